From an optimization exercise on the open Yosys and OpenROAD flow, aimed at small area; shortcuts taken in it are not production practice. In this exercise RTL edits were held to simulation tests only and were not proved equivalent to the original. Order is by start time. A run may have started before the one above it ended, and the first run may already hold edits. Some runs may be left out. An edit can pass the tests and still lose a function that they never use.

`design/flow/config.mk`:
```
export PLATFORM = sky130hd
export DESIGN_NAME = pipe_collector
export DESIGN_NICKNAME = pipe_collector
export VERILOG_FILES = /design/flow/design.v
export SDC_FILE = /design/flow/constraint.sdc
export NUM_CORES = 4
export LEC_CHECK = 0
export CAP_MARGIN = 20
export CORE_MARGIN = 2
export CORE_UTILIZATION = 40
export SLEW_MARGIN = 20
```
`design/flow/run.sh`:
```
#!/bin/bash
# synth_recipe.tcl (not shown) runs the flow's synth.tcl, then flattens the netlist and writes it again
# the make line also repeats each setting of config.mk as NAME=value (left out here)
make -C /OpenROAD-flow-scripts/flow DESIGN_CONFIG=/design/flow/config.mk WORK_HOME=/design/flow/orfs CLKGATE_MAP_FILE= SYNTH_SCRIPT=/design/flow/synth_recipe.tcl finish
```
`design/flow/design.v`:
```
module pipe_collector #(
    parameter int unsigned WORDS = 64,
    parameter int unsigned WIDTH = 25
) (
    input  logic             clk,
    input  logic             rst,
    input  logic             col_valid,
    output logic             col_ready,
    input  logic [4:0]       col_idx,
    input  logic [WORDS-1:0] col_data,
    input  logic             flush,
    output logic             out_valid,
    input  logic             out_ready,
    output logic [5:0]       out_idx,
    output logic [WIDTH-1:0] out_word,
    output logic             done,
    output logic             idx_err
);
    typedef enum logic [0:0] {StCollect, StDrain} state_e;
    state_e                        state_q, state_d;
    logic [WORDS-1:0][WIDTH-1:0]   buf_q, buf_d;
    logic [WIDTH-1:0]              mask_q, mask_d;
    logic [5:0]                    out_idx_q, out_idx_d;
    logic                          done_q, done_d;
    logic                          idx_err_q, idx_err_d;
    logic col_accept;
    logic idx_ok;
    assign col_accept = col_valid & col_ready;
    assign idx_ok     = (col_idx < 5'(WIDTH));
    always_comb begin
        state_d   = state_q;
        buf_d     = buf_q;
        mask_d    = mask_q;
        out_idx_d = out_idx_q;
        done_d    = 1'b0;
        idx_err_d = idx_err_q;
        unique case (state_q)
            StCollect: begin
                if (col_accept) begin
                    if (idx_ok) begin
                        for (int c = 0; c < int'(WIDTH); c++) begin
                            if (col_idx == 5'(c)) begin
                                for (int n = 0; n < int'(WORDS); n++) begin
                                    buf_d[n][WIDTH-1-c] = col_data[n];
                                end
                                mask_d[c] = 1'b1;
                            end
                        end
                    end else begin
                        idx_err_d = 1'b1;
                    end
                end
                if ((&mask_d) || flush) begin
                    state_d = StDrain;
                end
            end
            StDrain: begin
                if (out_ready) begin
                    if (out_idx_q == 6'(WORDS-1)) begin
                        state_d   = StCollect;
                        buf_d     = '0;
                        mask_d    = '0;
                        out_idx_d = '0;
                        done_d    = 1'b1;
                    end else begin
                        out_idx_d = out_idx_q + 6'd1;
                    end
                end
            end
            default: state_d = StCollect;
        endcase
    end
    always_ff @(posedge clk or posedge rst) begin
        if (rst) begin
            state_q   <= StCollect;
            buf_q     <= '0;
            mask_q    <= '0;
            out_idx_q <= '0;
            done_q    <= 1'b0;
            idx_err_q <= 1'b0;
        end else begin
            state_q   <= state_d;
            buf_q     <= buf_d;
            mask_q    <= mask_d;
            out_idx_q <= out_idx_d;
            done_q    <= done_d;
            idx_err_q <= idx_err_d;
        end
    end
    assign col_ready = (state_q == StCollect);
    assign out_valid = (state_q == StDrain);
    assign out_idx   = out_idx_q;
    assign out_word  = buf_q[out_idx_q];
    assign done      = done_q;
    assign idx_err   = idx_err_q;
endmodule
```
`design/flow/constraint.sdc`:
```
create_clock -name core_clock -period 7.5 [get_ports {clk}]
set_input_delay 1.5000 -clock core_clock [delete_from_list [all_inputs] [get_ports {clk}]]
set_output_delay 1.5000 -clock core_clock [all_outputs]
set_load 0.01 [all_outputs]
```
==> results of run 1 <==
## Yosys cell counts, types with 30 or more instances
master / count / area share [%]
mux2i_1: 282 / 3.7
a21oi_1: 91 / 0.60
mux2_2: 1565 / 23
dfrtp_1: 1634 / 54
o221ai_1: 46 / 0.53
nor2_1: 41 / 0.20
buf_1: 77 / 0.38
nor2b_1: 79 / 0.66
a22oi_1: 41 / 0.41
o22ai_1: 74 / 0.61
buf_4: 39 / 0.39
mux4_2: 286 / 8.5
buf_6: 77 / 1.2
nand2_1: 41 / 0.20
clkbuf_1: 160 / 0.80
nor3_1: 34 / 0.23
buf_2: 103 / 0.68
mux2_4: 30 / 0.60
## flip-flops by register name, indices dropped and copies added, names as in the netlist
| name | cells |
|---|---|
| buf_q | 1600 |
| out_idx_q | 6 |
| state_q | 1 |
| done_q | 1 |
| idx_err_q | 1 |
| mask_q | 25 |
## critical path: cells and delay by family, from the launching register on
kind	cells	cell delay [ps]
multiplexers	1	590
buffers and inverters	3	1310
AO/OA/AOI/OAI	3	1430
flip-flops	1	910
## cell families after synthesis
| logic type | count (synthesis) | share of synthesized area, % |
|---|---|---|
| compound gates | 372 | 3.41 |
| xor+xnor | 2 | 0.0232 |
| fa+ha+maj | 1 | 0.0166 |
| buf+inv | 473 | 3.61 |
| flops | 1634 | 54.2 |
| mux | 2188 | 36.6 |
| simple gates | 256 | 2.05 |
## path summary, 6_finish.rpt
| path | start | to | slack (ps) | depth (start not counted) |
|---|---|---|---|---|
| worst max register to register | out_idx_q[2]$_DFFE_PP0P_ | buf_q[1367]$_DFFE_PP0P_ | 2820 | 8 |
| worst max-delay path | out_idx_q[0]$_DFFE_PP0P_ | out_word[19] | 900 | 7 |
| min in group asynchronous | rst | buf_q[13]$_DFFE_PP0P_ | 1280 | 2 |
| max in group asynchronous | rst | buf_q[1115]$_DFFE_PP0P_ | 4440 | 4 |
| worst min register to register | buf_q[667]$_DFFE_PP0P_ | buf_q[667]$_DFFE_PP0P_ | 480 | 1 |
| worst min-delay path | buf_q[667]$_DFFE_PP0P_ | buf_q[667]$_DFFE_PP0P_ | 480 | 1 |
## per-layer routing
layer / GRT usage [%] / wire length (µm) / up-vias
met5: 0 / 0 / -
met4: 6.61 / 6120 / 0
met3: 3.19 / 9760 / 282
met2: 34.6 / 98400 / 992
met1: 32.1 / 98000 / 23923
li1: - / - / 18269
## stage by stage
stage / worst slack, ps / cell area [µm²] / instances
detailed placement: 1680 / 78800 / 7218
global placement: 1230 / 78800 / 7216
floorplan: -16650 / 75400 / 4926
finish: 897 / 84800 / 7547
CTS: 783 / 84800 / 7540
global route: 674 / 84800 / 7543
## layout make-up
| type | instances | area [µm²] |
|---|---|---|
| clock buffer | 266 | 5210 |
| antenna | 4 | 10.0 |
| clock inverter | 56 | 741 |
| timing repair buffer | 265 | 2610 |
| tap | 2495 | 3120 |
| fill | 16527 | 103000 |
| multi-input combinational | 2819 | 32200 |
| inverter | 8 | 33.8 |
| sequential | 1634 | 40900 |
==> summary.txt, run 1 <==
Synth
  – Async SR Flop Fraction: 100%
  – Mapped Avg Cell Area: 15.3 µm²
  – Ys flop type: dfrtp_1
  – Register area share after synthesis: 54.2%
  – Mapped cell area: 75400 µm²
  – YS warnings: 1
  – Yosys reg bits: 1634
  – Post-Syn Instances: 4926
  – Post-synth cell types: 63
  – Post-synth EDFFs: 0
  – Net Count, Synth: 5001

Layout
  – Share of layout cells above drive strength 1: 48.1%
  – Most frequent cells in the layout: 1627 x dfrtp_1, 1565 x mux2_2, 286 x mux4_2
  – Final #Nets: 4979
  – Commonest non-fill, non-tap cell in the layout: dfrtp_1
  – Area delta synth->final: 12.6%
  – Post-layout util: 45.2%

Critical path
  – Endpoint class of the critical path: primary output
  – Critical-path top delay cell: dfrtp_4
  – Setup Crit Path Kind: reg -> out
  – Setup crit start kind: flop
  – Arrival @ worst endpoint: 5100 ps
  – Worst-path maximum fanout: 40
  – Max incr delay on CP: 910 ps
  – Crit path required time: 6000 ps
  – CP Cell Sequence: buf_12, buf_4, mux4_2, a21oi_1, a22oi_1, o211a_1, clkdlybuf4s50_1

Timing
  – Final Max Slew Viols: 0
  – Hold slack: 480 ps
  – Minimum clock period: 6600 ps
  – TNS Setup: 0 ps
  – Relative max-transition margin: 23.4%
  – Fmax: 151 MHz
  – Tcrit/Tclk final: 88.0%
  – Unrepaired setup endpoints after global routing: false
  – Final Hold Fails: 0
  – Final clock skew: 20.8 ps
  – Final setup viols: 0
  – Least-Margin Pin Slew: 1150 ps

Place
  – Gpl congestion: 0.805
  – I/O Buffers: 108
  – DP HPWL: 127000 µm

Clocking
  – CTS clk-pin slew, worst paths: 60 ps
  – # resized after CTS: 0
  – Cts bufs inserted: 176
  – Htree depth: 4
  – Postcts setup bufs: 0
  – CTS Buffer Depth: 3
  – Clk Latency, worst-skew pair: 810 ps
  – # hold bufs at CTS: 0
  – Clock sink count: 1634
  – CTS tree: done
  – CTS root buffer: clkbuf_16

Drt
  – ANT nets after route: 0
  – TritonRoute pass-1 iters: 7
  – Initial DRC Count: 3078
  – Avg Vias per Cell: 5.76
  – Number of remaining DRC errors: 0
  – Drt wl/cell: 28.1 µm
  – Final wirelength: 212000 µm
  – Routed vias: 43466

Floorplanning
  – Core Box Area: 188000 µm²
  – Die width: 438 µm
  – Die Y: 438 µm
  – IO Count: 109
  – Starting Density: 40.2%
  – Die Footprint: 192000 µm²
  – Std cell rows: 159

Global route
  – GR Overflow Total: 0
  – First-pass GRT wire length: 316000 µm
  – Number of global-route vias before repair: 45395
  – Initial antenna violation count: 4
  – All-layer global routing usage: 22.2%
  – Largest net degree at the start of global routing: 169

Hold path
  – Worst min path class: reg -> reg

Status
  – Run status: timing/DRC/antenna clean

Run
  – Maxcap violations: 0
Power of run 1 is not shown: the default activity estimate is doubtful for this run.
==> inputs of run 2 (changes only) <==
==> design/flow/design.v (replaced) <==
module pipe_collector #(
    parameter int unsigned WORDS = 64,
    parameter int unsigned WIDTH = 25
) (
    input  logic             clk,
    input  logic             rst,
    input  logic             col_valid,
    output logic             col_ready,
    input  logic [4:0]       col_idx,
    input  logic [WORDS-1:0] col_data,
    input  logic             flush,
    output logic             out_valid,
    input  logic             out_ready,
    output logic [5:0]       out_idx,
    output logic [WIDTH-1:0] out_word,
    output logic             done,
    output logic             idx_err
);
    logic                          drain_q;
    logic [WIDTH-1:0]              buf_q [WORDS];    
    logic [WIDTH-1:0]              mask_q;           
    logic [WIDTH-1:0]              we;
    logic [5:0]                    out_idx_q;
    logic                          done_q;
    logic                          idx_err_q;
    logic col_accept;
    logic last;
    assign col_accept = col_valid & ~drain_q;
    assign last       = drain_q & out_ready & (out_idx_q == 6'(WORDS-1));
    always_comb begin
        for (int c = 0; c < int'(WIDTH); c++) begin
            we[c] = col_accept & (col_idx == 5'(c));
        end
    end
    always_ff @(posedge clk) begin
        for (int c = 0; c < int'(WIDTH); c++) begin
            if (we[c]) begin
                for (int n = 0; n < int'(WORDS); n++) begin
                    buf_q[n][WIDTH-1-c] <= col_data[n];
                end
            end
        end
    end
    always_ff @(posedge clk or posedge rst) begin
        if (rst) begin
            drain_q   <= 1'b0;
            mask_q    <= '0;
            out_idx_q <= '0;
            done_q    <= 1'b0;
            idx_err_q <= 1'b0;
        end else begin
            done_q <= last;
            if (col_accept && col_idx >= 5'(WIDTH)) idx_err_q <= 1'b1;
            if (!drain_q) begin
                mask_q <= mask_q | we;
                if ((&(mask_q | we)) || flush) drain_q <= 1'b1;
            end else if (out_ready) begin
                out_idx_q <= out_idx_q + 6'd1;
                if (last) begin
                    drain_q <= 1'b0;
                    mask_q  <= '0;
                end
            end
        end
    end
    logic [WIDTH-1:0] word;
    assign word = buf_q[out_idx_q];
    always_comb begin
        for (int c = 0; c < int'(WIDTH); c++) begin
            out_word[WIDTH-1-c] = word[WIDTH-1-c] & mask_q[c];
        end
    end
    assign col_ready = ~drain_q;
    assign out_valid = drain_q;
    assign out_idx   = out_idx_q;
    assign done      = done_q;
    assign idx_err   = idx_err_q;
endmodule
==> run 2 against run 1 <==
Against the previous run:
- now fails the layout checks on negative setup slack
- utilization grew 1.6 points
- wire length grew 35%
- via count is 0.66% higher
- fmax fell by 14%
- synthesized area shrank 19%
- sequential share of layout area is 21 points higher
- clock skew up 6.6 ps
- global-route usage up 14 points
- first-iteration DRC count grew to 4.1 times the previous value
==> summary.txt, run 2 <==
Run
  – Maxcap violations: 0 (unchanged)

Clocking
  – CTS root buffer: clkbuf_16
  – CTS tree: done
  – Clock sink count: 1634 (unchanged)
  – CTS clk-pin slew, worst paths: 60 ps (about the same)
  – Cts bufs inserted: 166 (-5.7%)
  – # hold bufs at CTS: 0 (unchanged)
  – Htree depth: 4 (unchanged)
  – Clk Latency, worst-skew pair: 840 ps (+30 ps)
  – CTS Buffer Depth: 3 (unchanged)

Drt
  – Number of remaining DRC errors: 0 (unchanged)
  – Drt wl/cell: 47.5 µm (+69%)
  – TritonRoute pass-1 iters: 9 (+2)
  – Routed vias: 43751 (+0.66%)
  – Final wirelength: 286000 µm (+35%)
  – Avg Vias per Cell: 7.25 (+26%)
  – Initial DRC Count: 12635 (+310%)
  – ANT nets after route: 0 (unchanged)

Floorplanning
  – Die width: 394 µm (-10%)
  – IO Count: 109 (unchanged)
  – Die Y: 394 µm (-10%)
  – Die Footprint: 155000 µm² (-19%)
  – Std cell rows: 143 (-10%)
  – Starting Density: 40.2% (about the same)
  – Core Box Area: 152000 µm² (-19%)

Layout
  – Area delta synth->final: 16.6%
  – Max reg flops: 1600 (unchanged)
  – Commonest non-fill, non-tap cell in the layout: edfxtp_1
  – Final #Nets: 3902 (-22%)
  – Top Registers: buf_q: 1600 flops, mask_q: 25 flops, out_idx_q: 6 flops
  – Fillers: 12934 (-22%)
  – Area of the multi-input gates: 11600 µm² (-64%)
  – Largest reg by FF count: buf_q
  – Share of layout cells above drive strength 1: 16.6% (-32 points)
  – Most frequent cells in the layout: 1600 x edfxtp_1, 536 x a22oi_1, 230 x buf_4
  – Reg area: 48900 µm² (+20%)

Synth
  – Yosys reg bits: 1634 (unchanged)
  – Post-Syn Instances: 3527 (-28%)
  – Yosys top cell area share: 78.9% (+25 points)
  – Synth area leaders: edfxtp_1 79%, a22oi_1 6.6%, and3_1 1.6%
  – Synth area leader: edfxtp_1
  – Ys flop type: edfxtp_1
  – Most frequent cell after synthesis: edfxtp_1
  – Mapped cell area: 60900 µm² (-19%)
  – Async SR Flop Fraction: 2.08% (-98 points)
  – Register area share after synthesis: 80.3% (+26 points)
  – Post-synth EDFFs: 1600 (+1600)
  – Post-synth top cells: 1600 x edfxtp_1, 536 x a22oi_1, 162 x clkbuf_1
  – Post-synth cell types: 66 (+4.8%)
  – Mapped Avg Cell Area: 17.3 µm² (+13%)
  – Net Count, Synth: 3605 (-28%)
  – YS warnings: 2 (+1)

Place
  – I/O Buffers: 108 (unchanged)
  – Gpl congestion: 0.994 (+23%)
  – DP HPWL: 160000 µm (+26%)

Critical path
  – Reg2reg end: buf_q[1][1]$_DFFE_PP_
  – Worst-path maximum fanout: 19 (-53%)
  – R2r worst-path depth: 4 (-4)
  – Setup Crit Path Kind: reg -> out
  – R2r setup slk: 3530 ps (+710 ps)
  – Endpoint class of the critical path: primary output
  – Arrival @ worst endpoint: 6140 ps (+1040 ps)
  – Crit path required time: 6000 ps (about the same)
  – Setup crit start kind: flop
  – Reg2reg start: drain_q$_DFF_PP0_

Timing
  – Final clock skew: 27.4 ps (+6.59 ps)
  – Final Hold Fails: 0 (unchanged)
  – Fmax: 131 MHz (-14%)
  – Unrepaired setup endpoints after global routing: true
  – Least-Margin Pin Slew: 1350 ps (+198 ps)
  – Minimum clock period: 7640 ps (+1030 ps)
  – Final WS setup: -137 ps (-1030 ps)
  – Relative max-transition margin: 9.94% (-13 points)
  – Final setup viols: 2 (+2)
  – TNS Setup: -224 ps (-224 ps)
  – Tcrit/Tclk final: 102% (+14 points)
  – Final Max Slew Viols: 0 (unchanged)

Hold path
  – Hold Crit Start: idx_err_q$_DFFE_PP0P_
  – Hold depth: 1 (unchanged)
  – Worst min path class: reg -> reg
  – Hold Path Sink: idx_err_q$_DFFE_PP0P_

Global route
  – Initial antenna violation count: 69 (+65)
  – Number of global-route vias before repair: 38906 (-14%)
  – GR Overflow Total: 0 (unchanged)
  – All-layer global routing usage: 36.1% (+14 points)
  – Largest net degree at the start of global routing: 67 (-60%)
  – First-pass GRT wire length: 371000 µm (+18%)

Status
  – Layout check faults: negative setup slack
  – Run status: finished with violations
-- run 2: changes by cell type in the layout (fill, tap and decap cells not counted), moves of 61 or more --
cell / before / now
a22oi_1: 41 / 536
and3_1: 0 / 156
buf_2: 1 / 62
buf_4: 127 / 230
clkdlybuf4s50_1: 108 / 45
dfrtp_1: 1627 / 30
edfxtp_1: 0 / 1600
mux2_2: 1565 / 7
mux2i_1: 282 / 32
mux4_2: 286 / 1
nand3_1: 7 / 135
nand4_1: 7 / 118
o22ai_1: 74 / 6
-- run 2: worst max path at each step --
| stage | startpoint | to | slack [ps] | cells past startpoint |
|---|---|---|---|---|
| final | out_idx_q[0]$_DFFE_PP0P_ | out_word[17] | -140 | 12 |
| after detailed placement | out_idx_q[0]$_DFFE_PP0P_ | out_word[17] | 900 | 12 |
| after global placement | out_idx_q[1]$_DFFE_PP0P_ | out_word[2] | 980 | 9 |
| after floorplan | col_idx[1] | drain_q$_DFF_PP0_ | 30 | 8 |
| after global routing | out_idx_q[0]$_DFFE_PP0P_ | out_word[17] | 10 | 10 |
| after CTS | out_idx_q[0]$_DFFE_PP0P_ | out_word[17] | 20 | 12 |
-- run 2: per-layer routing --
metal	part of all wire [%]	global-route usage (%)	vias to the layer above
met4	8.8	24.9	34
met3	19	15.3	1261
li1	-	-	15373
met1	32	45.9	21617
met2	40	49.9	5466
met5	0.12	0.400	-
-- run 2: area by class of cell --
class / instances / area share, %
diodes: 42 / 0.148
clock buffers: 215 / 6.20
clock inverters: 88 / 1.05
inverters: 13 / 0.0705
multi-input cells: 1662 / 16.3
flip-flops and latches: 1634 / 68.9
well taps: 2030 / 3.58
repair buffers: 347 / 3.78
-- run 2: kinds of logic after synthesis --
group / after synthesis / share of synthesized area [%]
flip-flops: 1634 / 80.3
buffers and inverters: 231 / 1.58
adder cells (fa/ha/maj): 4 / 0.0822
XOR/XNOR: 5 / 0.0719
AND/OR/NAND/NOR: 786 / 7.02
AO/OA/AOI/OAI: 827 / 10.2
multiplexers: 40 / 0.693
-- run 2: what timing repair did --
item / CTS / global route
setup endpoints to repair: 0 / 2
resized for setup: 0 / 2
setup buffers: 0 / 0
-- run 2: worst max-delay path, cell delays in order (launching register included) --
cell,delay (ps)
dfrtp_1,450
inv_1,150
ha_2,510
buf_4,370
nand3_1,610
nor2_4,610
buf_4,420
a22oi_1,150
nand4_1,280
nor4_2,80
buf_4,180
a31oi_1,800
clkdlybuf4s50_1,700
-- run 2: through the flow --
step	util, %	instances	hold WS (ps)	setup slack (ps)	area (µm²)
after floorplan	-	3527	474	29.2	60900
after global placement	43.3	5680	468	976	65600
after detailed placement	43.3	5685	472	903	65700
after CTS	46.7	5988	489	24.0	70800
after global routing	46.8	5991	495	13.2	70900
final	46.8	6031	486	-137	71000
Power of run 2 is not shown: the default activity estimate is doubtful for this run.
==> inputs of run 3 (changes only) <==
--- a/design/flow/design.v
+++ b/design/flow/design.v
@@ -17,7 +17,7 @@
     output logic             idx_err
 );
     logic                          drain_q;
-    logic [WIDTH-1:0]              buf_q [WORDS];    
+    logic [WORDS-1:0][WIDTH-1:0]   buf_q;        
     logic [WIDTH-1:0]              mask_q;           
     logic [WIDTH-1:0]              we;
     logic [5:0]                    out_idx_q;
@@ -32,12 +32,16 @@
             we[c] = col_accept & (col_idx == 5'(c));
         end
     end
+    logic [WIDTH-1:0] hold;
+    always_comb begin
+        for (int c = 0; c < int'(WIDTH); c++) begin
+            hold[c] = ~we[c] & ~last;
+        end
+    end
     always_ff @(posedge clk) begin
         for (int c = 0; c < int'(WIDTH); c++) begin
-            if (we[c]) begin
-                for (int n = 0; n < int'(WORDS); n++) begin
-                    buf_q[n][WIDTH-1-c] <= col_data[n];
-                end
+            for (int n = 0; n < int'(WORDS); n++) begin
+                buf_q[n][WIDTH-1-c] <= (we[c] & col_data[n]) | (hold[c] & buf_q[n][WIDTH-1-c]);
             end
         end
     end
@@ -64,7 +68,12 @@
         end
     end
     logic [WIDTH-1:0] word;
-    assign word = buf_q[out_idx_q];
+    always_comb begin
+        word = '0;
+        for (int n = 0; n < int'(WORDS); n++) begin
+            word = word | (buf_q[n] & {WIDTH{out_idx_q == 6'(n)}});
+        end
+    end
     always_comb begin
         for (int c = 0; c < int'(WIDTH); c++) begin
             out_word[WIDTH-1-c] = word[WIDTH-1-c] & mask_q[c];
==> design/flow/flow/run.sh (new file) <==
#!/bin/bash
# Own layout flow: the standard synthesis (for the registers' names and cell
# types), then a hand-mapped netlist of the same design with those registers
# (flow/gen_netlist.py) in its place, then the standard layout steps.
set -euo pipefail
R=orfs/results/sky130hd/pipe_collector/base
bash standard.sh synth > synth_standard.log 2>&1
cp $R/1_2_yosys.v standard_1_2_yosys.v
python3 flow/gen_netlist.py standard_1_2_yosys.v handmap.v > gen_netlist.log 2>&1
cp handmap.v $R/1_2_yosys.v
rm -f $R/1_synth.odb $R/1_synth.sdc
bash standard.sh "CTS_ARGS=${CTS_ARGS_OVERRIDE:--sink_clustering_enable -repair_clock_nets -dont_use_dummy_load}" finish > layout.log 2>&1
==> design/flow/flow/gen_netlist.py (new file) <==
#!/usr/bin/env python3
"""Hand-mapped sky130hd netlist of pipe_collector (same function as rtl/pipe_collector.sv).

usage: gen_netlist.py STANDARD_NETLIST OUT_NETLIST

The registers keep the names and cell types that the standard synthesis gives
them (read from STANDARD_NETLIST and checked); the logic between them is built
here from library cells:
  * each buffer bit: dfxtp_1 + a22o_1 (load col_data when the column's write
    enable is high, keep when its hold is high, clear when neither);
  * read: one-hot word select; per output bit 21 a222oi_1 + 1 nand2_1, a
    nand4/nor4 tree and an a21boi_0 that applies the received-column mask.
"""
import re
import sys

WORDS, WIDTH = 64, 25
P = "sky130_fd_sc_hd__"

lines = []
wires = set()
count = [0]


def w(name):
    wires.add(name)
    return name


def cell(kind, pins, name=None):
    count[0] += 1
    inst = name or f"g{count[0]}"
    conns = ", ".join(f".{p}({n})" for p, n in pins.items())
    lines.append(f"  {P}{kind} {inst} ({conns});")


def net(prefix, *idx):
    return w(prefix + "".join(f"_{i}" for i in idx))


def inv(a, y):
    cell("inv_1", {"A": a, "Y": y})


def main():
    std, out = sys.argv[1], sys.argv[2]
    text = open(std).read()
    regs = {}
    for m in re.finditer(r"sky130_fd_sc_hd__(df\w+)\s+(\\\S+)\s*\(", text):
        regs[m.group(2)] = m.group(1)

    def reg_name(base):
        # \base$_..._ as the standard synthesis names it
        hits = [n for n in regs if n.startswith("\\" + base + "$")]
        assert len(hits) == 1, (base, hits)
        return hits[0]

    used = {}

    def flop(base, d, q, kind):
        name = reg_name(base)
        assert regs[name].startswith(kind.split("_")[0]), (name, regs[name], kind)
        used[name] = True
        pins = {"CLK": "clk", "D": d, "Q": q}
        if kind.startswith("dfrtp"):
            pins["RESET_B"] = "rst_n"
        cell(regs[name], pins, name + " ")

    inv("rst", w("rst_n"))

    # ---------------- control state ----------------
    drain = "out_valid"
    idx = [f"out_idx[{i}]" for i in range(6)]
    mask = [w(f"mask_{c}") for c in range(WIDTH)]
    idx_err = "idx_err"
    done = "done"

    # col_ready = ~drain; accepting a column: col_valid & ~drain
    inv(drain, "col_ready")
    acc = w("acc")
    cell("nor2b_1", {"A": drain, "B_N": "col_valid", "Y": acc})

    # last: drain & out_ready & out_idx == 63
    cell("nand4_1", {"A": idx[0], "B": idx[1], "C": idx[2], "D": idx[3], "Y": w("l_n1")})
    cell("nand4_1", {"A": idx[4], "B": idx[5], "C": drain, "D": "out_ready", "Y": w("l_n2")})
    last, nlast = w("last"), w("nlast")
    cell("nor2_1", {"A": "l_n1", "B": "l_n2", "Y": last})
    cell("or2_1", {"A": "l_n1", "B": "l_n2", "X": nlast})

    # column write decode: we[c] = acc & col_idx == c
    ci = [f"col_idx[{i}]" for i in range(5)]
    cin = [w(f"ci_n{i}") for i in range(5)]
    for i in range(5):
        inv(ci[i], cin[i])
    lo = []
    for k in range(8):
        b = [ci[i] if (k >> i) & 1 else cin[i] for i in range(3)]
        y = w(f"we_lo{k}")
        cell("and4_1", {"A": acc, "B": b[0], "C": b[1], "D": b[2], "X": y})
        lo.append(y)
    hi = []
    for m in range(4):
        a = ci[3] if m & 1 else cin[3]
        b = ci[4] if m & 2 else cin[4]
        y = w(f"we_hi{m}")
        cell("and2_1", {"A": a, "B": b, "X": y})
        hi.append(y)
    we, hold = [], []
    for c in range(WIDTH):
        y = w(f"we_{c}")
        cell("and2_1", {"A": hi[c >> 3], "B": lo[c & 7], "X": y})
        we.append(y)
        h = w(f"hold_{c}")
        cell("nor2_1", {"A": y, "B": last, "Y": h})
        hold.append(h)

    # idx_err: sticky, set by an accepted column with col_idx >= 25
    cell("or3_1", {"A": ci[0], "B": ci[1], "C": ci[2], "X": w("ie_t")})
    cell("and4_1", {"A": acc, "B": ci[3], "C": ci[4], "D": "ie_t", "X": w("ie_bad")})
    cell("or2_1", {"A": idx_err, "B": "ie_bad", "X": w("ie_d")})
    flop("idx_err_q", "ie_d", idx_err, "dfrtp")

    # done
    flop("done_q", last, done, "dfrtp")

    # mask: (mask | we) & ~last
    md = []
    for c in range(WIDTH):
        y = w(f"mask_d{c}")
        cell("o21a_1", {"A1": mask[c], "A2": we[c], "B1": nlast, "X": y})
        md.append(y)
        flop(f"mask_q[{c}]", y, mask[c], "dfrtp")

    # all columns received: AND of mask_d
    groups = [md[0:4], md[4:8], md[8:12], md[12:16], md[16:20], md[20:23], md[23:25]]
    g_n = []
    for gi, g in enumerate(groups):
        y = w(f"all_n1_{gi}")
        kind = {4: "nand4_1", 3: "nand3_1", 2: "nand2_1"}[len(g)]
        cell(kind, dict(zip("ABCD", g), Y=y))
        g_n.append(y)
    cell("nor4_1", {"A": g_n[0], "B": g_n[1], "C": g_n[2], "D": g_n[3], "Y": w("all_a")})
    cell("nor3_1", {"A": g_n[4], "B": g_n[5], "C": g_n[6], "Y": w("all_b")})
    cell("nand2_1", {"A": "all_a", "B": "all_b", "Y": w("all_n")})
    # collect: all | flush ; drain: ~last
    cell("nand2b_1", {"A_N": "flush", "B": "all_n", "Y": w("go")})
    cell("mux2_1", {"A0": "go", "A1": nlast, "S": drain, "X": w("drain_d")})
    flop("drain_q", "drain_d", drain, "dfrtp")

    # out_idx: += (drain & out_ready)
    carry = w("inc_0")
    cell("and2_1", {"A": drain, "B": "out_ready", "X": carry})
    for i in range(6):
        d = w(f"oidx_d{i}")
        cell("xor2_1", {"A": idx[i], "B": carry, "X": d})
        if i < 5:
            nc = w(f"inc_{i+1}")
            cell("and2_1", {"A": idx[i], "B": carry, "X": nc})
            carry = nc
        flop(f"out_idx_q[{i}]", d, idx[i], "dfrtp")

    # ---------------- buffer ----------------
    q = [[w(f"b_{n}_{b}") for b in range(WIDTH)] for n in range(WORDS)]
    for n in range(WORDS):
        for b in range(WIDTH):
            c = WIDTH - 1 - b
            d = w(f"bd_{n}_{b}")
            cell("a22o_1", {"A1": we[c], "A2": f"col_data[{n}]", "B1": hold[c], "B2": q[n][b], "X": d})
            flop(f"buf_q[{n * WIDTH + b}]", d, q[n][b], "dfxtp")

    # ---------------- read ----------------
    oin = [w(f"oi_n{i}") for i in range(6)]
    for i in range(6):
        inv(idx[i], oin[i])
    slo, shi = [], []
    for k in range(8):
        b = [idx[i] if (k >> i) & 1 else oin[i] for i in range(3)]
        y = w(f"sel_lo_n{k}")
        cell("nand3_1", {"A": b[0], "B": b[1], "C": b[2], "Y": y})
        slo.append(y)
        b = [idx[3 + i] if (k >> i) & 1 else oin[3 + i] for i in range(3)]
        y = w(f"sel_hi_n{k}")
        cell("nand3_1", {"A": b[0], "B": b[1], "C": b[2], "Y": y})
        shi.append(y)
    sel = []
    for n in range(WORDS):
        y = w(f"sel_{n}")
        cell("nor2_1", {"A": shi[n >> 3], "B": slo[n & 7], "Y": y})
        sel.append(y)

    for b in range(WIDTH):
        c = WIDTH - 1 - b
        ys = []
        for t in range(21):
            n0 = 3 * t
            y = w(f"r_{b}_a{t}")
            cell("a222oi_1", {"A1": sel[n0], "A2": q[n0][b], "B1": sel[n0 + 1], "B2": q[n0 + 1][b],
                              "C1": sel[n0 + 2], "C2": q[n0 + 2][b], "Y": y})
            ys.append(y)
        y = w(f"r_{b}_a21")
        cell("nand2_1", {"A": sel[63], "B": q[63][b], "Y": y})
        ys.append(y)
        zs = []
        for gi in range(5):
            z = w(f"r_{b}_z{gi}")
            g = ys[4 * gi:4 * gi + 4]
            cell("nand4_1", {"A": g[0], "B": g[1], "C": g[2], "D": g[3], "Y": z})
            zs.append(z)
        z = w(f"r_{b}_z5")
        cell("nand2_1", {"A": ys[20], "B": ys[21], "Y": z})
        zs.append(z)
        cell("nor4_1", {"A": zs[0], "B": zs[1], "C": zs[2], "D": zs[3], "Y": w(f"r_{b}_w0")})
        cell("nor2_1", {"A": zs[4], "B": zs[5], "Y": w(f"r_{b}_w1")})
        cell("a21boi_0", {"A1": f"r_{b}_w0", "A2": f"r_{b}_w1", "B1_N": mask[c], "Y": f"out_word[{b}]"})

    missing = [n for n in regs if n not in used]
    assert not missing, missing[:5]

    hdr = """module pipe_collector(clk, rst, col_valid, col_ready, col_idx, col_data, flush, out_valid, out_ready, out_idx, out_word, done, idx_err);
  input clk;
  input rst;
  input col_valid;
  output col_ready;
  input [4:0] col_idx;
  input [63:0] col_data;
  input flush;
  output out_valid;
  input out_ready;
  output [5:0] out_idx;
  output [24:0] out_word;
  output done;
  output idx_err;
"""
    body = [f"  wire {x};" for x in sorted(wires)]
    tail = []
    with open(out, "w") as f:
        f.write(hdr + "\n".join(body + lines + tail) + "\nendmodule\n")


if __name__ == "__main__":
    main()
==> design/flow/standard.sh (new file) <==
#!/bin/bash
# synth_recipe.tcl (not shown) runs the flow's synth.tcl, then flattens the netlist and writes it again
# the make line also repeats each setting of config.mk as NAME=value (left out here)
make -C /OpenROAD-flow-scripts/flow DESIGN_CONFIG=/design/flow/config.mk WORK_HOME=/design/flow/orfs CLKGATE_MAP_FILE= SYNTH_SCRIPT=/design/flow/synth_recipe.tcl "${@:-finish}"
removed: design/flow/run.sh
==> run 3 against run 2 <==
Against the previous run:
- wire length fell by 24%
- now clean on timing, DRC and antenna
- fmax grew 11%
- cell count rose by 7.3%
- via count grew 6.0%
- design area is 9.8% lower
- critical path depth down 3
- critical path type unchanged
- sequential cell count unchanged
- count of clock-buffer cells in the layout fell by 49
- clock skew rose by 48 ps
- non-clock buffer count shrank 44
- synthesized cell count grew 20%
==> summary.txt, run 3 <==
Floorplanning
  – Core Box Area: 136000 µm² (-10%)
  – Die Footprint: 140000 µm² (-10%)
  – Std cell rows: 135 (-5.6%)
  – IO Count: 109 (unchanged)
  – Die width: 374 µm (-5.2%)
  – Die Y: 374 µm (-5.2%)
  – Starting Density: 40.3% (+0.14 points)

Drt
  – Avg Vias per Cell: 7.16 (-1.3%)
  – Routed vias: 46356 (+6.0%)
  – ANT nets after route: 0 (unchanged)
  – TritonRoute pass-1 iters: 9 (unchanged)
  – Number of remaining DRC errors: 0 (unchanged)
  – Initial DRC Count: 8513 (-33%)
  – Final wirelength: 218000 µm (-24%)
  – Drt wl/cell: 33.7 µm (-29%)

Synth
  – YS warnings: 1 (-1)
  – Net Count, Synth: 4295 (+19%)
  – Post-Syn Instances: 4221 (+20%)
  – Mapped Avg Cell Area: 13.0 µm² (-25%)
  – Mapped cell area: 54700 µm² (-10%)

Critical path
  – Endpoint class of the critical path: primary output
  – Worst-path maximum fanout: 12 (-7)
  – Max incr delay on CP: 990 ps (+190 ps)
  – Reg2reg end: drain_q$_DFF_PP0_
  – R2r worst-path depth: 11 (+7)
  – Crit path required time: 6000 ps (about the same)
  – Largest delay contributor family on the critical path: simple AND/OR/NAND/NOR gates
  – Setup crit start kind: flop
  – Setup Crit Path Kind: reg -> out
  – Arrival @ worst endpoint: 5360 ps (-780 ps)
  – Crit path buf inv count: 3 (-2)
  – Critical-path top delay cell: nor4_1
  – Reg2reg start: drain_q$_DFF_PP0_
  – R2r setup slk: 4050 ps (+520 ps)
  – CP Cell Sequence: inv_1, nand3_1, nor2_2, buf_4, a222oi_1, nand4_1, nor4_1, a21boi_0, clkdlybuf4s50_1

Timing
  – Final Hold Fails: 0 (unchanged)
  – Unrepaired setup endpoints after global routing: false
  – TNS Setup: 0 ps (+224 ps)
  – Final Max Slew Viols: 0 (unchanged)
  – Minimum clock period: 6860 ps (-773 ps)
  – Relative max-transition margin: 20.5% (+11 points)
  – Tcrit/Tclk final: 91.5% (-10 points)
  – Final setup viols: 0 (-2)
  – Least-Margin Pin Slew: 1180 ps (-165 ps)
  – Fmax: 146 MHz (+11%)
  – Final clock skew: 75.9 ps (+48.4 ps)

Clocking
  – CTS tree: done
  – Clock sink count: 1634 (unchanged)
  – Postcts setup bufs: 0 (unchanged)
  – CTS root buffer: clkbuf_16
  – # resized after CTS: 0 (unchanged)
  – Cts bufs inserted: 166 (unchanged)
  – Htree depth: 4 (unchanged)
  – CTS Buffer Depth: 3 (unchanged)
  – Clk Latency, worst-skew pair: 820 ps (-20 ps)
  – # hold bufs at CTS: 0 (unchanged)
  – CTS clk-pin slew, worst paths: 60 ps (about the same)

Global route
  – All-layer global routing usage: 29.8% (-6.3 points)
  – Largest net degree at the start of global routing: 67 (unchanged)
  – GR Overflow Total: 0 (unchanged)
  – First-pass GRT wire length: 310000 µm (-17%)
  – Initial antenna violation count: 10 (-86%)
  – Number of global-route vias before repair: 42765 (+9.9%)

Hold path
  – Hold Crit Start: buf_q[1289]$_DFF_P_
  – Hold Path Sink: buf_q[1289]$_DFF_P_
  – Hold depth: 1 (unchanged)
  – Worst min path class: reg -> reg

Layout
  – Reg area: 32900 µm² (-33%)
  – Most frequent cells in the layout: 1600 x dfxtp_1, 1600 x a22o_1, 525 x a222oi_1
  – Area of the multi-input gates: 22200 µm² (+92%)
  – Largest reg by FF count: buf_q
  – Max reg flops: 1600 (unchanged)
  – Area delta synth->final: 17.1%
  – Share of layout cells above drive strength 1: 10.2% (-6.4 points)
  – Top Registers: buf_q: 1600 flops, mask_q: 25 flops, out_idx_q: 6 flops
  – Final #Nets: 4766 (+22%)
  – Fillers: 12033 (-7.0%)

Place
  – DP HPWL: 126000 µm (-21%)
  – Gpl congestion: 0.905 (-8.9%)
  – I/O Buffers: 108 (unchanged)

Status
  – Run status: timing/DRC/antenna clean

Run
  – Maxcap violations: 0 (unchanged)
-- run 3: cell count changes in the layout (fill, tap and decap cells not counted), sizes merged, moves of 51 or more --
cell           previous run  this run
and3                    157         0
a22oi                   536         0
a2111oi                  59         0
edfxtp                 1600         0
buf                     301       195
nand3                   135        17
nor3                     52         1
a222oi                    8       525
clkdlybuf4s50            45       108
a22o                     28      1600
dfxtp                     0      1600
a21oi                    53         0
clkinv                   68         0
-- run 3: worst register-to-register path, stage by stage, from the launching register on --
cell and delay (ps):
dfrtp_1 350, buf_4 210, nor2b_1 410, and4_1 330
and2_2 610, buf_4 580, o21a_1 210, nand4_1 90
nor4_1 300, nand2_1 100, nand2b_1 80, mux2_1 110
-- run 3: how the worst max path moves through the flow --
stage,slack [ps],start,end,cells after the start
after CTS,790,out_idx_q[1]$_DFFE_PP0P_,out_word[9],9
after global placement,1380,out_idx_q[1]$_DFFE_PP0P_,out_word[0],9
after floorplan,2390,col_valid,buf_q[0]$_DFF_P_,5
final,640,out_idx_q[1]$_DFFE_PP0P_,out_word[17],9
after global routing,710,out_idx_q[0]$_DFFE_PP0P_,out_word[13],9
after detailed placement,1580,out_idx_q[1]$_DFFE_PP0P_,out_word[9],9
-- run 3: area by class of cell --
class	count	area share, %
inverters	13	0.0762
flip-flops and latches	1634	51.3
well taps	1781	3.48
clock buffers	166	6.49
repair buffers	303	3.99
diodes	2	0.00782
multi-input cells	2574	34.6
-- run 3: layer usage --
metal	GRT usage, %	wire length [µm]
met5	0	104
met2	44.0	93200
met1	41.3	89700
met4	12.3	8890
met3	7.76	26500
-- run 3: through the flow --
stage / hold WS (ps) / cells / worst slack [ps] / utilization [%] / area [µm²]
after floorplan: 442 / 4221 / 2390 / - / 54700
after global placement: 455 / 6304 / 1380 / 44.1 / 59800
after detailed placement: 454 / 6305 / 1580 / 44.1 / 59900
after CTS: 473 / 6471 / 790 / 47.2 / 64000
after global routing: 479 / 6471 / 713 / 47.2 / 64000
final: 471 / 6473 / 635 / 47.2 / 64000
Power of run 3 is not shown: the default activity estimate is doubtful for this run.
==> inputs of run 4 (changes only) <==
--- a/design/flow/flow/run.sh
+++ b/design/flow/flow/run.sh
@@ -9,4 +9,7 @@
 python3 flow/gen_netlist.py standard_1_2_yosys.v handmap.v > gen_netlist.log 2>&1
 cp handmap.v $R/1_2_yosys.v
 rm -f $R/1_synth.odb $R/1_synth.sdc
-bash standard.sh "CTS_ARGS=${CTS_ARGS_OVERRIDE:--sink_clustering_enable -repair_clock_nets -dont_use_dummy_load}" finish > layout.log 2>&1
+bash standard.sh \
+  "CTS_ARGS=-sink_clustering_enable -repair_clock_nets -dont_use_dummy_load -sink_clustering_size 28 -sink_clustering_max_diameter 90" \
+  "BUFFER_PORTS_ARGS=-inputs -outputs -buffer_cell sky130_fd_sc_hd__buf_1" \
+  finish > layout.log 2>&1
==> run 4 against run 3 <==
Against the previous run:
- still clean
- synthesized area unchanged
- cell count shrank 2.3%
- count of clock-buffer cells in the layout decreased by 97
- clock skew down 21 ps
- wire length down 1.8%
- sequential cell count stayed put
- fmax up 5.0%
- worst hold slack better by 6.2 ps
- critical path type unchanged
==> summary.txt, run 4 <==
Clocking
  – Clk Latency, worst-skew pair: 710 ps (-110 ps)
  – CTS tree: done
  – CTS root buffer: clkbuf_16
  – Htree depth: 3 (-1)
  – Clock sink count: 1634 (unchanged)
  – Postcts setup bufs: 0 (unchanged)
  – CTS Buffer Depth: 3 (unchanged)
  – CTS clk-pin slew, worst paths: 110 ps (+50 ps)
  – # resized after CTS: 0 (unchanged)
  – Cts bufs inserted: 69 (-58%)
  – # hold bufs at CTS: 0 (unchanged)

Hold path
  – Hold Crit Start: buf_q[1052]$_DFF_P_
  – Hold Path Sink: buf_q[1052]$_DFF_P_
  – Worst min path class: reg -> reg
  – Hold depth: 1 (unchanged)

Critical path
  – Arrival @ worst endpoint: 5040 ps (-320 ps)
  – Worst-path maximum fanout: 11 (-1)
  – Reg2reg end: drain_q$_DFF_PP0_
  – R2r worst-path depth: 10 (-1)
  – Endpoint class of the critical path: primary output
  – Setup Crit Path Kind: reg -> out
  – Reg2reg start: drain_q$_DFF_PP0_
  – Crit path required time: 6000 ps (about the same)
  – R2r setup slk: 3410 ps (-640 ps)
  – Setup crit start kind: flop

Drt
  – Final wirelength: 214000 µm (-1.8%)
  – Routed vias: 45340 (-2.2%)
  – Met1 wire length: 89600 µm (about the same)
  – Highest metal used: met5
  – Metal3 WL: 25400 µm (-4.4%)
  – Initial DRC Count: 8577 (+0.75%)
  – TritonRoute pass-1 iters: 11 (+2)
  – Number of remaining DRC errors: 0 (unchanged)
  – ANT nets after route: 0 (unchanged)
  – Drt wl/cell: 33.9 µm (+0.56%)
  – Met2 wire length: 91000 µm (-2.4%)
  – Avg Vias per Cell: 7.17 (+0.16%)

Timing
  – Relative max-transition margin: 21.6% (+1.2 points)
  – TNS Setup: 0 ps (unchanged)
  – Minimum clock period: 6540 ps (-326 ps)
  – Final clock skew: 54.8 ps (-21.1 ps)
  – Final setup viols: 0 (unchanged)
  – Final Max Slew Viols: 0 (unchanged)
  – Least-Margin Pin Slew: 1160 ps (-17.6 ps)
  – Tcrit/Tclk final: 87.2% (-4.3 points)
  – Final Hold Fails: 0 (unchanged)
  – Fmax: 153 MHz (+5.0%)
  – Unrepaired setup endpoints after global routing: false

Place
  – DP HPWL: 123000 µm (-2.6%)
  – I/O Buffers: 108 (unchanged)
  – Gpl congestion: 0.910 (+0.53%)

Synth
  – Post-Syn Instances: 4221 (unchanged)
  – Mapped cell area: 54700 µm² (unchanged)
  – YS warnings: 1 (unchanged)
  – Mapped Avg Cell Area: 13.0 µm² (unchanged)
  – Net Count, Synth: 4295 (unchanged)

Layout
  – Most frequent cells in the layout: 1600 x dfxtp_1, 1600 x a22o_1, 525 x a222oi_1
  – Area delta synth->final: 10.8%
  – Max reg flops: 1600 (unchanged)
  – Top Registers: buf_q: 1600 flops, mask_q: 25 flops, out_idx_q: 6 flops
  – Final #Nets: 4615 (-3.2%)
  – Largest reg by FF count: buf_q
  – Share of layout cells above drive strength 1: 8.20% (-2.0 points)

Floorplanning
  – Std cell rows: 135 (unchanged)
  – Core Box Area: 136000 µm² (unchanged)
  – Die width: 374 µm (unchanged)
  – Starting Density: 40.3% (unchanged)
  – Die Footprint: 140000 µm² (unchanged)
  – Die Y: 374 µm (unchanged)
  – IO Count: 109 (unchanged)

Global route
  – First-pass GRT wire length: 304000 µm (-1.9%)
  – Number of global-route vias before repair: 41326 (-3.4%)
  – Largest net degree at the start of global routing: 67 (unchanged)
  – Initial antenna violation count: 5 (-5)
  – GR Overflow Total: 0 (unchanged)
  – All-layer global routing usage: 29.2% (-0.64 points)

Status
  – Run status: timing/DRC/antenna clean

Run
  – Maxcap violations: 0 (unchanged)
run 4: changes by cell type in the layout (fill, tap and decap cells not counted), moves of 42 or more:
cell,previous run,this run
clkbuf_16,166,69
clkdlybuf4s50_1,108,0
buf_1,0,66
buf_4,194,140
clkbuf_2,0,42
run 4: stage by stage:
stage / hold slack, ps / area (µm²) / util [%] / instances / worst slack [ps]
final: 477 / 60600 / 44.7 / 6321 / 961
after global routing: 488 / 60600 / 44.7 / 6320 / 1060
after CTS: 476 / 60600 / 44.7 / 6320 / 1190
after detailed placement: 454 / 58900 / 43.4 / 6251 / 1920
after global placement: 455 / 58800 / 43.4 / 6249 / 1220
after floorplan: 442 / 54700 / - / 4221 / 2390
run 4: worst max-delay path by stage:
stage	start	endpoint	slack, ps	cells after the start
final	out_idx_q[1]$_DFFE_PP0P_	out_word[21]	960	9
after global routing	out_idx_q[0]$_DFFE_PP0P_	out_word[20]	1060	9
after CTS	out_idx_q[1]$_DFFE_PP0P_	out_word[21]	1190	9
after detailed placement	out_idx_q[1]$_DFFE_PP0P_	out_word[21]	1920	9
after global placement	out_idx_q[1]$_DFFE_PP0P_	out_word[22]	1220	9
after floorplan	col_valid	buf_q[0]$_DFF_P_	2390	5
run 4: layout make-up:
| class | count | area [µm²] |
|---|---|---|
| Sequential cell | 1634 | 32900 |
| Tap cell | 1781 | 2230 |
| Multi-Input combinational cell | 2574 | 22200 |
| Fill cell | 12226 | 75000 |
| Timing Repair Buffer | 249 | 1510 |
| Antenna cell | 1 | 2.50 |
| Inverter | 13 | 48.8 |
| Clock buffer | 69 | 1730 |
run 4: per-layer routing:
metal	vias up	global-route usage, %
met5	-	0
met4	4	11.2
met3	413	6.92
met2	2992	43.0
met1	22810	41.1
li1	19121	-
run 4: critical path, stage by stage, from the launching register on:
cell and delay (ps):
dfrtp_1 510, inv_1 130, nand3_1 670, nor2_2 380, buf_4 310, a222oi_1 330, nand4_1 510, nor4_1 1050
a21boi_0 250, buf_1 200
Power of run 4 is not shown: the default activity estimate is doubtful for this run.
==> inputs of run 5 (changes only) <==
--- a/design/flow/flow/gen_netlist.py
+++ b/design/flow/flow/gen_netlist.py
@@ -108,10 +108,10 @@
     we, hold = [], []
     for c in range(WIDTH):
         y = w(f"we_{c}")
-        cell("and2_1", {"A": hi[c >> 3], "B": lo[c & 7], "X": y})
+        cell("and2_4", {"A": hi[c >> 3], "B": lo[c & 7], "X": y})
         we.append(y)
         h = w(f"hold_{c}")
-        cell("nor2_1", {"A": y, "B": last, "Y": h})
+        cell("nor2_4", {"A": y, "B": last, "Y": h})
         hold.append(h)
 
     # idx_err: sticky, set by an accepted column with col_idx >= 25
@@ -172,20 +172,21 @@
     oin = [w(f"oi_n{i}") for i in range(6)]
     for i in range(6):
         inv(idx[i], oin[i])
+    # active-high predecode of the low and high 3 index bits, then sel = hi & lo
     slo, shi = [], []
     for k in range(8):
-        b = [idx[i] if (k >> i) & 1 else oin[i] for i in range(3)]
-        y = w(f"sel_lo_n{k}")
-        cell("nand3_1", {"A": b[0], "B": b[1], "C": b[2], "Y": y})
+        b = [oin[i] if (k >> i) & 1 else idx[i] for i in range(3)]
+        y = w(f"sel_lo{k}")
+        cell("nor3_1", {"A": b[0], "B": b[1], "C": b[2], "Y": y})
         slo.append(y)
-        b = [idx[3 + i] if (k >> i) & 1 else oin[3 + i] for i in range(3)]
-        y = w(f"sel_hi_n{k}")
-        cell("nand3_1", {"A": b[0], "B": b[1], "C": b[2], "Y": y})
+        b = [oin[3 + i] if (k >> i) & 1 else idx[3 + i] for i in range(3)]
+        y = w(f"sel_hi{k}")
+        cell("nor3_1", {"A": b[0], "B": b[1], "C": b[2], "Y": y})
         shi.append(y)
     sel = []
     for n in range(WORDS):
         y = w(f"sel_{n}")
-        cell("nor2_1", {"A": shi[n >> 3], "B": slo[n & 7], "Y": y})
+        cell("and2_4", {"A": shi[n >> 3], "B": slo[n & 7], "X": y})
         sel.append(y)
 
     for b in range(WIDTH):
--- a/design/flow/config.mk
+++ b/design/flow/config.mk
@@ -7,5 +7,5 @@
 export LEC_CHECK = 0
 export CAP_MARGIN = 20
 export CORE_MARGIN = 2
-export CORE_UTILIZATION = 40
+export CORE_UTILIZATION = 55
 export SLEW_MARGIN = 20
==> run 5 against run 4 <==
Against the previous run:
- design area is 1.6% lower
- still clean
- wire length is 3.6% lower
- highest routed layer unchanged
- utilization up 15 points
- critical path depth stayed put
- clock skew decreased by 26 ps
- critical path type unchanged
==> summary.txt, run 5 <==
Floorplanning
  – Die Y: 321 µm (-14%)
  – Die Footprint: 103000 µm² (-26%)
  – IO Count: 109 (unchanged)
  – Core Box Area: 99900 µm² (-26%)
  – Std cell rows: 116 (-14%)
  – Starting Density: 55.3% (+15 points)
  – Die width: 321 µm (-14%)

Timing
  – Final setup viols: 0 (unchanged)
  – Final clock skew: 28.5 ps (-26.3 ps)
  – Least-Margin Pin Slew: 1250 ps (+80.5 ps)
  – Final Max Slew Viols: 0 (unchanged)
  – Minimum clock period: 6150 ps (-392 ps)
  – Tcrit/Tclk final: 82.0% (-5.2 points)
  – Fmax: 163 MHz (+6.4%)
  – Relative max-transition margin: 16.2% (-5.4 points)
  – Final Hold Fails: 0 (unchanged)
  – TNS Setup: 0 ps (unchanged)
  – Unrepaired setup endpoints after global routing: false

Global route
  – First-pass GRT wire length: 297000 µm (-2.2%)
  – All-layer global routing usage: 38.8% (+9.6 points)
  – GR Overflow Total: 0 (unchanged)
  – Largest net degree at the start of global routing: 67 (unchanged)
  – Initial antenna violation count: 6 (+1)
  – Number of global-route vias before repair: 41262 (-0.15%)

Synth
  – Mapped cell area: 55200 µm² (+1.0%)
  – Mapped Avg Cell Area: 13.1 µm² (+1.0%)
  – YS warnings: 1 (unchanged)
  – Post-Syn Instances: 4221 (unchanged)
  – Net Count, Synth: 4295 (unchanged)

Critical path
  – Crit path buf inv count: 3 (unchanged)
  – Worst setup path end: out_word[24]
  – Arrival @ worst endpoint: 4650 ps (-390 ps)
  – Worst-path maximum fanout: 25 (+14)
  – Max incr delay on CP: 850 ps (-200 ps)
  – Endpoint class of the critical path: primary output
  – Critical-path top delay cell: nor3_1
  – Crit. path cell count: 9 (unchanged)
  – R2r worst-path depth: 11 (+1)
  – Crit path required time: 6000 ps (about the same)
  – Reg2reg start: drain_q$_DFF_PP0_
  – Reg2reg end: drain_q$_DFF_PP0_
  – CP startpoint: out_idx_q[3]$_DFFE_PP0P_
  – R2r setup slk: 3880 ps (+470 ps)
  – Setup Crit Path Kind: reg -> out
  – Largest delay contributor family on the critical path: simple AND/OR/NAND/NOR gates
  – CP Cell Sequence: inv_1, nor3_1, and2_4, a222oi_1, nand4_1, nor4_1, buf_4, a21boi_0, buf_1
  – Setup crit start kind: flop

Drt
  – TritonRoute pass-1 iters: 13 (+2)
  – Avg Vias per Cell: 7.75 (+8.0%)
  – Number of remaining DRC errors: 0 (unchanged)
  – Initial DRC Count: 8479 (-1.1%)
  – Routed vias: 44677 (-1.5%)
  – Drt wl/cell: 35.8 µm (+5.6%)
  – ANT nets after route: 0 (unchanged)
  – Final wirelength: 207000 µm (-3.6%)

Status
  – Run status: timing/DRC/antenna clean

Clocking
  – CTS root buffer: clkbuf_16
  – Cts bufs inserted: 68 (-1.4%)
  – Htree depth: 3 (unchanged)
  – # resized after CTS: 0 (unchanged)
  – CTS tree: done
  – Postcts setup bufs: 0 (unchanged)
  – # hold bufs at CTS: 0 (unchanged)
  – CTS clk-pin slew, worst paths: 110 ps (about the same)
  – CTS Buffer Depth: 3 (unchanged)
  – Clock sink count: 1634 (unchanged)
  – Clk Latency, worst-skew pair: 690 ps (-20 ps)

Place
  – DP HPWL: 119000 µm (-3.4%)
  – Gpl congestion: 0.876 (-3.7%)
  – I/O Buffers: 108 (unchanged)
  – Area after DPL: 57900 µm² (-1.6%)

Run
  – Maxcap violations: 0 (unchanged)

Layout
  – Final instance area: 59600 µm² (-1.6%)
  – Most frequent cells in the layout: 1600 x dfxtp_1, 1600 x a22o_1, 525 x a222oi_1
  – Area delta synth->final: 7.92%
  – Reg area: 32900 µm² (unchanged)
  – Top Registers: buf_q: 1600 flops, mask_q: 25 flops, out_idx_q: 6 flops
  – Fillers: 7971 (-35%)
  – Max reg flops: 1600 (unchanged)
  – Share of layout cells above drive strength 1: 6.94% (-1.3 points)
  – Area of the multi-input gates: 22300 µm² (+0.68%)
  – Final #Nets: 4546 (-1.5%)
  – Antenna cell count: 0 (-1)
  – Largest reg by FF count: buf_q

Hold path
  – Worst min path class: reg -> reg
-- run 5: cell count changes in the layout (fill, tap and decap cells not counted), sizes merged --
| cell | before | now |
|---|---|---|
| nand3 | 17 | 1 |
| diode | 1 | 0 |
| buf | 207 | 131 |
| nor3 | 1 | 17 |
| clkbuf | 111 | 118 |
| nor2 | 115 | 51 |
| and2 | 35 | 99 |
-- run 5: how the worst min path moves through the flow --
| stage | depth (start not counted) | slack, ps | start | endpoint |
|---|---|---|---|---|
| 2_1_floorplan | 1 | 440 | buf_q[0]$_DFF_P_ | buf_q[0]$_DFF_P_ |
| 3_3_place_gp | 1 | 450 | buf_q[1447]$_DFF_P_ | buf_q[1447]$_DFF_P_ |
| 3_5_place_dp | 1 | 450 | buf_q[623]$_DFF_P_ | buf_q[623]$_DFF_P_ |
| 4_1_cts | 1 | 480 | buf_q[1276]$_DFF_P_ | buf_q[1276]$_DFF_P_ |
| 5_1_grt | 1 | 490 | buf_q[1325]$_DFF_P_ | buf_q[1325]$_DFF_P_ |
| 6_report | 1 | 480 | idx_err_q$_DFFE_PP0P_ | idx_err_q$_DFFE_PP0P_ |
-- run 5: metal layers --
metal / GRT usage [%] / routed length [µm]
met5: 0 / 53
met4: 16.5 / 9390
met3: 7.85 / 23400
met2: 57.6 / 89000
met1: 54.9 / 84900
-- run 5: cell type report --
cell class,count,share of cell area (%)
clock buffer,68,2.85
inverter,13,0.0819
multi-input combinational,2574,37.5
sequential,1634,55.2
tap,1298,2.72
timing repair buffer,181,1.70
-- run 5: through the flow --
stage                     instances  util (%)  hold slack (ps)  setup slack (ps)
after CTS                      5767      59.7              484              1440
after global routing           5768      59.7              495              1150
final                          5768      59.7              483              1350
after floorplan                4221         -              442              1690
after detailed placement       5699      58.0              454              2230
after global placement         5699      58.0              455              2230
Power of run 5 is not shown: the default activity estimate is doubtful for this run.
==> inputs of run 6 (changes only) <==
--- a/design/flow/config.mk
+++ b/design/flow/config.mk
@@ -7,5 +7,5 @@
 export LEC_CHECK = 0
 export CAP_MARGIN = 20
 export CORE_MARGIN = 2
-export CORE_UTILIZATION = 55
+export CORE_UTILIZATION = 40
 export SLEW_MARGIN = 20
==> run 6 against run 5 <==
Against the previous run:
- still clean
- via count is 0.25% higher
- non-clock buffer count is 23 higher
- worst hold slack worse by 2.7 ps
- largest cell class unchanged
==> summary.txt, run 6 <==
Status
  – Run status: timing/DRC/antenna clean

Synth
  – Mapped cell area: 55200 µm² (unchanged)
  – Net Count, Synth: 4295 (unchanged)
  – Mapped Avg Cell Area: 13.1 µm² (unchanged)
  – YS warnings: 1 (unchanged)
  – Post-Syn Instances: 4221 (unchanged)

Clocking
  – Postcts setup bufs: 0 (unchanged)
  – Cts bufs inserted: 69 (+1.5%)
  – CTS root buffer: clkbuf_16
  – CTS Buffer Depth: 3 (unchanged)
  – CTS clk-pin slew, worst paths: 100 ps (about the same)
  – CTS tree: done
  – Htree depth: 3 (unchanged)
  – Clk Latency, worst-skew pair: 690 ps (about the same)
  – Clock sink count: 1634 (unchanged)
  – # hold bufs at CTS: 0 (unchanged)
  – # resized after CTS: 0 (unchanged)

Place
  – DP HPWL: 120000 µm (+1.3%)
  – Inst Count DP: 6219 (+9.1%)
  – I/O Buffers: 108 (unchanged)
  – Gpl congestion: 0.939 (+7.2%)

Critical path
  – Arrival @ worst endpoint: 4520 ps (-130 ps)
  – Endpoint class of the critical path: primary output
  – Setup crit start kind: flop
  – Worst-path maximum fanout: 25 (unchanged)
  – Crit path required time: 6000 ps (about the same)
  – Setup Crit Path Kind: reg -> out

Timing
  – Relative max-transition margin: 11.4% (-4.8 points)
  – Final setup viols: 0 (unchanged)
  – Final clock skew: 79.9 ps (+51.4 ps)
  – Final Hold Fails: 0 (unchanged)
  – Least-Margin Pin Slew: 1320 ps (+71.1 ps)
  – Final Max Slew Viols: 0 (unchanged)
  – Unrepaired setup endpoints after global routing: false
  – Fmax: 166 MHz (+2.2%)
  – Minimum clock period: 6020 ps (-131 ps)
  – Tcrit/Tclk final: 80.2% (-1.7 points)
  – TNS Setup: 0 ps (unchanged)

Layout
  – Final #Nets: 4570 (+0.53%)
  – Largest reg by FF count: buf_q
  – Share of layout cells above drive strength 1: 6.79% (-0.15 points)
  – Max reg flops: 1600 (unchanged)
  – Area delta synth->final: 9.33%
  – Final cell count without fillers: 6294 (+9.1%)
  – Top Registers: buf_q: 1600 flops, mask_q: 25 flops, out_idx_q: 6 flops
  – Post-layout util: 44.0% (-16 points)
  – Most frequent cells in the layout: 1600 x dfxtp_1, 1600 x a22o_1, 525 x a222oi_1

Floorplanning
  – Die Y: 376 µm (+17%)
  – Starting Density: 40.2% (-15 points)
  – Die Footprint: 141000 µm² (+37%)
  – Die width: 376 µm (+17%)
  – Core Box Area: 137000 µm² (+38%)
  – Std cell rows: 136 (+17%)
  – IO Count: 109 (unchanged)

Run
  – Maxcap violations: 0 (unchanged)

Drt
  – Final wirelength: 214000 µm (+3.5%)
  – Drt wl/cell: 34.0 µm (-5.2%)
  – TritonRoute pass-1 iters: 13 (unchanged)
  – Avg Vias per Cell: 7.12 (-8.1%)
  – ANT nets after route: 0 (unchanged)
  – Initial DRC Count: 8282 (-2.3%)
  – Number of remaining DRC errors: 0 (unchanged)
  – Routed vias: 44790 (+0.25%)

Global route
  – Largest net degree at the start of global routing: 67 (unchanged)
  – GR Overflow Total: 0 (unchanged)
  – Initial antenna violation count: 9 (+3)
  – Number of global-route vias before repair: 42013 (+1.8%)
  – All-layer global routing usage: 28.9% (-9.9 points)
  – First-pass GRT wire length: 304000 µm (+2.4%)

Hold path
  – Worst min path class: reg -> reg
run 6: layout make-up:
cell class | count | area (µm²)
Antenna cell | 6 | 15.0
Clock buffer | 69 | 1730
Fill cell | 12449 | 76900
Inverter | 13 | 48.8
Multi-Input combinational cell | 2574 | 22300
Sequential cell | 1634 | 32900
Tap cell | 1794 | 2240
Timing Repair Buffer | 204 | 1150
run 6: worst max-delay path, cell delays in order (launching register included):
cell      delay (ps)
dfrtp_1          500
inv_1            160
nor3_1            70
buf_4            190
and2_4           320
a222oi_1         370
nand4_1          520
nor4_1          1250
a21boi_0         260
buf_1            210
run 6: per-stage QoR:
stage          hold WS [ps]  area (µm²)  setup WS [ps]
5_1_grt                 494       60400           1590
3_5_place_dp            454       58700           2400
2_1_floorplan           442       55200           1690
6_report                480       60400           1480
3_3_place_gp            455       58700           2410
4_1_cts                 480       60400           1680
run 6: per-layer routing:
layer	up-vias	GRT usage [%]	wire length [µm]
met5	-	0	26
met4	4	13.9	11400
met3	468	6.28	24600
met2	2857	42.8	90500
met1	22442	39.9	87500
li1	19019	-	-
run 6: worst paths after layout:
path	from	to	slack (ps)	cells after the start
worst min register to register	buf_q[1200]$_DFF_P_	buf_q[1200]$_DFF_P_	480	1
min in group asynchronous	rst	mask_q[24]$_DFFE_PP0P_	890	3
worst max register to register	drain_q$_DFF_PP0_	drain_q$_DFF_PP0_	3670	10
worst min-delay path	buf_q[1200]$_DFF_P_	buf_q[1200]$_DFF_P_	480	1
max in group asynchronous	rst	out_idx_q[0]$_DFFE_PP0P_	6190	3
worst max-delay path	out_idx_q[1]$_DFFE_PP0P_	out_word[0]	1480	9
Power of run 6 is not shown: the default activity estimate is doubtful for this run.
==> inputs of run 7 (changes only) <==
--- a/design/flow/design.v
+++ b/design/flow/design.v
@@ -17,8 +17,9 @@
     output logic             idx_err
 );
     logic                          drain_q;
+    logic                          phase_q;
     logic [WORDS-1:0][WIDTH-1:0]   buf_q;        
-    logic [WIDTH-1:0]              mask_q;           
+    logic [WIDTH-1:0]              mask_q;       
     logic [WIDTH-1:0]              we;
     logic [5:0]                    out_idx_q;
     logic                          done_q;
@@ -32,28 +33,24 @@
             we[c] = col_accept & (col_idx == 5'(c));
         end
     end
-    logic [WIDTH-1:0] hold;
-    always_comb begin
-        for (int c = 0; c < int'(WIDTH); c++) begin
-            hold[c] = ~we[c] & ~last;
-        end
-    end
     always_ff @(posedge clk) begin
         for (int c = 0; c < int'(WIDTH); c++) begin
             for (int n = 0; n < int'(WORDS); n++) begin
-                buf_q[n][WIDTH-1-c] <= (we[c] & col_data[n]) | (hold[c] & buf_q[n][WIDTH-1-c]);
+                buf_q[n][WIDTH-1-c] <= we[c] ? (col_data[n] ^ ~phase_q) : ~buf_q[n][WIDTH-1-c];
             end
         end
     end
     always_ff @(posedge clk or posedge rst) begin
         if (rst) begin
             drain_q   <= 1'b0;
+            phase_q   <= 1'b0;
             mask_q    <= '0;
             out_idx_q <= '0;
             done_q    <= 1'b0;
             idx_err_q <= 1'b0;
         end else begin
-            done_q <= last;
+            phase_q <= ~phase_q;
+            done_q  <= last;
             if (col_accept && col_idx >= 5'(WIDTH)) idx_err_q <= 1'b1;
             if (!drain_q) begin
                 mask_q <= mask_q | we;
@@ -73,6 +70,7 @@
         for (int n = 0; n < int'(WORDS); n++) begin
             word = word | (buf_q[n] & {WIDTH{out_idx_q == 6'(n)}});
         end
+        word = word ^ {WIDTH{phase_q}};
     end
     always_comb begin
         for (int c = 0; c < int'(WIDTH); c++) begin
--- a/design/flow/flow/gen_netlist.py
+++ b/design/flow/flow/gen_netlist.py
@@ -6,10 +6,11 @@
 The registers keep the names and cell types that the standard synthesis gives
 them (read from STANDARD_NETLIST and checked); the logic between them is built
 here from library cells:
-  * each buffer bit: dfxtp_1 + a22o_1 (load col_data when the column's write
-    enable is high, keep when its hold is high, clear when neither);
+  * each buffer bit: dfxtp_1 + o22ai_1; the buffer is stored relative to a
+    phase bit that toggles every edge, so an unwritten bit inverts and a
+    written one loads ~(col_data ^ phase);
   * read: one-hot word select; per output bit 21 a222oi_1 + 1 nand2_1, a
-    nand4/nor4 tree and an a21boi_0 that applies the received-column mask.
+    nand4/nor4 tree, the phase XOR and the received-column mask.
 """
 import re
 import sys
@@ -111,7 +112,7 @@
         cell("and2_4", {"A": hi[c >> 3], "B": lo[c & 7], "X": y})
         we.append(y)
         h = w(f"hold_{c}")
-        cell("nor2_4", {"A": y, "B": last, "Y": h})
+        cell("nand2_4", {"A": hi[c >> 3], "B": lo[c & 7], "Y": h})
         hold.append(h)
 
     # idx_err: sticky, set by an accepted column with col_idx >= 25
@@ -159,13 +160,24 @@
             carry = nc
         flop(f"out_idx_q[{i}]", d, idx[i], "dfrtp")
 
+    # ---------------- phase ----------------
+    ph = w("phase_q")
+    cell("inv_1", {"A": ph, "Y": w("phase_d")})
+    flop("phase_q", "phase_d", ph, "dfrtp")
+
     # ---------------- buffer ----------------
+    # r[n] = col_data[n] ^ phase; bit: ~((q | we) & (hold | r)) = we ? ~r : ~q
+    r = []
+    for n in range(WORDS):
+        y = w(f"rd_{n}")
+        cell("xor2_1", {"A": f"col_data[{n}]", "B": ph, "X": y})
+        r.append(y)
     q = [[w(f"b_{n}_{b}") for b in range(WIDTH)] for n in range(WORDS)]
     for n in range(WORDS):
         for b in range(WIDTH):
             c = WIDTH - 1 - b
             d = w(f"bd_{n}_{b}")
-            cell("a22o_1", {"A1": we[c], "A2": f"col_data[{n}]", "B1": hold[c], "B2": q[n][b], "X": d})
+            cell("o22ai_1", {"A1": q[n][b], "A2": we[c], "B1": hold[c], "B2": r[n], "Y": d})
             flop(f"buf_q[{n * WIDTH + b}]", d, q[n][b], "dfxtp")
 
     # ---------------- read ----------------
@@ -212,7 +224,9 @@
         zs.append(z)
         cell("nor4_1", {"A": zs[0], "B": zs[1], "C": zs[2], "D": zs[3], "Y": w(f"r_{b}_w0")})
         cell("nor2_1", {"A": zs[4], "B": zs[5], "Y": w(f"r_{b}_w1")})
-        cell("a21boi_0", {"A1": f"r_{b}_w0", "A2": f"r_{b}_w1", "B1_N": mask[c], "Y": f"out_word[{b}]"})
+        cell("nand2_1", {"A": f"r_{b}_w0", "B": f"r_{b}_w1", "Y": w(f"r_{b}_raw")})
+        cell("xor2_1", {"A": f"r_{b}_raw", "B": ph, "X": w(f"r_{b}_x")})
+        cell("and2_1", {"A": f"r_{b}_x", "B": mask[c], "X": f"out_word[{b}]"})
 
     missing = [n for n in regs if n not in used]
     assert not missing, missing[:5]
==> design/flow/config.mk (replaced) <==
export PLATFORM = sky130hd
export DESIGN_NAME = pipe_collector
export DESIGN_NICKNAME = pipe_collector
export VERILOG_FILES = /design/flow/design.v
export SDC_FILE = /design/flow/constraint.sdc
export NUM_CORES = 4
export LEC_CHECK = 0
export CAP_MARGIN = 5
export CORE_MARGIN = 2
export CORE_UTILIZATION = 60
export SLEW_MARGIN = 5
==> run 7 against run 6 <==
Against the previous run:
- now fails the layout checks on max-capacitance violations, max-slew violations
- sequential cell count grew 1
- via count is 3.2% higher
- wire length fell by 7.2%
- critical path type unchanged
- clock skew down 42 ps
- global-route usage up 14 points
- utilization increased by 22 points
- worst hold slack lost 20 ps
- highest routed layer unchanged
- synthesized area fell by 5.7%
==> summary.txt, run 7 <==
Global route
  – GR Overflow Total: 0 (unchanged)
  – Largest net degree at the start of global routing: 66 (-1.5%)
  – All-layer global routing usage: 42.5% (+14 points)
  – Initial antenna violation count: 1 (-8)
  – Number of global-route vias before repair: 42446 (+1.0%)
  – First-pass GRT wire length: 286000 µm (-6.1%)

Drt
  – Number of remaining DRC errors: 0 (unchanged)
  – Avg Vias per Cell: 8.05 (+13%)
  – TritonRoute pass-1 iters: 14 (+1)
  – Drt wl/cell: 34.6 µm (+1.7%)
  – Final wirelength: 199000 µm (-7.2%)
  – ANT nets after route: 0 (unchanged)
  – Initial DRC Count: 9052 (+9.3%)
  – Routed vias: 46237 (+3.2%)

Synth
  – Net Count, Synth: 4411 (+2.7%)
  – YS warnings: 1 (unchanged)
  – Mapped Avg Cell Area: 12.0 µm² (-8.2%)
  – Post-Syn Instances: 4337 (+2.7%)
  – Mapped cell area: 52100 µm² (-5.7%)

Critical path
  – Reg2reg end: drain_q$_DFF_PP0_
  – Crit path required time: 6000 ps (about the same)
  – Setup crit start kind: flop
  – Worst-path maximum fanout: 25 (unchanged)
  – Endpoint class of the critical path: primary output
  – R2r worst-path depth: 9 (-1)
  – Arrival @ worst endpoint: 4960 ps (+440 ps)
  – CP Cell Sequence: inv_1, nor3_1, and2_4, a222oi_1, nand4_1, nor4_1, nand2_1, xor2_1, and2_1, buf_1
  – Max incr delay on CP: 1290 ps (+40 ps)
  – R2r setup slk: 3820 ps (+150 ps)
  – Reg2reg start: drain_q$_DFF_PP0_
  – Critical-path top delay cell: nor4_1
  – Setup Crit Path Kind: reg -> out

Timing
  – TNS Setup: 0 ps (unchanged)
  – Final Max Slew Viols: 1 (+1)
  – Fmax: 155 MHz (-6.8%)
  – Minimum clock period: 6460 ps (+441 ps)
  – Least-Margin Pin Slew: 1490 ps (+172 ps)
  – Final clock skew: 37.9 ps (-42.0 ps)
  – Tcrit/Tclk final: 86.1% (+5.9 points)
  – Relative max-transition margin: -0.106% (-12 points)
  – Unrepaired setup endpoints after global routing: false
  – Final Hold Fails: 0 (unchanged)
  – Final setup viols: 0 (unchanged)
  – Final WS setup: 1040 ps (-441 ps)

Hold path
  – Hold Crit Start: buf_q[1276]$_DFF_P_
  – Worst min path class: reg -> reg
  – Hold depth: 1 (unchanged)
  – Hold Path Sink: buf_q[1276]$_DFF_P_

Clocking
  – CTS clk-pin slew, worst paths: 110 ps (about the same)
  – Cts bufs inserted: 68 (-1.4%)
  – # hold bufs at CTS: 0 (unchanged)
  – CTS tree: done
  – CTS root buffer: clkbuf_16
  – Postcts setup bufs: 0 (unchanged)
  – CTS Buffer Depth: 3 (unchanged)
  – Clk Latency, worst-skew pair: 670 ps (-20 ps)
  – Clock sink count: 1635 (+0.061%)
  – Htree depth: 3 (unchanged)
  – # resized after CTS: 0 (unchanged)

Place
  – DP HPWL: 111000 µm (-7.8%)
  – I/O Buffers: 108 (unchanged)
  – Gpl congestion: 0.958 (+2.0%)
  – Dpl ws: 2250 ps (-145 ps)

Status
  – Run status: finished with violations
  – Layout check faults: max-capacitance violations, max-slew violations

Layout
  – Top Registers: buf_q: 1600 flops, mask_q: 25 flops, out_idx_q: 6 flops
  – Area delta synth->final: 8.90%
  – Final #Nets: 4663 (+2.0%)
  – Largest reg by FF count: buf_q
  – Share of layout cells above drive strength 1: 7.02% (+0.23 points)
  – Fillers: 6865 (-45%)
  – Max reg flops: 1600 (unchanged)
  – Most frequent cells in the layout: 1600 x dfxtp_1, 1600 x o22ai_1, 525 x a222oi_1
  – Post-layout util: 65.6% (+22 points)

Floorplanning
  – Die Y: 299 µm (-20%)
  – IO Count: 109 (unchanged)
  – Starting Density: 60.3% (+20 points)
  – Die Footprint: 89200 µm² (-37%)
  – Core Box Area: 86500 µm² (-37%)
  – Die width: 299 µm (-20%)
  – Std cell rows: 108 (-21%)

Run
  – Maxcap violations: 1 (+1)
[run 7: critical path: cells and delay by family (launching register included)]
kind | cells | cell delay [ps]
DFF | 1 | 480
AOI/OAI and AO/OA | 1 | 460
and+or+nand+nor | 6 | 2760
xor gates and xnor gates | 1 | 240
buffers and inverters | 2 | 340
[run 7: cell type report]
class / instances / area [µm²] / area share (%)
inverter: 14 / 52.6 / 0.0926
tap: 1155 / 1450 / 2.55
timing repair buffer: 182 / 961 / 1.69
antenna: 2 / 5.00 / 0.00882
clock buffer: 68 / 1700 / 3.00
sequential: 1635 / 32900 / 58.0
multi-input combinational: 2688 / 19700 / 34.7
[run 7: through the flow]
step | hold WS (ps) | cells | area [µm²]
floorplan | 434 | 4337 | 52100
CTS | 462 | 5742 | 56700
finish | 460 | 5744 | 56700
detailed placement | 448 | 5674 | 55000
global route | 472 | 5742 | 56700
global placement | 441 | 5674 | 55000
[run 7: how the worst max path moves through the flow]
stage,startpoint,end,slack [ps],depth (start not counted)
after floorplan,phase_q$_DFF_PP0_,out_word[0],2910,2
after global placement,out_idx_q[2]$_DFFE_PP0P_,out_word[4],2310,10
after detailed placement,out_idx_q[1]$_DFFE_PP0P_,out_word[4],2250,10
after CTS,out_idx_q[1]$_DFFE_PP0P_,out_word[4],1500,10
after global routing,out_idx_q[0]$_DFFE_PP0P_,out_word[24],1220,10
final,out_idx_q[2]$_DFFE_PP0P_,out_word[4],1040,10
[run 7: metal layers]
layer	vias to the layer above	track usage (%)	routed length (µm)
li1	19418	-	-
met1	22837	58.4	75200
met2	3374	62.0	83300
met3	604	11.2	28500
met4	4	21.8	11500
met5	-	0	76
Power of run 7 is not shown: the default activity estimate is doubtful for this run.
==> inputs of run 8 (changes only) <==
--- a/design/flow/flow/run.sh
+++ b/design/flow/flow/run.sh
@@ -10,6 +10,6 @@
 cp handmap.v $R/1_2_yosys.v
 rm -f $R/1_synth.odb $R/1_synth.sdc
 bash standard.sh \
-  "CTS_ARGS=-sink_clustering_enable -repair_clock_nets -dont_use_dummy_load -sink_clustering_size 28 -sink_clustering_max_diameter 90" \
+  "CTS_ARGS=-sink_clustering_enable -repair_clock_nets -dont_use_dummy_load -sink_clustering_size 16 -sink_clustering_max_diameter 80 -buf_list sky130_fd_sc_hd__clkbuf_8" \
   "BUFFER_PORTS_ARGS=-inputs -outputs -buffer_cell sky130_fd_sc_hd__buf_1" \
   finish > layout.log 2>&1
--- a/design/flow/flow/gen_netlist.py
+++ b/design/flow/flow/gen_netlist.py
@@ -10,7 +10,7 @@
     phase bit that toggles every edge, so an unwritten bit inverts and a
     written one loads ~(col_data ^ phase);
   * read: one-hot word select; per output bit 21 a222oi_1 + 1 nand2_1, a
-    nand4/nor4 tree, the phase XOR and the received-column mask.
+    nand4/or4 tree, the phase XOR and the received-column mask.
 """
 import re
 import sys
@@ -187,13 +187,13 @@
     # active-high predecode of the low and high 3 index bits, then sel = hi & lo
     slo, shi = [], []
     for k in range(8):
-        b = [oin[i] if (k >> i) & 1 else idx[i] for i in range(3)]
+        b = [idx[i] if (k >> i) & 1 else oin[i] for i in range(3)]
         y = w(f"sel_lo{k}")
-        cell("nor3_1", {"A": b[0], "B": b[1], "C": b[2], "Y": y})
+        cell("and3_1", {"A": b[0], "B": b[1], "C": b[2], "X": y})
         slo.append(y)
-        b = [oin[3 + i] if (k >> i) & 1 else idx[3 + i] for i in range(3)]
+        b = [idx[3 + i] if (k >> i) & 1 else oin[3 + i] for i in range(3)]
         y = w(f"sel_hi{k}")
-        cell("nor3_1", {"A": b[0], "B": b[1], "C": b[2], "Y": y})
+        cell("and3_1", {"A": b[0], "B": b[1], "C": b[2], "X": y})
         shi.append(y)
     sel = []
     for n in range(WORDS):
@@ -222,9 +222,8 @@
         z = w(f"r_{b}_z5")
         cell("nand2_1", {"A": ys[20], "B": ys[21], "Y": z})
         zs.append(z)
-        cell("nor4_1", {"A": zs[0], "B": zs[1], "C": zs[2], "D": zs[3], "Y": w(f"r_{b}_w0")})
-        cell("nor2_1", {"A": zs[4], "B": zs[5], "Y": w(f"r_{b}_w1")})
-        cell("nand2_1", {"A": f"r_{b}_w0", "B": f"r_{b}_w1", "Y": w(f"r_{b}_raw")})
+        cell("or4_1", {"A": zs[0], "B": zs[1], "C": zs[2], "D": zs[3], "X": w(f"r_{b}_w0")})
+        cell("or3_1", {"A": f"r_{b}_w0", "B": zs[4], "C": zs[5], "X": w(f"r_{b}_raw")})
         cell("xor2_1", {"A": f"r_{b}_raw", "B": ph, "X": w(f"r_{b}_x")})
         cell("and2_1", {"A": f"r_{b}_x", "B": mask[c], "X": f"out_word[{b}]"})
 
==> design/flow/config.mk (replaced) <==
export PLATFORM = sky130hd
export DESIGN_NAME = pipe_collector
export DESIGN_NICKNAME = pipe_collector
export VERILOG_FILES = /design/flow/design.v
export SDC_FILE = /design/flow/constraint.sdc
export NUM_CORES = 4
export LEC_CHECK = 0
export CAP_MARGIN = 20
export CORE_MARGIN = 2
export CORE_UTILIZATION = 55
export SLEW_MARGIN = 20
==> run 8 against run 7 <==
Against the previous run:
- the run now finishes clean
- synthesized area about the same
- global-route usage decreased by 3.6 points
- cell count increased by 2.3%
- non-clock buffer count is 11 higher
- synthesized cell count decreased by 0.58%
- wire length is 0.37% lower
- die area up 9.0%
- first-iteration DRC count down 12%
- sequential share of layout area hardly changed
==> summary.txt, run 8 <==
Status
  – Run status: timing/DRC/antenna clean

Critical path
  – R2r worst-path depth: 10 (+1)
  – Crit path required time: 6000 ps (about the same)
  – Setup Crit Path Kind: reg -> out
  – Setup crit start kind: flop
  – Worst-path maximum fanout: 25 (unchanged)
  – Arrival @ worst endpoint: 5250 ps (+290 ps)
  – Endpoint class of the critical path: primary output

Global route
  – First-pass GRT wire length: 285000 µm (-0.34%)
  – Number of global-route vias before repair: 42049 (-0.94%)
  – GR Overflow Total: 0 (unchanged)
  – All-layer global routing usage: 38.9% (-3.6 points)
  – Initial antenna violation count: 10 (+9)
  – Largest net degree at the start of global routing: 66 (unchanged)

Floorplanning
  – Die width: 312 µm (+4.4%)
  – Std cell rows: 112 (+3.7%)
  – IO Count: 109 (unchanged)
  – Die Footprint: 97300 µm² (+9.0%)
  – Starting Density: 55.7% (-4.6 points)
  – Core Box Area: 93600 µm² (+8.2%)
  – Die Y: 312 µm (+4.4%)

Timing
  – Relative max-transition margin: 26.1% (+26 points)
  – Unrepaired setup endpoints after global routing: false
  – TNS Setup: 0 ps (unchanged)
  – Final Hold Fails: 0 (unchanged)
  – Tcrit/Tclk final: 90.1% (+4.0 points)
  – Least-Margin Pin Slew: 1110 ps (-379 ps)
  – Final WS setup: 745 ps (-298 ps)
  – Minimum clock period: 6750 ps (+298 ps)
  – Final setup viols: 0 (unchanged)
  – Fmax: 148 MHz (-4.4%)
  – Final clock skew: 64.7 ps (+26.7 ps)
  – Final Max Slew Viols: 0 (-1)

Layout
  – Share of layout cells above drive strength 1: 8.17% (+1.1 points)
  – Max reg flops: 1600 (unchanged)
  – Top Registers: buf_q: 1600 flops, mask_q: 25 flops, out_idx_q: 6 flops
  – Area delta synth->final: 8.94% (about the same)
  – Most frequent cells in the layout: 1600 x dfxtp_1, 1600 x o22ai_1, 525 x a222oi_1
  – Largest reg by FF count: buf_q
  – Final #Nets: 4693 (+0.64%)

Clocking
  – CTS Buffer Depth: 3 (unchanged)
  – CTS root buffer: clkbuf_8
  – Postcts setup bufs: 0 (unchanged)
  – # resized after CTS: 0 (unchanged)
  – Clk Latency, worst-skew pair: 850 ps (+180 ps)
  – Htree depth: 3 (unchanged)
  – Cts bufs inserted: 112 (+65%)
  – Clock sink count: 1635 (unchanged)
  – # hold bufs at CTS: 0 (unchanged)
  – CTS tree: done
  – CTS clk-pin slew, worst paths: 100 ps (about the same)

Hold path
  – Worst min path class: reg -> reg
  – Hold depth: 1 (unchanged)

Synth
  – Mapped Avg Cell Area: 12.1 µm² (+0.62%)
  – Mapped cell area: 52100 µm² (about the same)
  – Net Count, Synth: 4386 (-0.57%)
  – Post-Syn Instances: 4312 (-0.58%)
  – YS warnings: 1 (unchanged)

Drt
  – ANT nets after route: 0 (unchanged)
  – Drt wl/cell: 33.7 µm (-2.6%)
  – Initial DRC Count: 7949 (-12%)
  – Final wirelength: 198000 µm (-0.37%)
  – Routed vias: 45518 (-1.6%)
  – Number of remaining DRC errors: 0 (unchanged)
  – Avg Vias per Cell: 7.75 (-3.8%)
  – TritonRoute pass-1 iters: 11 (-3)

Place
  – I/O Buffers: 108 (unchanged)
  – Gpl congestion: 0.947 (-1.1%)
  – DP HPWL: 109000 µm (-2.1%)
  – Dpl ws: 1890 ps (-363 ps)

Run
  – Maxcap violations: 0 (-1)
[run 8: final cells by class]
cell class / count / area (µm²)
repair buffers: 193 / 1040
flip-flops and latches: 1635 / 32900
clock buffers: 112 / 1540
inverters: 14 / 52.6
multi-input cells: 2663 / 19700
diodes: 4 / 10.0
well taps: 1254 / 1570
fillers: 8003 / 36800
[run 8: metrics by stage]
step / hold slack (ps) / instance area, µm² / util (%) / std cells
6_report: 462 / 56800 / 60.7 / 5875
3_3_place_gp: 441 / 55200 / 59.0 / 5759
4_1_cts: 462 / 56800 / 60.7 / 5871
3_5_place_dp: 448 / 55200 / 59.0 / 5759
5_1_grt: 471 / 56800 / 60.7 / 5873
2_1_floorplan: 434 / 52100 / - / 4312
[run 8: worst max-delay path: stages (launching register included)]
cell and delay, ps:
dfrtp_1 510, inv_1 130, and3_1 340, and2_4 390, a222oi_1 410, nand4_1 630, or4_1 920, or3_1 450
xor2_1 150, and2_1 260, buf_1 180
[run 8: worst paths after layout]
| kind | startpoint | endpoint | slack, ps |
|---|---|---|---|
| worst min register to register | buf_q[1576]$_DFF_P_ | buf_q[1576]$_DFF_P_ | 460 |
| max in group asynchronous | rst | phase_q$_DFF_PP0_ | 5950 |
| worst max register to register | drain_q$_DFF_PP0_ | drain_q$_DFF_PP0_ | 3900 |
| worst max-delay path | out_idx_q[1]$_DFFE_PP0P_ | out_word[7] | 750 |
| worst min-delay path | buf_q[1576]$_DFF_P_ | buf_q[1576]$_DFF_P_ | 460 |
| min in group asynchronous | rst | out_idx_q[4]$_DFFE_PP0P_ | 850 |
[run 8: routing by layer]
layer / up-vias / global-route usage [%] / routed length, µm
met5: - / 0 / 25
met4: 4 / 19.4 / 11200
met3: 579 / 9.43 / 24200
met2: 2945 / 59.3 / 86300
met1: 22531 / 51.8 / 76100
li1: 19459 / - / -
Power of run 8 is not shown: the default activity estimate is doubtful for this run.
==> inputs of run 9 (changes only) <==
--- a/design/flow/config.mk
+++ b/design/flow/config.mk
@@ -7,5 +7,5 @@
 export LEC_CHECK = 0
 export CAP_MARGIN = 20
 export CORE_MARGIN = 2
-export CORE_UTILIZATION = 55
+export CORE_UTILIZATION = 65
 export SLEW_MARGIN = 20
==> run 9 against run 8 <==
Against the previous run:
- still clean on timing, DRC and antenna
- design area fell by 0.45%
- utilization rose by 11 points
- non-clock buffer count fell by 5
- worst hold slack got worse by 1.3 ps
- register-to-register slack improved by 20 ps
- clock skew fell by 27 ps
- synthesized cell count did not move
- setup slack improved by 230 ps
- count of clock-buffer cells in the layout did not move
- sequential cell count did not move
==> summary.txt, run 9 <==
Status
  – Run status: timing/DRC/antenna clean

Timing
  – Final Max Slew Viols: 0 (unchanged)
  – Minimum clock period: 6530 ps (-226 ps)
  – Tcrit/Tclk final: 87.0% (-3.0 points)
  – Fmax: 153 MHz (+3.5%)
  – Unrepaired setup endpoints after global routing: false
  – Least-Margin Pin Slew: 1100 ps (-12.7 ps)
  – TNS Setup: 0 ps (unchanged)
  – Final Hold Fails: 0 (unchanged)
  – Final setup viols: 0 (unchanged)
  – Final clock skew: 38.0 ps (-26.7 ps)
  – Relative max-transition margin: 26.9% (+0.84 points)

Run
  – Maxcap violations: 0 (unchanged)

Floorplanning
  – Die width: 287 µm (-7.9%)
  – Core Box Area: 79100 µm² (-15%)
  – Std cell rows: 103 (-8.0%)
  – IO Count: 109 (unchanged)
  – Starting Density: 65.9% (+10 points)
  – Die Y: 287 µm (-7.9%)
  – Die Footprint: 82500 µm² (-15%)

Drt
  – Number of remaining DRC errors: 0 (unchanged)
  – Initial DRC Count: 8230 (+3.5%)
  – Drt wl/cell: 33.0 µm (-1.9%)
  – TritonRoute pass-1 iters: 11 (unchanged)
  – ANT nets after route: 0 (unchanged)
  – Avg Vias per Cell: 8.10 (+4.5%)
  – Final wirelength: 187000 µm (-5.4%)
  – Routed vias: 45891 (+0.82%)

Critical path
  – Worst-path maximum fanout: 25 (unchanged)
  – Crit path required time: 6000 ps (about the same)
  – R2r worst-path depth: 9 (-1)
  – R2r setup slk: 3920 ps (+20 ps)
  – Setup crit start kind: flop
  – Arrival @ worst endpoint: 5030 ps (-220 ps)
  – Setup Crit Path Kind: reg -> out
  – Endpoint class of the critical path: primary output
  – Reg2reg start: drain_q$_DFF_PP0_
  – Reg2reg end: drain_q$_DFF_PP0_

Clocking
  – CTS clk-pin slew, worst paths: 100 ps (about the same)
  – # resized after CTS: 0 (unchanged)
  – CTS root buffer: clkbuf_8
  – Cts bufs inserted: 112 (unchanged)
  – CTS Buffer Depth: 3 (unchanged)
  – Clock sink count: 1635 (unchanged)
  – Clk Latency, worst-skew pair: 780 ps (-70 ps)
  – CTS tree: done
  – Htree depth: 3 (unchanged)
  – Postcts setup bufs: 0 (unchanged)
  – # hold bufs at CTS: 0 (unchanged)

Global route
  – Number of global-route vias before repair: 42644 (+1.4%)
  – First-pass GRT wire length: 271000 µm (-4.7%)
  – GR Overflow Total: 0 (unchanged)
  – Largest net degree at the start of global routing: 66 (unchanged)
  – All-layer global routing usage: 43.6% (+4.7 points)
  – Initial antenna violation count: 6 (-4)

Layout
  – Area delta synth->final: 8.44%
  – Final #Nets: 4688 (-0.11%)
  – Largest reg by FF count: buf_q
  – Top Registers: buf_q: 1600 flops, mask_q: 25 flops, out_idx_q: 6 flops
  – Share of layout cells above drive strength 1: 8.04% (-0.12 points)
  – Fillers: 5869 (-27%)
  – Max reg flops: 1600 (unchanged)
  – Most frequent cells in the layout: 1600 x dfxtp_1, 1600 x o22ai_1, 525 x a222oi_1
  – Post-layout util: 71.4% (+11 points)

Place
  – Gpl congestion: 0.952 (+0.51%)
  – DP HPWL: 104000 µm (-4.6%)
  – I/O Buffers: 108 (unchanged)

Synth
  – Mapped Avg Cell Area: 12.1 µm² (unchanged)
  – YS warnings: 1 (unchanged)
  – Net Count, Synth: 4386 (unchanged)
  – Mapped cell area: 52100 µm² (unchanged)
  – Post-Syn Instances: 4312 (unchanged)

Hold path
  – Hold Path Sink: buf_q[813]$_DFF_P_
  – Worst min path class: reg -> reg
  – Hold depth: 1 (unchanged)
  – Hold Crit Start: buf_q[813]$_DFF_P_
run 9: stage by stage:
| stage | worst slack (ps) | hold WS, ps | cells | instance area [µm²] |
|---|---|---|---|---|
| after CTS | 1070 | 462 | 5661 | 56500 |
| after global placement | 2030 | 441 | 5549 | 55000 |
| after global routing | 935 | 471 | 5663 | 56500 |
| after detailed placement | 1900 | 448 | 5549 | 55000 |
| after floorplan | 2910 | 434 | 4312 | 52100 |
| final | 971 | 461 | 5666 | 56500 |
run 9: layout make-up:
type	instances	area, µm²	share of cell area (%)
Inverter	14	52.6	0.0930
Tap cell	1050	1310	2.32
Sequential cell	1635	32900	58.2
Antenna cell	4	10.0	0.0177
Multi-Input combinational cell	2663	19700	34.8
Clock buffer	112	1540	2.73
Timing Repair Buffer	188	1020	1.80
run 9: how the worst max path moves through the flow:
| stage | from | endpoint | slack [ps] | cells after the start |
|---|---|---|---|---|
| 2_1_floorplan | phase_q$_DFF_PP0_ | out_word[0] | 2910 | 2 |
| 6_report | out_idx_q[2]$_DFFE_PP0P_ | out_word[5] | 970 | 10 |
| 5_1_grt | out_idx_q[2]$_DFFE_PP0P_ | out_word[5] | 940 | 10 |
| 3_5_place_dp | out_idx_q[0]$_DFFE_PP0P_ | out_word[10] | 1900 | 10 |
| 4_1_cts | out_idx_q[0]$_DFFE_PP0P_ | out_word[10] | 1070 | 10 |
| 3_3_place_gp | out_idx_q[2]$_DFFE_PP0P_ | out_word[21] | 2030 | 10 |
run 9: critical path, cell delays in order (launching register included):
cell	delay (ps)
dfrtp_1	500
inv_1	110
and3_1	350
and2_4	370
a222oi_1	440
nand4_1	570
or4_1	910
or3_1	450
xor2_1	150
and2_1	190
buf_1	180
run 9: layer usage:
layer  share of wire [%]  vias up  GRT usage [%]
met5               0.019        -              0
met2                  43     3354           66.1
li1                    -    19455              -
met1                  36    22363           56.2
met4                 7.2        6           27.6
met3                  14      713           10.8
Power of run 9 is not shown: the default activity estimate is doubtful for this run.
==> inputs of run 10 (changes only) <==
--- a/design/flow/design.v
+++ b/design/flow/design.v
@@ -26,8 +26,10 @@
     logic                          idx_err_q;
     logic col_accept;
     logic last;
+    logic shift;
     assign col_accept = col_valid & ~drain_q;
     assign last       = drain_q & out_ready & (out_idx_q == 6'(WORDS-1));
+    assign shift      = drain_q & out_ready;
     always_comb begin
         for (int c = 0; c < int'(WIDTH); c++) begin
             we[c] = col_accept & (col_idx == 5'(c));
@@ -36,7 +38,12 @@
     always_ff @(posedge clk) begin
         for (int c = 0; c < int'(WIDTH); c++) begin
             for (int n = 0; n < int'(WORDS); n++) begin
-                buf_q[n][WIDTH-1-c] <= we[c] ? (col_data[n] ^ ~phase_q) : ~buf_q[n][WIDTH-1-c];
+                if (we[c])
+                    buf_q[n][WIDTH-1-c] <= col_data[n] ^ ~phase_q;
+                else if (shift)
+                    buf_q[n][WIDTH-1-c] <= ~buf_q[(n + 1) % int'(WORDS)][WIDTH-1-c];
+                else
+                    buf_q[n][WIDTH-1-c] <= ~buf_q[n][WIDTH-1-c];
             end
         end
     end
@@ -65,13 +72,7 @@
         end
     end
     logic [WIDTH-1:0] word;
-    always_comb begin
-        word = '0;
-        for (int n = 0; n < int'(WORDS); n++) begin
-            word = word | (buf_q[n] & {WIDTH{out_idx_q == 6'(n)}});
-        end
-        word = word ^ {WIDTH{phase_q}};
-    end
+    assign word = buf_q[0] ^ {WIDTH{phase_q}};
     always_comb begin
         for (int c = 0; c < int'(WIDTH); c++) begin
             out_word[WIDTH-1-c] = word[WIDTH-1-c] & mask_q[c];
--- a/design/flow/flow/gen_netlist.py
+++ b/design/flow/flow/gen_netlist.py
@@ -6,11 +6,11 @@
 The registers keep the names and cell types that the standard synthesis gives
 them (read from STANDARD_NETLIST and checked); the logic between them is built
 here from library cells:
-  * each buffer bit: dfxtp_1 + o22ai_1; the buffer is stored relative to a
-    phase bit that toggles every edge, so an unwritten bit inverts and a
-    written one loads ~(col_data ^ phase);
-  * read: one-hot word select; per output bit 21 a222oi_1 + 1 nand2_1, a
-    nand4/or4 tree, the phase XOR and the received-column mask.
+  * each buffer bit: dfxtp_1 + a222oi_1; the buffer is stored relative to a
+    phase bit that toggles every edge, so a bit that is neither written nor
+    shifted inverts, a written one loads ~(col_data ^ phase) and a shifted one
+    the next row's bit, inverted (the buffer rotates by a word per word read);
+  * read: row 0, with the phase XOR and the received-column mask.
 """
 import re
 import sys
@@ -112,7 +112,7 @@
         cell("and2_4", {"A": hi[c >> 3], "B": lo[c & 7], "X": y})
         we.append(y)
         h = w(f"hold_{c}")
-        cell("nand2_4", {"A": hi[c >> 3], "B": lo[c & 7], "Y": h})
+        cell("nor2_4", {"A": y, "B": "inc_0", "Y": h})
         hold.append(h)
 
     # idx_err: sticky, set by an accepted column with col_idx >= 25
@@ -177,54 +177,14 @@
         for b in range(WIDTH):
             c = WIDTH - 1 - b
             d = w(f"bd_{n}_{b}")
-            cell("o22ai_1", {"A1": q[n][b], "A2": we[c], "B1": hold[c], "B2": r[n], "Y": d})
+            cell("a222oi_1", {"A1": we[c], "A2": r[n], "B1": hold[c], "B2": q[n][b],
+                              "C1": "inc_0", "C2": q[(n + 1) % WORDS][b], "Y": d})
             flop(f"buf_q[{n * WIDTH + b}]", d, q[n][b], "dfxtp")
 
-    # ---------------- read ----------------
-    oin = [w(f"oi_n{i}") for i in range(6)]
-    for i in range(6):
-        inv(idx[i], oin[i])
-    # active-high predecode of the low and high 3 index bits, then sel = hi & lo
-    slo, shi = [], []
-    for k in range(8):
-        b = [idx[i] if (k >> i) & 1 else oin[i] for i in range(3)]
-        y = w(f"sel_lo{k}")
-        cell("and3_1", {"A": b[0], "B": b[1], "C": b[2], "X": y})
-        slo.append(y)
-        b = [idx[3 + i] if (k >> i) & 1 else oin[3 + i] for i in range(3)]
-        y = w(f"sel_hi{k}")
-        cell("and3_1", {"A": b[0], "B": b[1], "C": b[2], "X": y})
-        shi.append(y)
-    sel = []
-    for n in range(WORDS):
-        y = w(f"sel_{n}")
-        cell("and2_4", {"A": shi[n >> 3], "B": slo[n & 7], "X": y})
-        sel.append(y)
-
+    # ---------------- read: row 0 ----------------
     for b in range(WIDTH):
         c = WIDTH - 1 - b
-        ys = []
-        for t in range(21):
-            n0 = 3 * t
-            y = w(f"r_{b}_a{t}")
-            cell("a222oi_1", {"A1": sel[n0], "A2": q[n0][b], "B1": sel[n0 + 1], "B2": q[n0 + 1][b],
-                              "C1": sel[n0 + 2], "C2": q[n0 + 2][b], "Y": y})
-            ys.append(y)
-        y = w(f"r_{b}_a21")
-        cell("nand2_1", {"A": sel[63], "B": q[63][b], "Y": y})
-        ys.append(y)
-        zs = []
-        for gi in range(5):
-            z = w(f"r_{b}_z{gi}")
-            g = ys[4 * gi:4 * gi + 4]
-            cell("nand4_1", {"A": g[0], "B": g[1], "C": g[2], "D": g[3], "Y": z})
-            zs.append(z)
-        z = w(f"r_{b}_z5")
-        cell("nand2_1", {"A": ys[20], "B": ys[21], "Y": z})
-        zs.append(z)
-        cell("or4_1", {"A": zs[0], "B": zs[1], "C": zs[2], "D": zs[3], "X": w(f"r_{b}_w0")})
-        cell("or3_1", {"A": f"r_{b}_w0", "B": zs[4], "C": zs[5], "X": w(f"r_{b}_raw")})
-        cell("xor2_1", {"A": f"r_{b}_raw", "B": ph, "X": w(f"r_{b}_x")})
+        cell("xor2_1", {"A": q[0][b], "B": ph, "X": w(f"r_{b}_x")})
         cell("and2_1", {"A": f"r_{b}_x", "B": mask[c], "X": f"out_word[{b}]"})
 
     missing = [n for n in regs if n not in used]
--- a/design/flow/config.mk
+++ b/design/flow/config.mk
@@ -7,5 +7,5 @@
 export LEC_CHECK = 0
 export CAP_MARGIN = 20
 export CORE_MARGIN = 2
-export CORE_UTILIZATION = 65
+export CORE_UTILIZATION = 55
 export SLEW_MARGIN = 20
==> run 10 against run 9 <==
Against the previous run:
- synthesized cell count down 19%
- global-route usage down 12 points
- count of clock-buffer cells in the layout unchanged
- worst hold slack worse by 86 ps
- synthesized area down 2.4%
- sequential share of layout area up 0.57 points
- critical path type unchanged
- critical endpoint is now out_word[21]
- highest routed layer unchanged
==> summary.txt, run 10 <==
Clocking
  – CTS root buffer: clkbuf_8
  – Clk Latency, worst-skew pair: 780 ps (about the same)
  – CTS clk-pin slew, worst paths: 100 ps (about the same)
  – # hold bufs at CTS: 0 (unchanged)
  – Htree depth: 3 (unchanged)
  – Cts bufs inserted: 112 (unchanged)
  – Clock sink count: 1635 (unchanged)
  – CTS Buffer Depth: 3 (unchanged)
  – CTS tree: done
  – Postcts setup bufs: 0 (unchanged)
  – # resized after CTS: 0 (unchanged)

Timing
  – Unrepaired setup endpoints after global routing: false
  – Minimum clock period: 4510 ps (-2010 ps)
  – Final clock skew: 53.8 ps (+15.8 ps)
  – Fmax: 222 MHz (+45%)
  – Final Max Slew Viols: 0 (unchanged)
  – Final WS setup: 2990 ps (+2010 ps)
  – Least-Margin Pin Slew: 1190 ps (+98.3 ps)
  – Relative max-transition margin: 20.2% (-6.7 points)
  – Tcrit/Tclk final: 60.2% (-27 points)
  – Final Hold Fails: 0 (unchanged)
  – TNS Setup: 0 ps (unchanged)
  – Final setup viols: 0 (unchanged)

Drt
  – Final wirelength: 158000 µm (-15%)
  – Initial DRC Count: 12435 (+51%)
  – Number of remaining DRC errors: 0 (unchanged)
  – Avg Vias per Cell: 8.35 (+3.1%)
  – TritonRoute pass-1 iters: 21 (+10)
  – ANT nets after route: 0 (unchanged)
  – Routed vias: 41314 (-10%)
  – Drt wl/cell: 32.0 µm (-3.1%)

Floorplanning
  – Die width: 308 µm (+7.3%)
  – Core Box Area: 91700 µm² (+16%)
  – Die Footprint: 95000 µm² (+15%)
  – Std cell rows: 111 (+7.8%)
  – Starting Density: 55.5% (-10 points)
  – IO Count: 109 (unchanged)
  – Die Y: 308 µm (+7.3%)

Layout
  – Max reg flops: 1600 (unchanged)
  – Top Registers: buf_q: 1600 flops, mask_q: 25 flops, out_idx_q: 6 flops
  – Area delta synth->final: 10.0%
  – Final #Nets: 3834 (-18%)
  – Final instance area: 56000 µm² (-0.96%)
  – Most frequent cells in the layout: 1600 x dfxtp_1, 1600 x a222oi_1, 112 x clkbuf_8
  – Share of layout cells above drive strength 1: 7.72% (-0.33 points)
  – Post-layout util: 61.1% (-10 points)
  – Largest reg by FF count: buf_q

Critical path
  – Crit path required time: 6000 ps (about the same)
  – Setup Crit Path Kind: reg -> out
  – R2r worst-path depth: 7 (-2)
  – R2r setup slk: 4030 ps (+110 ps)
  – Reg2reg end: buf_q[1595]$_DFF_P_
  – CP Cell Sequence: buf_12, xor2_1, and2_1, buf_1
  – Worst-path maximum fanout: 46 (+84%)
  – Critical-path top delay cell: dfrtp_4
  – Crit path buf inv count: 2 (unchanged)
  – Endpoint class of the critical path: primary output
  – Largest delay contributor family on the critical path: flip-flops
  – Reg2reg start: drain_q$_DFF_PP0_
  – Max incr delay on CP: 920 ps (about the same)
  – Setup crit start kind: flop
  – Arrival @ worst endpoint: 3010 ps (-2020 ps)

Hold path
  – Hold Crit Start: buf_q[1280]$_DFF_P_
  – Hold Path Sink: buf_q[1255]$_DFF_P_
  – Worst min path class: reg -> reg
  – Hold depth: 1 (unchanged)

Place
  – Area after DPL: 54400 µm² (-0.97%)
  – Gpl congestion: 0.790 (-17%)
  – Dpl ws: 3130 ps (+1230 ps)
  – DP HPWL: 83400 µm (-20%)
  – I/O Buffers: 108 (unchanged)

Synth
  – Mapped cell area: 50900 µm² (-2.4%)
  – Net Count, Synth: 3550 (-19%)
  – YS warnings: 1 (unchanged)
  – Post-Syn Instances: 3476 (-19%)
  – Mapped Avg Cell Area: 14.6 µm² (+21%)

Global route
  – First-pass GRT wire length: 237000 µm (-13%)
  – Number of global-route vias before repair: 38682 (-9.3%)
  – Initial antenna violation count: 2 (-4)
  – All-layer global routing usage: 32.0% (-12 points)
  – Largest net degree at the start of global routing: 225 (+240%)
  – GR Overflow Total: 0 (unchanged)

Status
  – Run status: timing/DRC/antenna clean

Run
  – Maxcap violations: 0 (unchanged)
run 10: per-layer routing:
| layer | GRT usage [%] | wire length [µm] | up-vias |
|---|---|---|---|
| li1 | - | - | 17544 |
| met1 | 43.2 | 63000 | 21068 |
| met2 | 51.0 | 73300 | 2417 |
| met3 | 5.26 | 16600 | 283 |
| met4 | 13.2 | 5440 | 2 |
| met5 | 0 | 13 | - |
run 10: layout make-up:
cell class | instances | area [µm²]
Antenna cell | 2 | 5.00
Clock buffer | 112 | 1540
Fill cell | 7087 | 35700
Inverter | 8 | 30.0
Multi-Input combinational cell | 1833 | 19000
Sequential cell | 1635 | 32900
Tap cell | 1186 | 1480
Timing Repair Buffer | 170 | 966
run 10: worst max path at each step:
| stage | from | to | slack [ps] | cells after the start |
|---|---|---|---|---|
| after floorplan | out_ready | buf_q[0]$_DFF_P_ | -4720 | 3 |
| after global placement | col_valid | drain_q$_DFF_PP0_ | 3190 | 10 |
| after detailed placement | col_valid | buf_q[1595]$_DFF_P_ | 3130 | 8 |
| after CTS | phase_q$_DFF_PP0_ | out_word[21] | 2920 | 4 |
| after global routing | phase_q$_DFF_PP0_ | out_word[21] | 2880 | 4 |
| final | phase_q$_DFF_PP0_ | out_word[21] | 2990 | 4 |
run 10: worst reg2reg max path: cells and delay by family, from the launching register on:
kind | cells | cell delay [ps]
AND/OR/NAND/NOR | 4 | 1430
AO/OA/AOI/OAI | 1 | 490
flip-flops | 1 | 500
buffers and inverters | 2 | 920
run 10: stage by stage:
step	hold WS [ps]	instances
global placement	424	4831
finish	375	4946
CTS	378	4943
detailed placement	431	4831
global route	383	4946
floorplan	421	3476
Power of run 10 is not shown: the default activity estimate is doubtful for this run.
==> inputs of run 11 (changes only) <==
--- a/design/flow/flow/gen_netlist.py
+++ b/design/flow/flow/gen_netlist.py
@@ -111,9 +111,13 @@
         y = w(f"we_{c}")
         cell("and2_4", {"A": hi[c >> 3], "B": lo[c & 7], "X": y})
         we.append(y)
-        h = w(f"hold_{c}")
-        cell("nor2_4", {"A": y, "B": "inc_0", "Y": h})
-        hold.append(h)
+        # two copies, each for half of the words
+        hs = []
+        for half in range(2):
+            h = w(f"hold_{c}_{half}")
+            cell("nor2_2", {"A": y, "B": "inc_0", "Y": h})
+            hs.append(h)
+        hold.append(hs)
 
     # idx_err: sticky, set by an accepted column with col_idx >= 25
     cell("or3_1", {"A": ci[0], "B": ci[1], "C": ci[2], "X": w("ie_t")})
@@ -166,7 +170,7 @@
     flop("phase_q", "phase_d", ph, "dfrtp")
 
     # ---------------- buffer ----------------
-    # r[n] = col_data[n] ^ phase; bit: ~((q | we) & (hold | r)) = we ? ~r : ~q
+    # r[n] = col_data[n] ^ phase; bit: ~(we & r | hold & q | shift & q_next)
     r = []
     for n in range(WORDS):
         y = w(f"rd_{n}")
@@ -177,7 +181,7 @@
         for b in range(WIDTH):
             c = WIDTH - 1 - b
             d = w(f"bd_{n}_{b}")
-            cell("a222oi_1", {"A1": we[c], "A2": r[n], "B1": hold[c], "B2": q[n][b],
+            cell("a222oi_1", {"A1": we[c], "A2": r[n], "B1": hold[c][n // 32], "B2": q[n][b],
                               "C1": "inc_0", "C2": q[(n + 1) % WORDS][b], "Y": d})
             flop(f"buf_q[{n * WIDTH + b}]", d, q[n][b], "dfxtp")
 
==> run 11 against run 10 <==
Against the previous run:
- wire length grew 2.5%
- critical path depth is the same
- design area shrank 0.34%
- die area is essentially flat
- global-route usage grew 0.46 points
==> summary.txt, run 11 <==
Status
  – Run status: timing/DRC/antenna clean

Clocking
  – Clk Latency, worst-skew pair: 810 ps (+30 ps)
  – CTS clk-pin slew, worst paths: 100 ps (about the same)
  – # resized after CTS: 0 (unchanged)
  – CTS tree: done
  – Cts bufs inserted: 112 (unchanged)
  – # hold bufs at CTS: 0 (unchanged)
  – CTS root buffer: clkbuf_8
  – CTS Buffer Depth: 3 (unchanged)
  – Clock sink count: 1635 (unchanged)
  – Htree depth: 3 (unchanged)
  – Postcts setup bufs: 0 (unchanged)

Floorplanning
  – Die Footprint: 95000 µm² (about the same)
  – Die width: 308 µm (about the same)
  – Std cell rows: 111 (unchanged)
  – IO Count: 109 (unchanged)
  – Die Y: 308 µm (about the same)
  – Core Box Area: 91700 µm² (unchanged)
  – Starting Density: 55.5% (about the same)

Layout
  – Most frequent cells in the layout: 1600 x dfxtp_1, 1600 x a222oi_1, 112 x clkbuf_8
  – Largest reg by FF count: buf_q
  – Final #Nets: 3877 (+1.1%)
  – Top Registers: buf_q: 1600 flops, mask_q: 25 flops, out_idx_q: 6 flops
  – Max reg flops: 1600 (unchanged)
  – Fillers: 7069 (-0.25%)
  – Final cell count without fillers: 4992 (+0.93%)
  – Area delta synth->final: 9.58%
  – Share of layout cells above drive strength 1: 8.79% (+1.1 points)

Global route
  – All-layer global routing usage: 32.4% (+0.46 points)
  – Largest net degree at the start of global routing: 243 (+8.0%)
  – GR Overflow Total: 0 (unchanged)
  – First-pass GRT wire length: 236000 µm (-0.46%)
  – Number of global-route vias before repair: 36976 (-4.4%)
  – Initial antenna violation count: 10 (+8)

Critical path
  – R2r setup slk: 3900 ps (-130 ps)
  – Reg2reg start: drain_q$_DFF_PP0_
  – Reg2reg end: buf_q[1400]$_DFF_P_
  – Endpoint class of the critical path: primary output
  – Setup Crit Path Kind: reg -> out
  – Arrival @ worst endpoint: 3160 ps (+150 ps)
  – Crit path required time: 6000 ps (about the same)
  – CP startpoint: phase_q$_DFF_PP0_
  – R2r worst-path depth: 4 (-3)
  – Setup crit start kind: flop
  – Worst setup path end: out_word[24]
  – Worst-path maximum fanout: 54 (+17%)

Timing
  – Final clock skew: 53.9 ps (+0.0729 ps)
  – Relative max-transition margin: 20.5% (+0.28 points)
  – TNS Setup: 0 ps (unchanged)
  – Fmax: 215 MHz (-3.0%)
  – Hold slack: 374 ps (-0.683 ps)
  – Unrepaired setup endpoints after global routing: false
  – Minimum clock period: 4650 ps (+140 ps)
  – Final Hold Fails: 0 (unchanged)
  – Tcrit/Tclk final: 62.1% (+1.9 points)
  – Final setup viols: 0 (unchanged)
  – Least-Margin Pin Slew: 1190 ps (-2.32 ps)
  – Final Max Slew Viols: 0 (unchanged)

Run
  – Maxcap violations: 0 (unchanged)

Place
  – I/O Buffers: 108 (unchanged)
  – DP HPWL: 80700 µm (-3.2%)
  – Gpl congestion: 0.772 (-2.3%)
  – Inst Count DP: 4875 (+0.91%)

Hold path
  – Worst min path class: reg -> reg
  – Hold Crit Start: buf_q[1475]$_DFF_P_

Drt
  – Routed vias: 41588 (+0.66%)
  – TritonRoute pass-1 iters: 29 (+38%)
  – Drt wl/cell: 32.5 µm (+1.5%)
  – Avg Vias per Cell: 8.33 (-0.26%)
  – Number of remaining DRC errors: 0 (unchanged)
  – Metal3 WL: 19900 µm (+20%)
  – Met2 wire length: 73400 µm (+0.18%)
  – Final wirelength: 162000 µm (+2.5%)
  – Highest metal used: met5
  – Met1 wire length: 63100 µm (about the same)
  – Initial DRC Count: 13618 (+9.5%)
  – ANT nets after route: 0 (unchanged)

Synth
  – YS warnings: 1 (unchanged)
  – Mapped Avg Cell Area: 14.5 µm² (-0.65%)
  – Mapped cell area: 50900 µm² (about the same)
  – Net Count, Synth: 3575 (+0.70%)
  – Post-Syn Instances: 3501 (+0.72%)
==> run 11: how the worst min path moves through the flow <==
stage                                     end  slack, ps  depth (start not counted)
after floorplan              buf_q[0]$_DFF_P_        420                          1
after global placement     buf_q[945]$_DFF_P_        430                          1
after detailed placement    buf_q[97]$_DFF_P_        430                          1
after CTS                 buf_q[1450]$_DFF_P_        380                          1
after global routing      buf_q[1450]$_DFF_P_        390                          1
final                     buf_q[1450]$_DFF_P_        370                          1
==> run 11: critical path: stages, from the launching register on <==
cell and delay (ps):
dfrtp_4 1070, buf_12 540, xor2_1 200, and2_1 320, buf_1 190
==> run 11: metrics by stage <==
step                      setup slack [ps]  utilization, %  cell area, µm²
after floorplan                      -4820               -           50900
after global placement                3410            58.9           54000
after detailed placement              3220            58.9           54000
after CTS                             2730            60.6           55500
after global routing                  2660            60.9           55800
final                                 2850            60.9           55800
==> run 11: routing by layer <==
layer,up-vias,GRT usage (%)
met5,-,0
met4,4,11.9
met3,355,5.13
met2,2805,50.5
met1,20769,45.7
li1,17655,-
==> run 11: area by class of cell <==
| class | instances | area [µm²] | area share, % |
|---|---|---|---|
| Multi-Input combinational cell | 1858 | 18700 | 33.6 |
| Inverter | 8 | 30.0 | 0.0538 |
| Clock buffer | 112 | 1540 | 2.76 |
| Antenna cell | 5 | 12.5 | 0.0224 |
| Timing Repair Buffer | 188 | 1090 | 1.96 |
| Sequential cell | 1635 | 32900 | 59.0 |
| Tap cell | 1186 | 1480 | 2.66 |
Power of run 11 is not shown: the default activity estimate is doubtful for this run.
==> inputs of run 12 (changes only) <==
--- a/design/flow/flow/run.sh
+++ b/design/flow/flow/run.sh
@@ -10,6 +10,6 @@
 cp handmap.v $R/1_2_yosys.v
 rm -f $R/1_synth.odb $R/1_synth.sdc
 bash standard.sh \
-  "CTS_ARGS=-sink_clustering_enable -repair_clock_nets -dont_use_dummy_load -sink_clustering_size 16 -sink_clustering_max_diameter 80 -buf_list sky130_fd_sc_hd__clkbuf_8" \
+  "CTS_ARGS=-sink_clustering_enable -repair_clock_nets -dont_use_dummy_load -sink_clustering_size 18 -sink_clustering_max_diameter 70 -buf_list sky130_fd_sc_hd__clkbuf_8" \
   "BUFFER_PORTS_ARGS=-inputs -outputs -buffer_cell sky130_fd_sc_hd__buf_1" \
   finish > layout.log 2>&1
==> run 12 against run 11 <==
Against the previous run:
- fmax rose by 0.37%
- die area did not move
- synthesized cell count did not move
- count of clock-buffer cells in the layout fell by 11
- global-route usage fell by 0.053 points
- utilization fell by 0.16 points
- synthesized area did not move
- critical path depth did not move
- setup slack improved by 17 ps
- first-iteration DRC count fell by 0.77%
- sequential share of layout area rose by 0.16 points
- wire length fell by 0.16%
==> summary.txt, run 12 <==
Global route
  – All-layer global routing usage: 32.4% (-0.053 points)
  – First-pass GRT wire length: 236000 µm (-0.13%)
  – GR Overflow Total: 0 (unchanged)
  – Initial antenna violation count: 10 (unchanged)
  – Largest net degree at the start of global routing: 243 (unchanged)
  – Number of global-route vias before repair: 36935 (-0.11%)

Timing
  – Final Max Slew Viols: 0 (unchanged)
  – Final Hold Fails: 0 (unchanged)
  – Minimum clock period: 4640 ps (-17.0 ps)
  – Relative max-transition margin: 25.0% (+4.5 points)
  – TNS Setup: 0 ps (unchanged)
  – Fmax: 216 MHz (+0.37%)
  – Least-Margin Pin Slew: 1130 ps (-67.1 ps)
  – Hold slack: 415 ps (+41.1 ps)
  – Unrepaired setup endpoints after global routing: false
  – Tcrit/Tclk final: 61.8% (-0.23 points)
  – Final clock skew: 32.1 ps (-21.7 ps)
  – Final WS setup: 2860 ps (+17.0 ps)
  – Final setup viols: 0 (unchanged)

Layout
  – Final #Nets: 3866 (-0.28%)
  – Top Registers: buf_q: 1600 flops, mask_q: 25 flops, out_idx_q: 6 flops
  – Share of layout cells above drive strength 1: 8.52% (-0.26 points)
  – Largest reg by FF count: buf_q
  – Most frequent cells in the layout: 1600 x dfxtp_1, 1600 x a222oi_1, 108 x buf_1
  – Area delta synth->final: 9.29%
  – Fillers: 7105 (+0.51%)
  – Post-layout util: 60.7% (-0.16 points)
  – Max reg flops: 1600 (unchanged)

Clocking
  – # hold bufs at CTS: 0 (unchanged)
  – Clk Latency, worst-skew pair: 800 ps (about the same)
  – CTS root buffer: clkbuf_8
  – Htree depth: 3 (unchanged)
  – Postcts setup bufs: 0 (unchanged)
  – CTS tree: done
  – Cts bufs inserted: 101 (-9.8%)
  – CTS clk-pin slew, worst paths: 110 ps (about the same)
  – CTS Buffer Depth: 3 (unchanged)
  – # resized after CTS: 0 (unchanged)
  – Clock sink count: 1635 (unchanged)

Drt
  – Metal3 WL: 19700 µm (-1.2%)
  – Highest metal used: met5
  – Routed vias: 41535 (-0.13%)
  – Avg Vias per Cell: 8.34 (about the same)
  – Number of remaining DRC errors: 0 (unchanged)
  – Met2 wire length: 72800 µm (-0.87%)
  – TritonRoute pass-1 iters: 29 (unchanged)
  – Met1 wire length: 63600 µm (+0.87%)
  – Final wirelength: 162000 µm (-0.16%)
  – ANT nets after route: 0 (unchanged)
  – Drt wl/cell: 32.5 µm (about the same)
  – Initial DRC Count: 13513 (-0.77%)

Floorplanning
  – Core Box Area: 91700 µm² (unchanged)
  – Die width: 308 µm (unchanged)
  – IO Count: 109 (unchanged)
  – Std cell rows: 111 (unchanged)
  – Die Footprint: 95000 µm² (unchanged)
  – Starting Density: 55.5% (unchanged)
  – Die Y: 308 µm (unchanged)

Critical path
  – Crit path required time: 6000 ps (about the same)
  – Critical-path top delay cell: dfrtp_4
  – Max incr delay on CP: 1080 ps (about the same)
  – Reg2reg end: buf_q[1423]$_DFF_P_
  – Arrival @ worst endpoint: 3140 ps (-20 ps)
  – CP Cell Sequence: buf_12, xor2_1, and2_1, buf_1
  – Reg2reg start: drain_q$_DFF_PP0_
  – Setup crit start kind: flop
  – R2r setup slk: 3910 ps (about the same)
  – Setup Crit Path Kind: reg -> out
  – Worst-path maximum fanout: 54 (unchanged)
  – R2r worst-path depth: 4 (unchanged)
  – Endpoint class of the critical path: primary output

Hold path
  – Hold Crit Start: buf_q[1385]$_DFF_P_
  – Worst min path class: reg -> reg
  – Hold Path Sink: buf_q[1360]$_DFF_P_
  – Hold depth: 1 (unchanged)

Place
  – Dpl ws: 3220 ps (unchanged)
  – DP HPWL: 80700 µm (unchanged)
  – Gpl congestion: 0.772 (unchanged)
  – I/O Buffers: 108 (unchanged)

Run
  – Maxcap violations: 0 (unchanged)

Status
  – Run status: timing/DRC/antenna clean

Synth
  – YS warnings: 1 (unchanged)
  – Post-Syn Instances: 3501 (unchanged)
  – Mapped Avg Cell Area: 14.5 µm² (unchanged)
  – Net Count, Synth: 3575 (unchanged)
  – Mapped cell area: 50900 µm² (unchanged)
## run 12: how the worst max path moves through the flow
stage | from | endpoint | depth (start not counted)
floorplan | out_ready | buf_q[0]$_DFF_P_ | 3
global placement | out_ready | buf_q[1275]$_DFF_P_ | 5
detailed placement | out_ready | buf_q[1423]$_DFF_P_ | 5
CTS | phase_q$_DFF_PP0_ | out_word[24] | 4
global route | phase_q$_DFF_PP0_ | out_word[19] | 4
finish | phase_q$_DFF_PP0_ | out_word[24] | 4
## run 12: through the flow
stage | std cells | area, µm²
after floorplan | 3501 | 50900
after detailed placement | 4875 | 54000
after global routing | 4979 | 55600
final | 4982 | 55600
after CTS | 4976 | 55400
after global placement | 4875 | 54000
## run 12: per-layer routing
| layer | vias up | GRT usage [%] |
|---|---|---|
| li1 | 17631 | - |
| met1 | 20839 | 45.5 |
| met2 | 2719 | 50.5 |
| met3 | 340 | 5.33 |
| met4 | 6 | 11.6 |
| met5 | - | 0 |
## run 12: worst max-delay path: cells and delay by family (launching register included)
kind | cells | cell delay, ps
DFF | 1 | 1080
buffers and inverters | 2 | 730
and+or+nand+nor | 1 | 310
xor gates and xnor gates | 1 | 190
## run 12: area by class of cell
type | count | area [µm²] | share of cell area, %
multi-input combinational | 1858 | 18700 | 33.6
inverter | 8 | 30.0 | 0.0540
sequential | 1635 | 32900 | 59.1
clock buffer | 101 | 1390 | 2.50
tap | 1186 | 1480 | 2.67
timing repair buffer | 188 | 1090 | 1.97
antenna | 6 | 15.0 | 0.0270
Power of run 12 is not shown: the default activity estimate is doubtful for this run.

static timing again, ports no longer ideal:
Ports are ideal in the flow. The routed layouts listed here were re-timed in OpenROAD. Step 1, drivers: a clkbuf_16 drives clk and a buf_2 each remaining input, both assumed. Step 2 moves the port delays by t, midway between the first and last clock arrival at a register: inputs arrive t later, outputs are due t later. That takes back most of the time a late clock gives input paths. Slacks: ideal ports / drivers / drivers and shift; pairs: ideal ports / drivers.
run	t, ns	slack for setup (ns)	hold WS [ns]	cell pins on the clock port's net
run 1	0.890	0.897 / 0.810 / 1.700	0.480 / 0.480 / 0.480	1
run 2	0.895	-0.137 / -0.221 / 0.675	0.486 / 0.486 / 0.486	1
run 3	0.863	0.635 / 0.549 / 1.412	0.471 / 0.471 / 0.471	1
run 4	0.757	0.961 / 0.885 / 1.642	0.477 / 0.477 / 0.477	1
run 5	0.749	1.353 / 1.281 / 2.030	0.483 / 0.483 / 0.483	1
run 6	0.728	1.484 / 1.412 / 2.140	0.480 / 0.480 / 0.480	1
run 7	0.723	1.043 / 0.971 / 1.694	0.460 / 0.460 / 0.460	1
run 8	0.882	0.745 / 0.672 / 1.554	0.462 / 0.462 / 0.462	1
run 9	0.838	0.971 / 0.906 / 1.743	0.461 / 0.461 / 0.461	1
run 10	0.828	2.985 / 2.922 / 2.978	0.375 / 0.375 / 0.375	1
run 11	0.858	2.845 / 2.772 / 3.007	0.374 / 0.374 / 0.374	1
run 12	0.851	2.862 / 2.790 / 3.018	0.415 / 0.415 / 0.415	1
For run 10, which loses most, drivers alone change the setup slack by -0.063 ns; drivers and shift together by -0.007 ns.
